This design comes from an exercise in tuning for small area, a short achievable clock period and few clock cycles on the open sky130 flow, not from production work. Only simulation tests tie the RTL to the original design; equivalence was not proved. The runs stand in the order in which they began. Some may have run side by side, so a run need not build on the results above it, and the first need not be the original design. The series may have gaps, and a smaller design here may also do less where the tests do not look. Power and IR drop assume default switching activity.

`config.mk`:
```
export PLATFORM = sky130hd
export DESIGN_NAME = pipe_exe
export DESIGN_NICKNAME = pipe_exe
export VERILOG_FILES = /design/flow/design.v
export SDC_FILE = /design/flow/constraint.sdc
export NUM_CORES = 4
export LEC_CHECK = 0
export CAP_MARGIN = 20
export CORE_MARGIN = 2
export CORE_UTILIZATION = 40
export PLACE_DENSITY = 0.6
export SLEW_MARGIN = 20
```
`constraint.sdc`:
```
create_clock -name core_clock -period 8.5 [get_ports {clk}]
set_input_delay 1.7000 -clock core_clock [delete_from_list [all_inputs] [get_ports {clk}]]
set_output_delay 1.7000 -clock core_clock [all_outputs]
set_load 0.01 [all_outputs]
```
`design.v`:
```
package pipe_exe_pkg;
    localparam int DIV_CYCLES = 32;
    typedef enum logic [3:0] {
        ALU_ADDU = 4'b0000,
        ALU_SUBU = 4'b0001,
        ALU_ADD  = 4'b0010,
        ALU_SUB  = 4'b0011,
        ALU_AND  = 4'b0100,
        ALU_OR   = 4'b0101,
        ALU_XOR  = 4'b0110,
        ALU_NOR  = 4'b0111,
        ALU_LUI  = 4'b1000,
        ALU_SLT  = 4'b1010,
        ALU_SLTU = 4'b1011,
        ALU_SRA  = 4'b1100,
        ALU_SLL  = 4'b1110,
        ALU_SRL  = 4'b1111
    } aluc_e;
    typedef enum logic [2:0] {
        RF_ALU = 3'd0,
        RF_DM  = 3'd1,
        RF_HI  = 3'd2,
        RF_LO  = 3'd3,
        RF_PC  = 3'd4
    } rfsrc_e;
    typedef enum logic [1:0] {
        DIV_IDLE = 2'd0,
        DIV_BUSY = 2'd1,
        DIV_DONE = 2'd2
    } div_state_e;
    typedef struct packed {
        logic        w_rf;
        logic        w_dm;
        logic        w_hi;
        logic        w_lo;
        logic        div;
        logic        sign;
        logic        is_goto;
        aluc_e       aluc;
        logic        asrc;
        logic        bsrc;
        rfsrc_e      rfsrc;
        logic [31:0] rs;
        logic [31:0] rt;
        logic [31:0] imm;
        logic [31:0] pc4;
        logic [4:0]  rn;
    } idex_t;
endpackage
module pipe_div #(
    parameter int DIV_CYCLES = pipe_exe_pkg::DIV_CYCLES
) (
    input  logic        clk,
    input  logic        rst,
    input  logic        start,
    input  logic        sign,
    input  logic [31:0] a,
    input  logic [31:0] b,
    output logic        busy,
    output logic        done,
    output logic [31:0] q,
    output logic [31:0] r
);
    localparam int CW = $clog2(DIV_CYCLES + 1);
    pipe_exe_pkg::div_state_e    state_q, state_d;
    logic [CW-1:0] cnt_q;
    logic [31:0]   rem_q, quo_q, dvs_q, dvd_q, q_q, r_q;
    logic          qneg_q, rneg_q, dz_q;
    logic          last_step;
    logic [32:0]   trial;
    logic [31:0]   rem_nx, quo_nx;
    function automatic logic [31:0] magnitude(input logic [31:0] v, input logic sgn);
        magnitude = (sgn && v[31]) ? (32'd0 - v) : v;
    endfunction
    assign last_step = (cnt_q == CW'(DIV_CYCLES - 1));
    always_ff @(posedge clk) begin
        if (rst) state_q <= pipe_exe_pkg::DIV_IDLE;
        else     state_q <= state_d;
    end
    always_comb begin
        state_d = state_q;
        case (state_q)
            pipe_exe_pkg::DIV_IDLE: if (start) state_d = pipe_exe_pkg::DIV_BUSY;
            pipe_exe_pkg::DIV_BUSY: if (last_step) state_d = pipe_exe_pkg::DIV_DONE;
            pipe_exe_pkg::DIV_DONE: state_d = pipe_exe_pkg::DIV_IDLE;
            default:  state_d = pipe_exe_pkg::DIV_IDLE;
        endcase
    end
    always_comb begin
        busy = ((state_q == pipe_exe_pkg::DIV_IDLE) && start) || (state_q == pipe_exe_pkg::DIV_BUSY);
        done = (state_q == pipe_exe_pkg::DIV_DONE);
    end
    always_comb begin
        trial = {rem_q, quo_q[31]} - {1'b0, dvs_q};
        if (!trial[32]) begin
            rem_nx = trial[31:0];
            quo_nx = {quo_q[30:0], 1'b1};
        end else begin
            rem_nx = {rem_q[30:0], quo_q[31]};
            quo_nx = {quo_q[30:0], 1'b0};
        end
    end
    always_ff @(posedge clk) begin
        if (rst) begin
            cnt_q  <= '0;
            rem_q  <= '0;
            quo_q  <= '0;
            dvs_q  <= '0;
            dvd_q  <= '0;
            q_q    <= '0;
            r_q    <= '0;
            qneg_q <= 1'b0;
            rneg_q <= 1'b0;
            dz_q   <= 1'b0;
        end else begin
            case (state_q)
                pipe_exe_pkg::DIV_IDLE: begin
                    if (start) begin
                        cnt_q  <= '0;
                        rem_q  <= '0;
                        quo_q  <= magnitude(a, sign);
                        dvs_q  <= magnitude(b, sign);
                        dvd_q  <= a;
                        dz_q   <= (b == 32'd0);
                        qneg_q <= sign && (a[31] ^ b[31]);
                        rneg_q <= sign && a[31];
                    end
                end
                pipe_exe_pkg::DIV_BUSY: begin
                    rem_q <= rem_nx;
                    quo_q <= quo_nx;
                    cnt_q <= cnt_q + CW'(1);
                    if (last_step) begin
                        q_q <= dz_q ? 32'hFFFF_FFFF : (qneg_q ? 32'd0 - quo_nx : quo_nx);
                        r_q <= dz_q ? dvd_q : (rneg_q ? 32'd0 - rem_nx : rem_nx);
                    end
                end
                default: ;
            endcase
        end
    end
    assign q = q_q;
    assign r = r_q;
endmodule
module pipe_exe #(
    parameter int DIV_CYCLES = pipe_exe_pkg::DIV_CYCLES
) (
    input  logic        clk,
    input  logic        rst,
    input  logic        Dstall,
    input  logic        Dw_rf,
    input  logic        Dw_dm,
    input  logic        Dw_hi,
    input  logic        Dw_lo,
    input  logic        Ddiv,
    input  logic        Dsign,
    input  logic        DisGoto,
    input  logic [3:0]  Daluc,
    input  logic        Dasource,
    input  logic        Dbsource,
    input  logic [2:0]  Drfsource,
    input  logic [31:0] DRs,
    input  logic [31:0] DRt,
    input  logic [31:0] Dimm,
    input  logic [31:0] Dpc4,
    input  logic [4:0]  Drn,
    output logic [31:0] Ealu,
    output logic [4:0]  Ern,
    output logic        Ew_rf,
    output logic        Ew_dm,
    output logic        EisGoto,
    output logic [2:0]  Erfsource,
    output logic [31:0] Ehi,
    output logic [31:0] Elo,
    output logic        Ew_hi,
    output logic        Ew_lo,
    output logic [31:0] ERt,
    output logic        div_busy
);
    pipe_exe_pkg::idex_t              ex_q, ex_d;
    logic signed [31:0] opa, opb, sum, dif;
    logic [31:0]        alu_y;
    logic               ovf;
    logic               div_done;
    logic               div_hold;
    function automatic logic add_ovf(input logic sa, input logic sb, input logic sr);
        add_ovf = (sa == sb) && (sr != sa);
    endfunction
    always_comb begin
        ex_d = ex_q;
        if (!div_busy) begin
            ex_d.w_rf    = Dw_rf && !Dstall;
            ex_d.w_dm    = Dw_dm && !Dstall;
            ex_d.w_hi    = Dw_hi && !Dstall;
            ex_d.w_lo    = Dw_lo && !Dstall;
            ex_d.div     = Ddiv && !Dstall;
            ex_d.is_goto = DisGoto && !Dstall;
            ex_d.sign    = Dsign;
            ex_d.aluc    = pipe_exe_pkg::aluc_e'(Daluc);
            ex_d.asrc    = Dasource;
            ex_d.bsrc    = Dbsource;
            ex_d.rfsrc   = pipe_exe_pkg::rfsrc_e'(Drfsource);
            ex_d.rs      = DRs;
            ex_d.rt      = DRt;
            ex_d.imm     = Dimm;
            ex_d.pc4     = Dpc4;
            ex_d.rn      = Drn;
        end
    end
    always_ff @(posedge clk) begin
        if (rst) ex_q <= '0;
        else     ex_q <= ex_d;
    end
    always_comb begin
        opa   = ex_q.asrc ? $signed({27'b0, ex_q.imm[10:6]}) : $signed(ex_q.rs);
        opb   = ex_q.bsrc ? $signed(ex_q.imm) : $signed(ex_q.rt);
        sum   = opa + opb;
        dif   = opa - opb;
        ovf   = 1'b0;
        alu_y = 32'd0;
        case (ex_q.aluc)
            pipe_exe_pkg::ALU_ADDU: alu_y = sum;
            pipe_exe_pkg::ALU_ADD: begin
                alu_y = sum;
                ovf   = add_ovf(opa[31], opb[31], sum[31]);
            end
            pipe_exe_pkg::ALU_SUBU: alu_y = dif;
            pipe_exe_pkg::ALU_SUB: begin
                alu_y = dif;
                ovf   = add_ovf(opa[31], ~opb[31], dif[31]);
            end
            pipe_exe_pkg::ALU_AND:  alu_y = opa & opb;
            pipe_exe_pkg::ALU_OR:   alu_y = opa | opb;
            pipe_exe_pkg::ALU_XOR:  alu_y = opa ^ opb;
            pipe_exe_pkg::ALU_NOR:  alu_y = ~(opa | opb);
            pipe_exe_pkg::ALU_LUI:  alu_y = {opb[15:0], 16'h0000};
            pipe_exe_pkg::ALU_SLT:  alu_y = {31'b0, opa < opb};
            pipe_exe_pkg::ALU_SLTU: alu_y = {31'b0, $unsigned(opa) < $unsigned(opb)};
            pipe_exe_pkg::ALU_SRA:  alu_y = opb >>> opa[4:0];
            pipe_exe_pkg::ALU_SLL:  alu_y = opb << opa[4:0];
            pipe_exe_pkg::ALU_SRL:  alu_y = $unsigned(opb) >> opa[4:0];
            default:  alu_y = 32'd0;
        endcase
    end
    pipe_div #(
        .DIV_CYCLES(DIV_CYCLES)
    ) u_div (
        .clk  (clk),
        .rst  (rst),
        .start(ex_q.div),
        .sign (ex_q.sign),
        .a    (opa),
        .b    (opb),
        .busy (div_busy),
        .done (div_done),
        .q    (Elo),
        .r    (Ehi)
    );
    assign div_hold = ex_q.div && !div_done;
    always_comb begin
        Ealu      = ex_q.is_goto ? ex_q.pc4 + 32'd4 : alu_y;
        Ern       = ex_q.is_goto ? 5'd31 : ex_q.rn;
        Ew_rf     = ex_q.is_goto || (ex_q.w_rf && !ovf && !div_hold);
        Ew_dm     = ex_q.w_dm && !div_hold;
        Ew_hi     = ex_q.div ? div_done : ex_q.w_hi;
        Ew_lo     = ex_q.div ? div_done : ex_q.w_lo;
        EisGoto   = ex_q.is_goto;
        Erfsource = ex_q.rfsrc;
        ERt       = ex_q.rt;
    end
endmodule
```
`run.sh`:
```
#!/bin/bash
# synth_recipe.tcl (not shown) runs the flow's synth.tcl, then flattens the netlist and writes it again
# the make line also repeats each setting of config.mk as NAME=value (left out here)
make -C /OpenROAD-flow-scripts/flow DESIGN_CONFIG=/design/flow/config.mk WORK_HOME=/design/flow/orfs CLKGATE_MAP_FILE= SYNTH_SCRIPT=/design/flow/synth_recipe.tcl finish
```
==> results.json, run 1 <==
{
  "cp-startpoint": "ex_q[137]",
  "io_pins": 294,
  "path_max_fanout": 17,
  "cts_tree": "done",
  "end_kind": "output port",
  "cts_buffer_depth": 3,
  "final_nets": 4359,
  "critical_path_class": "flop to output port",
  "drt-pass1-iter-count": 6,
  "synthTopCellsByArea": "dfxtp_1 25%, nand2_1 9.1%, a21oi_1 8.3%",
  "fin_crit_sh_pct": 92.48,
  "arrival_ns": 6.16,
  "core_um2": 68590,
  "post_cts_resized": 0,
  "ys_async_sr_fraction_pct": 0,
  "setup-violations-final": 0,
  "dr_total_vias": 30112,
  "synth_nets": 4260,
  "die_y_um": 267.3,
  "tightest_slew_ns": 1.253,
  "setup_tns_ns": 0,
  "final_common_cell": "nand2_1",
  "synth_area_per_cell_um2": 6.985,
  "crit_path_start_kind": "flop",
  "r2r-end": "u_div.q_q[30]",
  "grt_max_degree": 154,
  "grt-ovfl-total": 0,
  "clkSlewWorstSetupHoldPaths_ns": 0.06,
  "drtAntennaViolNets": 0,
  "gp_congestion": 1.074,
  "cts-hold-fix-buffers": 0,
  "cts_setup_buffers": 0,
  "crit_end": "Ealu[27]",
  "ys_ff_latch": 352,
  "slowest_delay_ns": 0.85,
  "seq_area_um2": 7052,
  "cts_sinks": 352,
  "antenna_found_initial": 4,
  "synth_top_area_cell": "dfxtp_1",
  "fin_util_pct": 47.79,
  "reg2reg_slack_ns": 2.66,
  "grt_pass1_wl_um": 182800,
  "rsz0062_at_grt": "false",
  "synth_top_area_share_pct": 25.41,
  "period_needed_ns": 7.860,
  "grt_pass1_vias": 28083,
  "top_usage_layer": "met2",
  "root_buffer": "clkbuf_16",
  "ys.flop_type": "dfxtp_1",
  "die-area_um2": 71450,
  "maxCapViolCount": 0,
  "status": "complete, no violations",
  "post_drt_via_cell_ratio": 5.983,
  "drive_gt1_share_pct": 5.584,
  "p_per_area_nw_per_um2": 404.6,
  "fin_cells": 5033,
  "rows": 96,
  "synth_edf_count": 0,
  "cts_inserted_buffers": 42,
  "drtIter0Drc": 3436,
  "dp_slack_ns": 1.485,
  "multi_input_area_um2": 18820,
  "port_buffers": 293,
  "path_depth": 15,
  "relSlewSlack_pct": 14.31,
  "min_path_type": "flop to flop",
  "start_util_pct": 40.43,
  "hold_viol_final": 0,
  "path_cells": "nor2b_1 > inv_1 > ha_1 > a21oi_1 > nor4_1 > a22oi_1 > a21oi_1 > a211oi_1 > nor3_1 > o311a_1 > o21ai_0 > o21ai_0 > xnor2_1 > o221ai_1 > clkdlybuf4s50_1",
  "syn2layout_area_growth_pct": 18.18,
  "setup_ws_ns": 0.6396,
  "met2_usage_pct": 52.40,
  "clock_skew_ns": 0.05325,
  "clk_latency_ns": 0.60,
  "synthDistinctLibCells": 88,
  "ys_warn_count": 2,
  "reg2regPathDepth": 21,
  "grt_use_total_pct": 33.81,
  "drc": 0,
  "routed_wl_um": 124600,
  "num-fill-cells": 7050,
  "hpwl_um": 95290,
  "yosysSeqAreaShare_pct": 25.41,
  "synth_cells": 3970,
  "hold_ws_ns": 0.4469,
  "p_leak_uw": 0.01247,
  "met3_usage_pct": 6.537,
  "r2r-start": "u_div.quo_q[31]",
  "crit_family": "compound AO/OA/AOI/OAI gates",
  "slew_violations": 0,
  "worst_ep_required_time_ns": 6.80,
  "fmax_mhz": 127.2,
  "synthesis.area_um2": 27730,
  "cp_num_buf_inv": 2,
  "cp_slowest_cell": "nor2b_1",
  "drt-wirelength-per-cell_um": 24.76,
  "die_width_um": 267.3,
  "final_cell_mix": "670 x nand2_1, 461 x a21oi_1, 375 x nor2_1, 348 x dfxtp_1, 292 x clkdlybuf4s50_1",
  "cts_max_level": 2,
  "place_inst": 4955,
  "ir_drop_mv": 1.002,
  "use_met1_pct": 44.28
}
Yosys cell counts (12+ instances only):
| library cell | count |
|---|---|
| or3_1 | 32 |
| buf_2 | 15 |
| nor2_1 | 379 |
| a211oi_1 | 79 |
| a21oi_1 | 461 |
| a22oi_1 | 29 |
| nand2b_1 | 37 |
| nor2b_1 | 29 |
| a21o_1 | 30 |
| o211ai_1 | 39 |
| buf_1 | 32 |
| a311oi_1 | 17 |
| a2111oi_0 | 40 |
| clkbuf_1 | 247 |
| nand4_1 | 23 |
| o31ai_1 | 30 |
| inv_1 | 150 |
| o21bai_1 | 25 |
| a22o_1 | 12 |
| nand2_1 | 670 |
| and2_1 | 17 |
| nor4_1 | 21 |
| xnor2_1 | 149 |
| mux2i_1 | 102 |
| a221oi_1 | 24 |
| nand3_1 | 66 |
| o21ai_0 | 248 |
| o22ai_1 | 37 |
| dfxtp_1 | 352 |
| or2_2 | 15 |
| a31oi_1 | 43 |
| xor2_1 | 64 |
| buf_4 | 35 |
| and3_1 | 30 |
| ha_1 | 135 |
| nor3_1 | 75 |
| o21a_1 | 13 |
layer usage:
layer	vias up	share of wire (%)	routed length (um)
met5	-	0	0
met4	0	6.1	7543
met3	337	8.7	10810
met2	1474	43	54120
met1	14129	42	52160
li1	14172	-	-
area by class of cell:
cell class | count | share of cell area, %
diodes | 1 | 0.007635
clock buffers | 58 | 3.757
clock inverters | 18 | 0.8475
inverters | 153 | 1.768
multi-input cells | 3135 | 57.42
flip-flops and latches | 352 | 21.52
well taps | 931 | 3.554
repair buffers | 385 | 11.13
cell families after synthesis:
group,Yosys count,synth area share (%)
XOR/XNOR,213,6.727
multiplexers,110,4.007
flip-flops,352,25.41
AO/OA/AOI/OAI,1238,27.86
AND/OR/NAND/NOR,1436,22.59
adder cells (fa/ha/maj),138,6.308
buffers and inverters,483,7.106
flip-flops by register name, summed over array words and instances, names as in the netlist:
name and count:
u_div.r_q 32, u_div.rneg_q 1, u_div.qneg_q 1, u_div.q_q 32
u_div.dvs_q 32, u_div.dvd_q 32, ex_q 149, u_div.dz_q 1
u_div.rem_q 32, u_div.quo_q 32, u_div.state_q 2, u_div.cnt_q 6
per-stage QoR:
step	power (uW)	area [um^2]
final	13260	32770
after global routing	14070	32770
after CTS	13100	32760
after detailed placement	11110	31250
after global placement	11090	31240
after floorplan	8482	27730
worst min path at each step:
stage,depth (start not counted),start,endpoint
after floorplan,2,ex_q[0],ex_q[0]
after global placement,2,ex_q[147],ex_q[147]
after detailed placement,2,ex_q[3],ex_q[3]
after CTS,2,ex_q[3],ex_q[3]
after global routing,2,u_div.dvs_q[26],u_div.dvs_q[26]
final,2,ex_q[0],ex_q[0]
power by group:
group | internal, uW | leakage (uW) | switching [uW]
Sequential | 1800 | 0.00288 | 199
Combinational | 3310 | 0.00885 | 5990
Clock | 1170 | 0.000747 | 784
tightest hold or removal path, stage by stage, from the launching register on:
cell     delay, ns
dfxtp_1       0.30
nand2_1       0.05
a21oi_1       0.05
Testbench counts, summed over its fixed seeds: cycles 97,360.
==> inputs of run 2 (changes only) <==
==> design.v (replaced) <==
package pipe_exe_pkg;
    localparam logic [3:0] ALU_ADDU = 4'b0000;
    localparam logic [3:0] ALU_SUBU = 4'b0001;
    localparam logic [3:0] ALU_ADD  = 4'b0010;
    localparam logic [3:0] ALU_SUB  = 4'b0011;
    localparam logic [3:0] ALU_AND  = 4'b0100;
    localparam logic [3:0] ALU_OR   = 4'b0101;
    localparam logic [3:0] ALU_XOR  = 4'b0110;
    localparam logic [3:0] ALU_NOR  = 4'b0111;
    localparam logic [3:0] ALU_LUI  = 4'b1000;
    localparam logic [3:0] ALU_SLT  = 4'b1010;
    localparam logic [3:0] ALU_SLTU = 4'b1011;
    localparam logic [3:0] ALU_SRA  = 4'b1100;
    localparam logic [3:0] ALU_SLL  = 4'b1110;
    localparam logic [3:0] ALU_SRL  = 4'b1111;
endpackage
module pipe_div (
    input  logic [31:0] r,
    input  logic [32:0] d,
    output logic        q,
    output logic [31:0] r_nx
);
    logic [33:0] t;
    assign t    = {2'b00, r} - {1'b0, d};
    assign q    = !t[33];
    assign r_nx = q ? t[31:0] : r;
endmodule
module pipe_exe (
    input  logic        clk,
    input  logic        rst,
    input  logic        Dstall,
    input  logic        Dw_rf,
    input  logic        Dw_dm,
    input  logic        Dw_hi,
    input  logic        Dw_lo,
    input  logic        Ddiv,
    input  logic        Dsign,
    input  logic        DisGoto,
    input  logic [3:0]  Daluc,
    input  logic        Dasource,
    input  logic        Dbsource,
    input  logic [2:0]  Drfsource,
    input  logic [31:0] DRs,
    input  logic [31:0] DRt,
    input  logic [31:0] Dimm,
    input  logic [31:0] Dpc4,
    input  logic [4:0]  Drn,
    output logic [31:0] Ealu,
    output logic [4:0]  Ern,
    output logic        Ew_rf,
    output logic        Ew_dm,
    output logic        EisGoto,
    output logic [2:0]  Erfsource,
    output logic [31:0] Ehi,
    output logic [31:0] Elo,
    output logic        Ew_hi,
    output logic        Ew_lo,
    output logic [31:0] ERt,
    output logic        div_busy
);
    logic        setup_q, run_q, busy;
    logic [31:0] alu_q, rt_q;
    logic [4:0]  rn_q;
    logic [2:0]  rfs_q;
    logic        wrf_q, wdm_q, whi_q, wlo_q, goto_q;
    logic [31:0] rem_q, quo_q;
    logic [32:0] dvs_q;
    logic [3:0]  cnt_q;
    logic        rneg_q, bneg_q, qneg_q;
    assign busy = setup_q | run_q;
    logic [31:0] opa, opb;
    logic        goto_d;
    assign opa    = Dasource ? {27'b0, Dimm[10:6]} : DRs;
    assign opb    = Dbsource ? Dimm : DRt;
    assign goto_d = DisGoto && !Dstall;
    logic        is_sub;
    logic [31:0] bx, sum;
    logic        cout, ovf, slt, sltu;
    assign is_sub = (Daluc[3:2] == 2'b00) ? Daluc[0] : (Daluc[3:1] == 3'b101);
    assign bx     = opb ^ {32{is_sub}};
    assign {cout, sum} = {1'b0, opa} + {1'b0, bx} + {32'd0, is_sub};
    assign ovf    = (opa[31] == bx[31]) && (sum[31] != opa[31]);
    assign slt    = sum[31] ^ ovf;
    assign sltu   = !cout;
    logic [31:0] sh_x, sh_in, sh_r, sh_y, negq;
    logic [4:0]  sh_amt;
    logic        sh_left, sh_fill;
    function automatic logic [31:0] rev32(input logic [31:0] v);
        for (int i = 0; i < 32; i++) rev32[i] = v[31 - i];
    endfunction
    assign sh_x    = setup_q ? negq : opb;
    assign sh_amt  = setup_q ? {cnt_q, 1'b0} : opa[4:0];
    assign sh_left = setup_q || (Daluc == pipe_exe_pkg::ALU_SLL);
    assign sh_fill = !setup_q && (Daluc == pipe_exe_pkg::ALU_SRA) && opb[31];
    assign sh_in   = sh_left ? rev32(sh_x) : sh_x;
    assign sh_r    = 32'($signed({sh_fill, sh_in}) >>> sh_amt);
    assign sh_y    = sh_left ? rev32(sh_r) : sh_r;
    logic [31:0] alu_y, pc8;
    assign pc8 = Dpc4 + 32'd4;
    always_comb begin
        case (Daluc)
            pipe_exe_pkg::ALU_ADDU, pipe_exe_pkg::ALU_ADD,
            pipe_exe_pkg::ALU_SUBU, pipe_exe_pkg::ALU_SUB:  alu_y = sum;
            pipe_exe_pkg::ALU_AND:  alu_y = opa & opb;
            pipe_exe_pkg::ALU_OR:   alu_y = opa | opb;
            pipe_exe_pkg::ALU_XOR:  alu_y = opa ^ opb;
            pipe_exe_pkg::ALU_NOR:  alu_y = ~(opa | opb);
            pipe_exe_pkg::ALU_LUI:  alu_y = {opb[15:0], 16'h0000};
            pipe_exe_pkg::ALU_SLT:  alu_y = {31'b0, slt};
            pipe_exe_pkg::ALU_SLTU: alu_y = {31'b0, sltu};
            pipe_exe_pkg::ALU_SRA, pipe_exe_pkg::ALU_SLL,
            pipe_exe_pkg::ALU_SRL:  alu_y = sh_y;
            default:  alu_y = 32'd0;
        endcase
        if (goto_d) alu_y = pc8;
    end
    logic ovf_trap;
    assign ovf_trap = ovf && (Daluc == pipe_exe_pkg::ALU_ADD || Daluc == pipe_exe_pkg::ALU_SUB);
    always_ff @(posedge clk) begin
        if (rst) begin
            alu_q  <= '0;
            rt_q   <= '0;
            rn_q   <= '0;
            rfs_q  <= '0;
            wrf_q  <= 1'b0;
            wdm_q  <= 1'b0;
            whi_q  <= 1'b0;
            wlo_q  <= 1'b0;
            goto_q <= 1'b0;
        end else if (!busy) begin
            alu_q  <= alu_y;
            rt_q   <= DRt;
            rn_q   <= goto_d ? 5'd31 : Drn;
            rfs_q  <= Drfsource;
            wrf_q  <= goto_d || (Dw_rf && !Dstall && !ovf_trap);
            wdm_q  <= Dw_dm && !Dstall;
            whi_q  <= (Dw_hi || Ddiv) && !Dstall;
            wlo_q  <= (Dw_lo || Ddiv) && !Dstall;
            goto_q <= goto_d;
        end
    end
    function automatic logic [5:0] lzc(input logic [31:0] v);
        lzc = 6'd32;
        for (int i = 0; i < 32; i++) if (v[i]) lzc = 6'(31 - i);
    endfunction
    function automatic logic [5:0] mag_lz(input logic [31:0] v, input logic neg);
        logic mono;
        mono = 1'b1;
        for (int i = 1; i < 32; i++) if (!v[i] && v[i-1]) mono = 1'b0;
        mag_lz = lzc(v ^ {32{neg}}) - {5'd0, neg && mono};
    endfunction
    logic       aneg, bneg, dz, quick;
    logic [5:0] lza, lzb;
    logic [6:0] sdiff;
    assign aneg  = Dsign && opa[31];
    assign bneg  = Dsign && opb[31];
    assign dz    = (opb == 32'd0);
    assign lza   = mag_lz(opa, aneg);
    assign lzb   = mag_lz(opb, bneg);
    assign sdiff = {1'b0, lzb} - {1'b0, lza};
    assign quick = dz || sdiff[6];
    logic        nq_ctl;
    logic [31:0] negr;
    assign nq_ctl = setup_q ? bneg_q : qneg_q;
    assign negq   = nq_ctl ? 32'd0 - quo_q : quo_q;
    assign negr   = rneg_q ? 32'd0 - rem_q : rem_q;
    logic        q1, q2;
    logic [31:0] r1, r2;
    pipe_div u_s1 (.r(rem_q), .d(dvs_q),              .q(q1), .r_nx(r1));
    pipe_div u_s2 (.r(r1),    .d({1'b0, dvs_q[32:1]}), .q(q2), .r_nx(r2));
    always_ff @(posedge clk) begin
        if (rst) begin
            setup_q <= 1'b0;
            run_q   <= 1'b0;
        end else begin
            setup_q <= !busy && Ddiv && !Dstall && !quick;
            run_q   <= setup_q || (run_q && cnt_q != 4'd0);
        end
    end
    always_ff @(posedge clk) begin
        if (!busy) begin
            rem_q  <= opa;
            quo_q  <= quick ? {32{dz}} : opb;
            cnt_q  <= sdiff[4:1];
            rneg_q <= aneg && !quick;
            bneg_q <= bneg;
            qneg_q <= (aneg ^ bneg) && !quick;
        end else if (setup_q) begin
            rem_q  <= negr;
            quo_q  <= '0;
        end else begin
            rem_q  <= r2;
            quo_q  <= {quo_q[29:0], q1, q2};
            cnt_q  <= cnt_q - 4'd1;
        end
    end
    always_ff @(posedge clk) begin
        if (run_q) dvs_q <= {2'b00, dvs_q[32:2]};
        else       dvs_q <= {sh_y, 1'b0};
    end
    always_comb begin
        Ealu      = alu_q;
        Ern       = rn_q;
        Ew_rf     = wrf_q && !busy;
        Ew_dm     = wdm_q && !busy;
        Ew_hi     = whi_q && !busy;
        Ew_lo     = wlo_q && !busy;
        EisGoto   = goto_q;
        Erfsource = rfs_q;
        ERt       = rt_q;
        Elo       = negq;
        Ehi       = negr;
        div_busy  = busy;
    end
endmodule
==> run 2 against run 1 <==
Against the previous run: area after synthesis decreased by 17%; maximum frequency increased by 2.3%; largest power group unchanged; global-route usage increased by 1.9 points; register-to-register slack got worse by 1.8 ns; clock skew decreased by 0.044 ns; first-iteration DRC count decreased by 24%.
==> results.json, run 2 <==
{
  "status": "complete, no violations",
  "synth_edf_count": 8,
  "root_buffer": "clkbuf_16",
  "maxCapViolCount": 0,
  "tightest_slew_ns": 1.074,
  "synthTopCellsByArea": "dfxtp_1 15%, ha_1 9.4%, xnor2_1 6.5%",
  "ys_warn_count": 1,
  "hold_ws_ns": 0.4546,
  "crit_path_start_kind": "flop",
  "ys_async_sr_fraction_pct": 0,
  "r2r-end": "rem_q[9]",
  "drive_gt1_share_pct": 7.713,
  "cts_tree": "done",
  "die-area_um2": 59140,
  "end_kind": "flop",
  "cts_setup_buffers": 0,
  "synth_nets": 3476,
  "whs_path_depth": 2,
  "grt_max_degree": 68,
  "cts_inserted_buffers": 17,
  "place_inst": 4097,
  "rsz0062_at_grt": "false",
  "gp_congestion": 0.9969,
  "netlist_top_cells_count": "314 x nand2_1, 295 x a21oi_1, 265 x nor2_1, 191 x o21ai_0, 175 x dfxtp_1",
  "hold_viol_final": 0,
  "post_cts_resized": 0,
  "fin_crit_sh_pct": 90.41,
  "arrival_ns": 8.07,
  "num-fill-cells": 5753,
  "design_area_um2": 27240,
  "ir_drop_mv": 0.1192,
  "grt_pass1_wl_um": 159600,
  "grt_use_total_pct": 35.74,
  "drtIter0Drc": 2610,
  "setup_tns_ns": 0,
  "routed_wl_um": 109000,
  "grt_pass1_vias": 24585,
  "yosysSeqAreaShare_pct": 16.36,
  "period_needed_ns": 7.685,
  "num_antenna_cells": 0,
  "drc": 0,
  "start_util_pct": 40.51,
  "drt-pass1-iter-count": 6,
  "io_pins": 294,
  "worst_ep_required_time_ns": 8.89,
  "holdCritStartpoint": "rt_q[16]",
  "largest_reg_flops": 33,
  "post_dp_cell_area_um2": 26660,
  "p_leak_uw": 0.01123,
  "clk_latency_ns": 0.50,
  "hpwl_um": 88020,
  "final_common_cell": "nand2_1",
  "relSlewSlack_pct": 28.38,
  "post_drt_via_cell_ratio": 6.233,
  "cts_max_level": 4,
  "met3_usage_pct": 5.208,
  "ys.flop_type": "dfxtp_1",
  "cts_sinks": 183,
  "reg2regPathDepth": 30,
  "synth_area_per_cell_um2": 7.270,
  "final_cell_mix": "314 x nand2_1, 294 x a21oi_1, 288 x clkdlybuf4s50_1, 264 x nor2_1, 191 x o21ai_0",
  "top_register": "dvs_q",
  "clock_skew_ns": 0.009736,
  "core_um2": 56500,
  "cts-hold-fix-buffers": 0,
  "clkSlewWorstSetupHoldPaths_ns": 0.08,
  "fmax_mhz": 130.1,
  "port_buffers": 293,
  "worstHoldEndpoint": "rt_q[16]",
  "reg2reg_slack_ns": 0.81,
  "dr_total_vias": 25725,
  "min_path_type": "flop to flop",
  "critical_path_class": "flop to flop",
  "drtAntennaViolNets": 0,
  "use_met1_pct": 45.21,
  "synth_top_area_share_pct": 15.31,
  "synthesis.area_um2": 22890,
  "top_usage_layer": "met2",
  "r2r-start": "dvs_q[1]",
  "grt-ovfl-total": 0,
  "antenna_found_initial": 1,
  "setup-violations-final": 0,
  "final_nets": 3688,
  "syn2layout_area_growth_pct": 19.05,
  "synth_cells": 3148,
  "rows": 87,
  "die_y_um": 243.2,
  "die_width_um": 243.2,
  "cp_slowest_cell": "a311o_1",
  "slowest_delay_ns": 0.53,
  "synthDistinctLibCells": 100,
  "p_per_area_nw_per_um2": 223.0,
  "synth_top_area_cell": "dfxtp_1",
  "ys_ff_latch": 183,
  "path_max_fanout": 15,
  "drt-wirelength-per-cell_um": 26.42,
  "synth_most_common_cell": "nand2_1",
  "met2_usage_pct": 56.69,
  "cts_buffer_depth": 2,
  "slew_violations": 0,
  "fin_cells": 4127
}
-- run 2: through the flow --
stage	total power [uW]	setup slack (ns)	utilization, %
finish	6076	0.8150	48.22
floorplan	3753	1.932	-
global route	6450	0.2366	48.22
global placement	5147	0.7397	47.18
detailed placement	5161	0.7552	47.19
CTS	6009	0.9224	48.21
-- run 2: cell families (layout without fill, tap and decap cells) --
family,count (synthesis),in the layout,share of synthesized area [%]
flip-flops,183,183,16.36
AND/OR/NAND/NOR,978,978,20.04
adder cells (fa/ha/maj),176,176,9.753
multiplexers,168,168,8.720
AO/OA/AOI/OAI,1036,1036,29.53
XOR/XNOR,228,228,8.808
buffers and inverters,379,602,6.790
-- run 2: area by class of cell --
type / instances / area, um^2 / area share (%)
timing repair buffer: 385 / 3628 / 13.32
multi-input combinational: 2586 / 17650 / 64.77
clock buffer: 22 / 484.2 / 1.777
clock inverter: 8 / 88.84 / 0.3261
tap: 756 / 945.9 / 3.472
sequential: 183 / 3746 / 13.75
inverter: 187 / 704.4 / 2.586
-- run 2: how the worst max path moves through the flow --
| stage | start | end | slack [ns] |
|---|---|---|---|
| 2_1_floorplan | Dbsource | qneg_q | 1.93 |
| 4_1_cts | dvs_q[9] | rem_q[9] | 0.92 |
| 3_3_place_gp | Dbsource | quo_q[1] | 0.74 |
| 3_5_place_dp | Dbsource | quo_q[1] | 0.76 |
| 5_1_grt | rem_q[1] | rem_q[0] | 0.24 |
| 6_report | dvs_q[1] | rem_q[9] | 0.81 |
-- run 2: worst max-delay path, delay by kind of cell (launching register included) --
kind	cells	cell delay, ns
and+or+nand+nor	2	0.41
adders and majority gates	3	0.82
DFF	1	0.36
buffers and inverters	5	0.88
AOI/OAI and AO/OA	20	5.07
-- run 2: metal layers --
| layer | wire [um] | vias up |
|---|---|---|
| met3 | 7793 | 284 |
| li1 | - | 11936 |
| met5 | 13 | - |
| met2 | 48340 | 1254 |
| met1 | 44860 | 12249 |
| met4 | 8025 | 2 |
-- run 2: power by group --
group	switching (uW)	internal, uW	total, uW
clock	392	434	827
combinational	2450	1650	4100
sequential	150	1000	1150
total	2990	3090	6080
Testbench counts for the RTL of run 2, summed over its fixed seeds: cycles 27,626.
==> inputs of run 3 (changes only) <==
--- a/design.v
+++ b/design.v
@@ -18,3 +18,3 @@
     input  logic [31:0] r,
-    input  logic [32:0] d,
+    input  logic [33:0] d,
     output logic        q,
@@ -22,6 +22,24 @@
 );
-    logic [33:0] t;
-    assign t    = {2'b00, r} - {1'b0, d};
-    assign q    = !t[33];
-    assign r_nx = q ? t[31:0] : r;
+    logic [33:0] g, p, gg, pp, gn, pn;
+    logic [31:0] t;
+    always_comb begin
+        g  = {2'b00, r} & ~d;
+        p  = {2'b00, r} ^ ~d;
+        gg = g;
+        pp = p;
+        for (int k = 1; k < 34; k = k * 2) begin
+            gn = gg;
+            pn = pp;
+            for (int i = k; i < 34; i++) begin
+                gn[i] = gg[i] | (pp[i] & gg[i-k]);
+                pn[i] = pp[i] & pp[i-k];
+            end
+            gg = gn;
+            pp = pn;
+        end
+        t[0] = ~p[0];
+        for (int i = 1; i < 32; i++) t[i] = p[i] ^ (gg[i-1] | pp[i-1]);
+        q    = gg[33] | pp[33];
+    end
+    assign r_nx = q ? t : r;
 endmodule
@@ -66,5 +84,5 @@
     logic [31:0] rem_q, quo_q;
-    logic [32:0] dvs_q;
+    logic [33:0] dvs_q;
     logic [3:0]  cnt_q;
-    logic        rneg_q, bneg_q, qneg_q;
+    logic        rneg_q, bneg_q, qneg_q, quick_q, dz_q;
     assign busy = setup_q | run_q;
@@ -84,3 +102,4 @@
     assign sltu   = !cout;
-    logic [31:0] sh_x, sh_in, sh_r, sh_y, negq;
+    logic [31:0] sh_x, sh_y, negq;
+    logic [32:0] sh_in, sh_r, sh_l33;
     logic [4:0]  sh_amt;
@@ -90,28 +109,27 @@
     endfunction
+    logic is_lui;
+    assign is_lui  = (Daluc == pipe_exe_pkg::ALU_LUI);
     assign sh_x    = setup_q ? negq : opb;
-    assign sh_amt  = setup_q ? {cnt_q, 1'b0} : opa[4:0];
-    assign sh_left = setup_q || (Daluc == pipe_exe_pkg::ALU_SLL);
+    assign sh_amt  = setup_q ? {cnt_q, 1'b0} : (is_lui ? 5'd16 : opa[4:0]);
+    assign sh_left = setup_q || is_lui || (Daluc == pipe_exe_pkg::ALU_SLL);
     assign sh_fill = !setup_q && (Daluc == pipe_exe_pkg::ALU_SRA) && opb[31];
-    assign sh_in   = sh_left ? rev32(sh_x) : sh_x;
-    assign sh_r    = 32'($signed({sh_fill, sh_in}) >>> sh_amt);
-    assign sh_y    = sh_left ? rev32(sh_r) : sh_r;
+    assign sh_in   = {sh_left ? rev32(sh_x) : sh_x, 1'b0};
+    assign sh_r    = 33'($signed({sh_fill, sh_in}) >>> sh_amt);
+    assign sh_y    = sh_left ? rev32(sh_r[32:1]) : sh_r[32:1];
+    assign sh_l33  = {sh_r[0], rev32(sh_r[32:1])};
+    logic        f11, f01, f00;
+    logic [31:0] lg;
+    assign f11 = !Daluc[1];
+    assign f01 = Daluc[0] ^ Daluc[1];
+    assign f00 = Daluc[1] && Daluc[0];
+    assign lg  = ({32{f11}} & opa & opb) | ({32{f01}} & (opa ^ opb)) | ({32{f00}} & ~(opa | opb));
+    logic        s_sum, s_lg, s_sh, s_slt;
     logic [31:0] alu_y, pc8;
-    assign pc8 = Dpc4 + 32'd4;
-    always_comb begin
-        case (Daluc)
-            pipe_exe_pkg::ALU_ADDU, pipe_exe_pkg::ALU_ADD,
-            pipe_exe_pkg::ALU_SUBU, pipe_exe_pkg::ALU_SUB:  alu_y = sum;
-            pipe_exe_pkg::ALU_AND:  alu_y = opa & opb;
-            pipe_exe_pkg::ALU_OR:   alu_y = opa | opb;
-            pipe_exe_pkg::ALU_XOR:  alu_y = opa ^ opb;
-            pipe_exe_pkg::ALU_NOR:  alu_y = ~(opa | opb);
-            pipe_exe_pkg::ALU_LUI:  alu_y = {opb[15:0], 16'h0000};
-            pipe_exe_pkg::ALU_SLT:  alu_y = {31'b0, slt};
-            pipe_exe_pkg::ALU_SLTU: alu_y = {31'b0, sltu};
-            pipe_exe_pkg::ALU_SRA, pipe_exe_pkg::ALU_SLL,
-            pipe_exe_pkg::ALU_SRL:  alu_y = sh_y;
-            default:  alu_y = 32'd0;
-        endcase
-        if (goto_d) alu_y = pc8;
-    end
+    assign pc8   = Dpc4 + 32'd4;
+    assign s_sum = !goto_d && (Daluc[3:2] == 2'b00);
+    assign s_lg  = !goto_d && (Daluc[3:2] == 2'b01);
+    assign s_sh  = !goto_d && (is_lui || (Daluc[3:2] == 2'b11 && Daluc[1:0] != 2'b01));
+    assign s_slt = !goto_d && (Daluc[3:1] == 3'b101);
+    assign alu_y = ({32{s_sum}} & sum) | ({32{s_lg}} & lg) | ({32{s_sh}} & sh_y)
+                 | {31'd0, s_slt && (Daluc[0] ? sltu : slt)} | ({32{goto_d}} & pc8);
     logic ovf_trap;
@@ -141,15 +159,9 @@
     end
-    function automatic logic [5:0] lzc(input logic [31:0] v);
-        lzc = 6'd32;
-        for (int i = 0; i < 32; i++) if (v[i]) lzc = 6'(31 - i);
-    endfunction
-    function automatic logic [5:0] mag_lz(input logic [31:0] v, input logic neg);
-        logic mono;
-        mono = 1'b1;
-        for (int i = 1; i < 32; i++) if (!v[i] && v[i-1]) mono = 1'b0;
-        mag_lz = lzc(v ^ {32{neg}}) - {5'd0, neg && mono};
+    function automatic logic [4:0] lzp(input logic [31:0] v);
+        lzp = 5'd16;
+        for (int i = 0; i < 16; i++) if (v[2*i] || v[2*i+1]) lzp = 5'(15 - i);
     endfunction
     logic       aneg, bneg, dz, quick;
-    logic [5:0] lza, lzb;
-    logic [6:0] sdiff;
+    logic [4:0] na, nb;
+    logic [5:0] pdiff;
     assign aneg  = Dsign && opa[31];
@@ -157,15 +169,16 @@
     assign dz    = (opb == 32'd0);
-    assign lza   = mag_lz(opa, aneg);
-    assign lzb   = mag_lz(opb, bneg);
-    assign sdiff = {1'b0, lzb} - {1'b0, lza};
-    assign quick = dz || sdiff[6];
-    logic        nq_ctl;
+    assign na    = lzp(aneg ? {~opa[30:0], 1'b1} : opa);
+    assign nb    = lzp((opb ^ {32{bneg}}) | 32'd1);
+    assign pdiff = {1'b0, nb} - {1'b0, na};
+    assign quick = dz || pdiff[5];
+    logic        nq_ctl, nr_ctl;
     logic [31:0] negr;
-    assign nq_ctl = setup_q ? bneg_q : qneg_q;
+    assign nq_ctl = setup_q ? bneg_q : (qneg_q && !quick_q);
+    assign nr_ctl = rneg_q && !quick_q;
     assign negq   = nq_ctl ? 32'd0 - quo_q : quo_q;
-    assign negr   = rneg_q ? 32'd0 - rem_q : rem_q;
+    assign negr   = nr_ctl ? 32'd0 - rem_q : rem_q;
     logic        q1, q2;
     logic [31:0] r1, r2;
-    pipe_div u_s1 (.r(rem_q), .d(dvs_q),              .q(q1), .r_nx(r1));
-    pipe_div u_s2 (.r(r1),    .d({1'b0, dvs_q[32:1]}), .q(q2), .r_nx(r2));
+    pipe_div u_s1 (.r(rem_q), .d(dvs_q),               .q(q1), .r_nx(r1));
+    pipe_div u_s2 (.r(r1),    .d({1'b0, dvs_q[33:1]}), .q(q2), .r_nx(r2));
     always_ff @(posedge clk) begin
@@ -181,8 +194,10 @@
         if (!busy) begin
-            rem_q  <= opa;
-            quo_q  <= quick ? {32{dz}} : opb;
-            cnt_q  <= sdiff[4:1];
-            rneg_q <= aneg && !quick;
-            bneg_q <= bneg;
-            qneg_q <= (aneg ^ bneg) && !quick;
+            rem_q   <= opa;
+            quo_q   <= opb;
+            cnt_q   <= pdiff[3:0];
+            rneg_q  <= aneg;
+            bneg_q  <= bneg;
+            qneg_q  <= aneg ^ bneg;
+            quick_q <= quick;
+            dz_q    <= dz;
         end else if (setup_q) begin
@@ -197,4 +212,4 @@
     always_ff @(posedge clk) begin
-        if (run_q) dvs_q <= {2'b00, dvs_q[32:2]};
-        else       dvs_q <= {sh_y, 1'b0};
+        if (run_q) dvs_q <= {2'b00, dvs_q[33:2]};
+        else       dvs_q <= {sh_l33, 1'b0};
     end
@@ -210,3 +225,3 @@
         ERt       = rt_q;
-        Elo       = negq;
+        Elo       = quick_q ? {32{dz_q}} : negq;
         Ehi       = negr;
==> flow/run.sh (new file) <==
#!/bin/bash
# The standard layout (standard.sh), except that the port buffers are made
# from the smallest buffer cell, sky130_fd_sc_hd__buf_1, instead of the cell
# buffer_ports picks by default. Every port still gets its buffer.
set -euo pipefail
export BUFFER_PORTS_ARGS="-buffer_cell sky130_fd_sc_hd__buf_1"
bash standard.sh > standard.log 2>&1
==> standard.sh (new file) <==
#!/bin/bash
# synth_recipe.tcl (not shown) runs the flow's synth.tcl, then flattens the netlist and writes it again
# the make line also repeats each setting of config.mk as NAME=value (left out here)
make -C /OpenROAD-flow-scripts/flow DESIGN_CONFIG=/design/flow/config.mk WORK_HOME=/design/flow/orfs CLKGATE_MAP_FILE= SYNTH_SCRIPT=/design/flow/synth_recipe.tcl "${@:-finish}"
--- a/config.mk
+++ b/config.mk
@@ -11,2 +11,3 @@
 export PLACE_DENSITY = 0.6
+export SETUP_SLACK_MARGIN = 3
 export SLEW_MARGIN = 20
removed: run.sh
==> run 3 against run 2 <==
Against the previous run: combinational power down 7.1%; maximum frequency up 40%; flip-flop and latch count up 3; clock power down 0.7%; hold slack better by 0.0013 ns; area after synthesis down 8.2%; clock-buffer cell count down 2; first-iteration DRC count up 4.8%; sequential power up 6%; die area down 8.1%; setup slack better by 2.2 ns; non-clock buffer count up 26.
==> results.json, run 3 <==
{
  "status": "complete, no violations",
  "min_path_type": "flop to flop",
  "core_um2": 51610,
  "synth_nets": 3178,
  "cts_max_level": 4,
  "drtAntennaViolNets": 0,
  "synth_edf_count": 10,
  "p_per_area_nw_per_um2": 236.2,
  "routed_wl_um": 101200,
  "slew_violations": 0,
  "synth_top_area_cell": "dfxtp_1",
  "whs_path_depth": 2,
  "arrival_ns": 5.94,
  "synthMuxAreaShare_pct": 7.242,
  "ys_async_sr_fraction_pct": 0,
  "cts_buffer_depth": 2,
  "post_dp_cell_area_um2": 22710,
  "rows": 83,
  "design_area_um2": 24770,
  "drtIter0Drc": 2734,
  "tightest_slew_ns": 1.109,
  "synth-compound-area-share_pct": 29.17,
  "r2r-end": "rem_q[20]",
  "io_pins": 294,
  "ir_drop_mv": 0.1384,
  "largest_reg_flops": 34,
  "cts_sinks": 186,
  "slowest_delay_ns": 0.46,
  "synth_top_area_share_pct": 16.77,
  "top_register": "dvs_q",
  "fmax_mhz": 182.2,
  "clkSlewWorstSetupHoldPaths_ns": 0.08,
  "relSlewSlack_pct": 23.97,
  "clock_skew_ns": 0.01600,
  "gp_congestion": 1.025,
  "worst_ep_required_time_ns": 8.95,
  "critical_path_class": "flop to flop",
  "grt_pass1_vias": 21880,
  "synth_comb_area_leader": "compound AO/OA/AOI/OAI gates",
  "path_max_fanout": 11,
  "drt-wirelength-per-cell_um": 26.51,
  "die-area_um2": 54380,
  "crit_family": "compound AO/OA/AOI/OAI gates",
  "hpwl_um": 78450,
  "drive_gt1_share_pct": 12.72,
  "synthTopCellsByArea": "dfxtp_1 17%, ha_1 8.4%, a21oi_1 7.0%",
  "reg2reg_slack_ns": 3.01,
  "post_drt_via_cell_ratio": 6.423,
  "start_util_pct": 40.71,
  "dr_total_vias": 24529,
  "maxCapViolCount": 0,
  "die_width_um": 233.2,
  "rsz0062_at_grt": "true",
  "reg2regPathDepth": 23,
  "holdCritStartpoint": "wdm_q",
  "r2r-start": "rem_q[0]",
  "antenna_found_initial": 6,
  "grt_pass1_wl_um": 143600,
  "yosysSeqAreaShare_pct": 18.20,
  "drt-pass1-iter-count": 6,
  "netlist_top_cells_count": "300 x nand2_1, 292 x a21oi_1, 251 x nor2_1, 176 x dfxtp_1, 147 x o21ai_0",
  "root_buffer": "clkbuf_16",
  "setup_tns_ns": 0,
  "synth_area_per_cell_um2": 7.288,
  "ys_ff_latch": 186,
  "synthDistinctLibCells": 106,
  "syn2layout_area_growth_pct": 17.90,
  "synthesis.area_um2": 21010,
  "synth_cells": 2883,
  "synthSimpleGateAreaFrac_pct": 21.69,
  "fin_crit_sh_pct": 64.55,
  "hold_viol_final": 0,
  "num-fill-cells": 5239,
  "cp_slowest_cell": "a2111oi_2",
  "final_cell_mix": "294 x nand2_1, 290 x buf_1, 277 x a21oi_1, 247 x nor2_1, 169 x dfxtp_1",
  "ys.flop_type": "dfxtp_1",
  "synth_xor_area_share_pct": 9.129,
  "grt_max_degree": 81,
  "synthAdderAreaFrac_pct": 8.587,
  "clk_latency_ns": 0.51,
  "drc": 0,
  "period_needed_ns": 5.487,
  "power_uw": 5852,
  "die_y_um": 233.2,
  "cts_tree": "done",
  "final_common_cell": "nand2_1",
  "end_kind": "flop",
  "ys_warn_count": 2,
  "port_buffers": 293,
  "p_leak_uw": 0.009801,
  "crit_path_start_kind": "flop",
  "grt_use_total_pct": 35.60,
  "setup-violations-final": 0,
  "synth_most_common_cell": "nand2_1",
  "path_cells": "inv_2 > ha_4 > nor3_4 > nor4b_4 > o211ai_1 > nand3_1 > buf_6 > a21oi_4 > o21bai_4 > a41oi_4 > buf_12 > buf_16 > mux2_2 > ha_1 > or2_2 > a41oi_2 > o21bai_1 > a21oi_2 > nor3_1 > a2111oi_2 > xnor2_1 > o221ai_1 > o21ba_2",
  "final_nets": 3419,
  "worstHoldEndpoint": "wdm_q",
  "grt-ovfl-total": 0,
  "cts_inserted_buffers": 17,
  "cp_num_buf_inv": 4
}
## run 3: changes by cell type in the layout (fill, tap and decap cells not counted), sizes merged, moves of 31 or more
cell,before,now
ha,172,141
nor3,89,126
xnor2,170,135
clkdlybuf4s50,288,0
o22ai,65,24
o21ai,200,151
inv,185,125
buf,97,406
mux2i,117,71
## run 3: how the worst max path moves through the flow
stage	start	end	slack, ns	depth (start not counted)
after floorplan	rem_q[0]	rem_q[0]	3.02	25
after global placement	rem_q[0]	rem_q[24]	1.49	22
after detailed placement	rem_q[0]	rem_q[24]	1.40	23
after CTS	Daluc[3]	wrf_q	2.95	16
after global routing	dvs_q[15]	rem_q[20]	2.87	27
final	rem_q[0]	rem_q[20]	3.01	23
## run 3: area by class of cell
class                   instances  area [um^2]  share of cell area, %
repair buffers                411         2187                  8.830
clock inverters                11        115.1                 0.4647
well taps                     680        850.8                  3.435
inverters                     125        475.5                  1.919
multi-input cells            2383        16860                  68.06
clock buffers                  20        436.7                  1.763
diodes                          3        7.507                0.03031
flip-flops and latches        186         3840                  15.50
## run 3: repair_timing
item | CTS | global route
hold buffers | 0 | 0
gates resized for setup | 71 | 130
cloned | 2 | 4
setup buffers | 17 | 33
pin swaps | 11 | 43
setup endpoints to repair | 76 | 69
## run 3: stage by stage
stage               utilization (%)  instances  hold slack, ns  setup WS [ns]
finish                        47.99       3819          0.4558          3.013
global route                  47.99       3819          0.4788          2.869
CTS                           45.93       3779          0.4618          2.946
detailed placement            44.00       3729          0.4483          1.404
global placement              44.00       3729          0.4413          1.490
floorplan                         -       2883          0.4250          3.021
## run 3: routing by layer
layer | routed length (um) | track usage (%) | vias up
met4 | 4340 | 14.23 | 4
met3 | 9846 | 7.813 | 211
met1 | 43660 | 49.43 | 11900
met5 | 27 | 0 | -
li1 | - | - | 11080
met2 | 43350 | 53.09 | 1334
## run 3: logic make-up (layout without fill, tap and decap cells)
| kind of cell | after synthesis | after routing |
|---|---|---|
| muxes | 135 | 135 |
| buffers and inverters | 316 | 567 |
| AOI/OAI and AO/OA | 923 | 923 |
| other | 0 | 3 |
| and+or+nand+nor | 961 | 963 |
| DFF | 186 | 186 |
| xor gates and xnor gates | 219 | 219 |
| adders and majority gates | 143 | 143 |
## run 3: report_power, final
part | leakage, uW | internal (uW) | switching (uW)
logic | 0.00795 | 1530 | 2280
clock network | 0.000268 | 408 | 413
registers | 0.00158 | 1030 | 188
total | 0.00980 | 2970 | 2880
## run 3: worst min-delay path, delay by kind of cell (launching register included)
| family | cells | cell delay (ns) |
|---|---|---|
| DFF | 1 | 0.31 |
| and+or+nand+nor | 1 | 0.05 |
| AOI/OAI and AO/OA | 1 | 0.05 |
Testbench counts for the RTL of run 3, summed over its fixed seeds: cycles 28,016.
==> inputs of run 4 (changes only) <==
--- a/config.mk
+++ b/config.mk
@@ -11,3 +11,3 @@
 export PLACE_DENSITY = 0.6
-export SETUP_SLACK_MARGIN = 3
+export SETUP_SLACK_MARGIN = 3.5
 export SLEW_MARGIN = 20
==> run 4 against run 3 <==
Against the previous run: still clean on timing, DRC and antenna; hold slack hardly changed; clock-buffer cell count is 1 higher; flip-flop and latch count stayed put; sequential share of layout area is 0.56 points lower; core utilization is 1.9 points higher; cell count is 1.2% higher; first-iteration DRC count stayed put; via count is 0.95% higher; area after synthesis stayed put; cell area is 3.9% higher; non-clock buffer count is 48 higher; critical path type unchanged; highest routed layer unchanged.
==> results.json, run 4 <==
{
  "relSlewSlack_pct": 25.57,
  "cts-hold-fix-buffers": 0,
  "cts_tree": "done",
  "p_leak_uw": 0.01029,
  "drc": 0,
  "ys_async_sr_fraction_pct": 0,
  "ys.flop_type": "dfxtp_1",
  "setup-violations-final": 0,
  "top_register": "dvs_q",
  "synth_area_per_cell_um2": 7.288,
  "synthesis.area_um2": 21010,
  "grt_use_total_pct": 36.55,
  "grt_pass1_vias": 22921,
  "syn2layout_area_growth_pct": 22.53,
  "drt-pass1-iter-count": 6,
  "cp_slowest_cell": "or4_4",
  "synthTopCellsByArea": "dfxtp_1 17%, ha_1 8.4%, a21oi_1 7.0%",
  "crit_family": "simple AND/OR/NAND/NOR gates",
  "routed_wl_um": 103300,
  "clockPowerShare_pct": 13.9,
  "synthDistinctLibCells": 106,
  "min_path_type": "flop to flop",
  "crit_path_start_kind": "flop",
  "slew_violations": 0,
  "switching_power_uw": 3050,
  "tightest_slew_ns": 1.112,
  "dr_total_vias": 24763,
  "hpwl_um": 78480,
  "maxCapViolCount": 0,
  "status": "complete, no violations",
  "cp_num_buf_inv": 10,
  "grt-ovfl-total": 0,
  "synth_cells": 2883,
  "synth_nets": 3178,
  "ys_warn_count": 2,
  "largest_reg_flops": 34,
  "synth_top_area_share_pct": 16.77,
  "p_int_uw": 3160,
  "gp_congestion": 1.030,
  "drt-wirelength-per-cell_um": 26.72,
  "final_cell_mix": "288 x buf_1, 279 x nand2_1, 273 x a21oi_1, 248 x nor2_1, 163 x dfxtp_1",
  "antenna_found_initial": 7,
  "netlist_top_cells_count": "300 x nand2_1, 292 x a21oi_1, 251 x nor2_1, 176 x dfxtp_1, 147 x o21ai_0",
  "drive_gt1_share_pct": 16.93,
  "clk_latency_ns": 0.52,
  "start_util_pct": 40.71,
  "rsz0062_at_grt": "true",
  "hold_viol_final": 0,
  "fmax_mhz": 192.3,
  "grt_pass1_wl_um": 147500,
  "ir_drop_mv": 0.1402,
  "switching_share_pct": 49.12,
  "cts_buffer_depth": 2,
  "p_comb_share_pct": 66.4,
  "die_y_um": 233.2,
  "final_common_cell": "buf_1",
  "synth_top_area_cell": "dfxtp_1",
  "die-area_um2": 54380,
  "p_per_area_nw_per_um2": 241.2,
  "post_drt_via_cell_ratio": 6.407,
  "critical_path_class": "flop to flop",
  "power_frac_seq_pct": 19.6,
  "period_needed_ns": 5.201,
  "die_width_um": 233.2,
  "port_buffers": 293,
  "end_kind": "flop",
  "arrival_ns": 5.62,
  "clkSlewWorstSetupHoldPaths_ns": 0.08,
  "path_max_fanout": 7,
  "cts_sinks": 186,
  "worst_ep_required_time_ns": 8.92,
  "drtAntennaViolNets": 0,
  "synth_edf_count": 10,
  "root_buffer": "clkbuf_16",
  "io_pins": 294,
  "yosysSeqAreaShare_pct": 18.20,
  "clock_skew_ns": 0.01258,
  "rows": 83,
  "cts_inserted_buffers": 17,
  "drtIter0Drc": 2734,
  "cts_max_level": 4,
  "final_nets": 3466,
  "ys_ff_latch": 186,
  "grt_max_degree": 81,
  "core_um2": 51610,
  "fin_crit_sh_pct": 61.19,
  "setup_tns_ns": 0,
  "crit_top_cell": "buf_4",
  "slowest_delay_ns": 0.64,
  "power_uw": 6210,
  "synth_most_common_cell": "nand2_1"
}
run 4: cell counts after synthesis:
No cell type changed its count.
run 4: cell type report:
cell class                      instances  area [um^2]
Fill cell                            5092        25870
Multi-Input combinational cell       2382        17320
Sequential cell                       186         3847
Timing Repair Buffer                  459         2639
Tap cell                              680        850.8
Clock buffer                           21        491.7
Inverter                              125        491.7
Clock inverter                         11        97.59
Antenna cell                            1        2.502
run 4: kinds of logic after synthesis:
kind of cell	count (synthesis)	share of synthesized area, %
xor gates and xnor gates	219	9.129
and+or+nand+nor	961	21.69
DFF	186	18.20
buffers and inverters	316	5.979
adders and majority gates	143	8.587
muxes	135	7.241
AOI/OAI and AO/OA	923	29.17
run 4: worst paths after layout:
kind,start,to,slack (ns),cells past startpoint
min reg2reg,wdm_q,wdm_q,0.46,2
max reg2reg,dvs_q[5],rem_q[30],3.30,26
max,dvs_q[5],rem_q[30],3.30,26
min,wdm_q,wdm_q,0.46,2
run 4: what timing repair did:
item	4_1_cts	5_1_grt
setup endpoints to repair	108	81
gates cloned	4	2
pin swaps	56	60
setup buffers	52	45
resized for setup	184	133
run 4: per-stage QoR:
stage	instance area, um^2	setup WS [ns]	std cells	util [%]	hold slack, ns
CTS	24750	3.322	3817	47.96	0.4599
global route	25740	3.163	3865	49.88	0.4792
floorplan	21140	3.510	2883	-	0.4250
detailed placement	22820	1.934	3729	44.22	0.4462
global placement	22820	2.077	3729	44.22	0.4387
finish	25740	3.299	3865	49.88	0.4558
run 4: power by group through the flow:
stage / clock, uW / combinational [uW] / sequential, uW
global placement: 0 / 3240 / 1210
CTS: 871 / 3770 / 1200
detailed placement: 0 / 3250 / 1220
finish: 866 / 4130 / 1220
floorplan: 0 / 2320 / 1150
global route: 904 / 4390 / 1230
run 4: routing by layer:
| metal | part of all wire, % | global-route usage (%) | up-vias | wire length [um] |
|---|---|---|---|---|
| li1 | - | - | 11212 | - |
| met1 | 41 | 47.94 | 11910 | 42470 |
| met2 | 43 | 54.87 | 1359 | 44490 |
| met3 | 11 | 10.89 | 274 | 11120 |
| met4 | 5.0 | 16.52 | 8 | 5124 |
| met5 | 0.087 | 0.6434 | - | 90 |
run 4: worst min-delay path, cell delays in order (launching register included):
cell,delay (ns)
dfxtp_1,0.32
nand2_1,0.05
a21oi_1,0.05
==> inputs of run 5 (changes only) <==
--- a/config.mk
+++ b/config.mk
@@ -11,3 +11,3 @@
 export PLACE_DENSITY = 0.6
-export SETUP_SLACK_MARGIN = 3.5
+export SETUP_SLACK_MARGIN = 3.25
 export SLEW_MARGIN = 20
==> run 5 against run 4 <==
Against the previous run: die area unchanged; largest power group unchanged; synthesized cell count unchanged; critical path depth down 1.
==> results.json, run 5 <==
{
  "grt_use_total_pct": 35.98,
  "largest_reg_flops": 34,
  "ir_drop_mv": 0.1347,
  "whs_path_depth": 2,
  "slew_violations": 0,
  "cts_tree": "done",
  "cp_slowest_cell": "or4_4",
  "core_um2": 51610,
  "arrival_ns": 5.73,
  "fmax_mhz": 187.8,
  "top_layer": "met5",
  "final_nets": 3428,
  "crit_path_start_kind": "flop",
  "r2r-start": "dvs_q[10]",
  "status": "complete, no violations",
  "synth_most_common_cell": "nand2_1",
  "grt_pass1_wl_um": 145500,
  "dr_total_vias": 24458,
  "slowest_delay_ns": 0.53,
  "synthesis.area_um2": 21010,
  "die_width_um": 233.2,
  "die_y_um": 233.2,
  "r2r-end": "rem_q[14]",
  "root_buffer": "clkbuf_16",
  "die-area_um2": 54380,
  "post_drt_via_cell_ratio": 6.388,
  "critical_path_class": "flop to flop",
  "cts_max_level": 4,
  "synth_cells": 2883,
  "cts-hold-fix-buffers": 0,
  "synth_area_per_cell_um2": 7.288,
  "cts_buffer_depth": 2,
  "crit_top_cell": "buf_12",
  "end_kind": "flop",
  "period_needed_ns": 5.325,
  "ys.flop_type": "dfxtp_1",
  "fin_crit_sh_pct": 62.65,
  "holdCritStartpoint": "rt_q[20]",
  "drt-wirelength-per-cell_um": 26.54,
  "final_common_cell": "nand2_1",
  "met1_length_um": 42800,
  "worst_ep_required_time_ns": 8.90,
  "tightest_slew_ns": 1.170,
  "synth_edf_count": 10,
  "path_max_fanout": 12,
  "drtAntennaViolNets": 0,
  "drc": 0,
  "clkSlewWorstSetupHoldPaths_ns": 0.08,
  "hpwl_um": 77420,
  "power_uw": 5994,
  "top_register": "dvs_q",
  "maxCapViolCount": 0,
  "synth_nets": 3178,
  "relSlewSlack_pct": 19.79,
  "gp_congestion": 1.016,
  "synth_top_area_cell": "dfxtp_1",
  "drtIter0Drc": 3160,
  "port_buffers": 293,
  "antenna_found_initial": 4,
  "worstHoldEndpoint": "rt_q[20]",
  "reg2reg_slack_ns": 3.17,
  "grt_max_degree": 81,
  "wl_met3_um": 10260,
  "reg2regPathDepth": 25,
  "yosysSeqAreaShare_pct": 18.20,
  "clk_latency_ns": 0.52,
  "clock_skew_ns": 0.01663,
  "ys_async_sr_fraction_pct": 0,
  "syn2layout_area_growth_pct": 18.81,
  "cts_sinks": 186,
  "min_path_type": "flop to flop",
  "synth_top_area_share_pct": 16.77,
  "setup-violations-final": 0,
  "synthDistinctLibCells": 106,
  "start_util_pct": 40.71,
  "routed_wl_um": 101600,
  "grt_pass1_vias": 22368,
  "setup_tns_ns": 0,
  "drive_gt1_share_pct": 13.25,
  "hold_viol_final": 0,
  "cts_inserted_buffers": 17,
  "netlist_top_cells_count": "300 x nand2_1, 292 x a21oi_1, 251 x nor2_1, 176 x dfxtp_1, 147 x o21ai_0",
  "num-fill-cells": 5271,
  "rows": 83,
  "rsz0062_at_grt": "true",
  "synthTopCellsByArea": "dfxtp_1 17%, ha_1 8.4%, a21oi_1 7.0%",
  "dr_wl_met2_um": 44320,
  "ys_warn_count": 2,
  "p_leak_uw": 0.009917,
  "io_pins": 294,
  "drt-pass1-iter-count": 6,
  "p_per_area_nw_per_um2": 240.1,
  "ys_ff_latch": 186,
  "final_cell_mix": "294 x nand2_1, 288 x buf_1, 275 x a21oi_1, 248 x nor2_1, 169 x dfxtp_1",
  "grt-ovfl-total": 0
}
## run 5: critical path, delay by kind of cell (launching register included)
family          cells  cell delay [ns]
mux                 1             0.32
flops               1             0.33
compound gates      9             1.81
fa+ha+maj           2             0.51
simple gates        7             1.38
buf+inv             6             0.80
## run 5: area by class of cell
type | count | area (um^2) | area share, %
Antenna cell | 3 | 7.507 | 0.03007
Clock buffer | 18 | 429.2 | 1.719
Timing Repair Buffer | 421 | 2277 | 9.122
Tap cell | 680 | 850.8 | 3.408
Sequential cell | 186 | 3837 | 15.37
Clock inverter | 14 | 147.6 | 0.5915
Multi-Input combinational cell | 2382 | 16940 | 67.85
Inverter | 125 | 476.7 | 1.910
## run 5: cell families (layout without fill, tap and decap cells)
kind of cell             after synthesis  after routing  synth area share (%)
adder cells (fa/ha/maj)              143            143                 8.587
AND/OR/NAND/NOR                      961            962                 21.69
multiplexers                         135            135                 7.241
other                                  0              3                     0
buffers and inverters                316            578                 5.979
AO/OA/AOI/OAI                        923            923                 29.17
flip-flops                           186            186                 18.20
XOR/XNOR                             219            219                 9.129
## run 5: what timing repair did
action                     4_1_cts  5_1_grt
pin swaps                       22       52
gates resized for setup        122      106
setup buffers                   20       43
gates cloned                     2        2
setup endpoints to repair       93       91
## run 5: how the worst max path moves through the flow
stage / startpoint / to / slack [ns] / cells past startpoint
2_1_floorplan: rem_q[0] / rem_q[4] / 3.29 / 25
3_3_place_gp: rem_q[11] / rem_q[24] / 1.47 / 20
3_5_place_dp: rem_q[11] / rem_q[24] / 1.35 / 20
4_1_cts: Daluc[0] / alu_q[0] / 3.25 / 16
5_1_grt: dvs_q[14] / rem_q[18] / 3.00 / 26
6_report: dvs_q[10] / rem_q[14] / 3.17 / 25
## run 5: metal layers
metal | track usage [%] | up-vias
li1 | - | 11138
met1 | 49.82 | 11701
met2 | 54.71 | 1416
met3 | 7.007 | 201
met4 | 13.89 | 2
met5 | 0 | -
## run 5: where the power goes
part           internal, uW  total [uW]  leakage [uW]  switching [uW]
sequential             1030        1220       0.00158             188
clock                   416         865      0.000283             449
combinational          1580        3910       0.00805            2330
total                  3020        5990       0.00992            2970
## run 5: stage by stage
stage	cells	utilization, %	setup slack (ns)	instance area, um^2	hold slack, ns
CTS	3781	46.67	3.251	24090	0.4610
floorplan	2883	-	3.289	21020	0.4250
detailed placement	3727	43.99	1.349	22700	0.4481
finish	3829	48.36	3.175	24960	0.4602
global route	3828	48.36	3.003	24960	0.4854
global placement	3727	43.99	1.472	22700	0.4351
==> inputs of run 6 (changes only) <==
--- a/design.v
+++ b/design.v
@@ -86,3 +86,3 @@
     logic [3:0]  cnt_q;
-    logic        rneg_q, bneg_q, qneg_q, quick_q, dz_q;
+    logic        rneg_q, nqc_q, qneg_q, quick_q, dz_q;
     assign busy = setup_q | run_q;
@@ -173,8 +173,5 @@
     assign quick = dz || pdiff[5];
-    logic        nq_ctl, nr_ctl;
     logic [31:0] negr;
-    assign nq_ctl = setup_q ? bneg_q : (qneg_q && !quick_q);
-    assign nr_ctl = rneg_q && !quick_q;
-    assign negq   = nq_ctl ? 32'd0 - quo_q : quo_q;
-    assign negr   = nr_ctl ? 32'd0 - rem_q : rem_q;
+    assign negq   = nqc_q  ? 32'd0 - quo_q : quo_q;
+    assign negr   = rneg_q ? 32'd0 - rem_q : rem_q;
     logic        q1, q2;
@@ -197,4 +194,4 @@
             cnt_q   <= pdiff[3:0];
-            rneg_q  <= aneg;
-            bneg_q  <= bneg;
+            rneg_q  <= aneg && !quick;
+            nqc_q   <= bneg && !quick;
             qneg_q  <= aneg ^ bneg;
@@ -205,2 +202,3 @@
             quo_q  <= '0;
+            nqc_q  <= qneg_q;
         end else begin
==> run 6 against run 5 <==
Against the previous run: still clean; first-iteration DRC count shrank 11%; clock skew increased by 0.00092 ns; hold slack lost 0.0027 ns; maximum frequency rose by 1.8%; via count is 2.7% higher; area after synthesis rose by 2.9%; critical endpoint is now rem_q[10].
==> results.json, run 6 <==
{
  "status": "complete, no violations",
  "start_util_pct": 40.32,
  "core_um2": 53600,
  "drtAntennaViolNets": 0,
  "synth_nets": 3216,
  "cp_num_buf_inv": 4,
  "p_comb_share_pct": 62.3,
  "tightest_slew_ns": 1.098,
  "cts_buffer_depth": 2,
  "hold_viol_final": 0,
  "rsz0062_at_grt": "true",
  "path_depth": 22,
  "p_per_area_nw_per_um2": 220.1,
  "drt-wirelength-per-cell_um": 26.15,
  "critical_path_class": "flop to flop",
  "grt_use_total_pct": 34.57,
  "r2r-start": "dvs_q[7]",
  "synthesis.area_um2": 21610,
  "crit_top_cell": "nand3_2",
  "end_kind": "flop",
  "place_inst": 3777,
  "path_cells": "inv_1 > ha_1 > a211o_1 > a211o_1 > o221ai_2 > nand3_2 > a22oi_2 > a21oi_4 > buf_6 > mux2_2 > ha_1 > o21a_1 > o221ai_4 > o21ai_4 > o2111ai_4 > nand3_2 > nand3_2 > a211oi_4 > buf_4 > nor2_1 > buf_6 > a221o_1",
  "p_int_uw": 2699,
  "worst_ep_required_time_ns": 8.90,
  "crit_family": "compound AO/OA/AOI/OAI gates",
  "ys.flop_type": "dfxtp_1",
  "synth_top_area_share_pct": 16.30,
  "clk_latency_ns": 0.51,
  "synth_cells": 2921,
  "clkSlewWorstSetupHoldPaths_ns": 0.08,
  "cts_max_level": 4,
  "synthDistinctLibCells": 116,
  "reg2reg_slack_ns": 3.27,
  "clockPowerShare_pct": 15.7,
  "switching_share_pct": 50.26,
  "crit_path_start_kind": "flop",
  "synth_most_common_cell": "nand2_1",
  "drc": 0,
  "yosysSeqAreaShare_pct": 17.69,
  "power_frac_seq_pct": 22.1,
  "die_y_um": 236.4,
  "hpwl_um": 77140,
  "ys_async_sr_fraction_pct": 0,
  "antenna_found_initial": 7,
  "final_cell_mix": "296 x nand2_1, 289 x buf_1, 226 x nor2_1, 196 x a21oi_1, 173 x o21ai_0",
  "root_buffer": "clkbuf_16",
  "reg2regPathDepth": 22,
  "ir_drop_mv": 0.1802,
  "slew_violations": 0,
  "holdCritStartpoint": "rt_q[19]",
  "r2r-end": "rem_q[10]",
  "io_pins": 294,
  "grt_pass1_wl_um": 147400,
  "worstHoldEndpoint": "rt_q[19]",
  "post_drt_via_cell_ratio": 6.540,
  "drive_gt1_share_pct": 11.23,
  "rows": 85,
  "clock_skew_ns": 0.01755,
  "setup_tns_ns": 0,
  "synthTopCellsByArea": "dfxtp_1 16%, ha_1 8.2%, nand2_1 5.2%",
  "setup_ws_ns": 3.268,
  "whs_path_depth": 2,
  "maxCapViolCount": 0,
  "cp_slowest_cell": "a221o_1",
  "netlist_top_cells_count": "298 x nand2_1, 229 x nor2_1, 204 x a21oi_1, 182 x o21ai_0, 176 x dfxtp_1",
  "fmax_mhz": 191.1,
  "synth_edf_count": 10,
  "cts_tree": "done",
  "period_needed_ns": 5.232,
  "drtIter0Drc": 2816,
  "fin_crit_sh_pct": 61.55,
  "final_common_cell": "nand2_1",
  "top_register": "dvs_q",
  "grt_pass1_vias": 23572,
  "port_buffers": 293,
  "synth_top_area_cell": "dfxtp_1",
  "drt-pass1-iter-count": 8,
  "cts-hold-fix-buffers": 0,
  "final_nets": 3424,
  "die_width_um": 236.4,
  "slowest_delay_ns": 0.37,
  "ys_ff_latch": 186,
  "die-area_um2": 55910,
  "arrival_ns": 5.63,
  "syn2layout_area_growth_pct": 14.06,
  "switching_power_uw": 2728,
  "relSlewSlack_pct": 25.34,
  "path_max_fanout": 20,
  "dr_total_vias": 25115,
  "ys_warn_count": 2,
  "min_path_type": "flop to flop",
  "cts_inserted_buffers": 17,
  "cts_sinks": 186,
  "grt-ovfl-total": 0,
  "routed_wl_um": 100400,
  "synth_area_per_cell_um2": 7.399,
  "p_leak_uw": 0.009424,
  "dp_slack_ns": 1.853,
  "gp_congestion": 1.015,
  "fin_cells": 3840,
  "grt_max_degree": 82,
  "setup-violations-final": 0,
  "largest_reg_flops": 34
}
==> run 6: cell types whose count changed in the layout (fill, tap and decap cells not counted), moves of 22 or more <==
cell,previous run,this run
ha_1,113,138
a21oi_1,275,196
buf_4,110,88
nor2_1,248,226
o21ai_0,127,173
ha_4,23,1
nand3_1,63,102
==> run 6: how the worst max path moves through the flow <==
stage                end  slack [ns]      start
6_report       rem_q[10]        3.27   dvs_q[7]
5_1_grt        rem_q[10]        3.11   rem_q[0]
4_1_cts        rem_q[10]        3.25   dvs_q[7]
3_5_place_dp   rem_q[10]        1.85   rem_q[0]
3_3_place_gp   rem_q[10]        2.15   rem_q[0]
2_1_floorplan   rem_q[0]        3.37  dvs_q[16]
==> run 6: layout make-up <==
class,instances,area [um^2]
repair buffers,389,1869
fillers,5474,28950
clock buffers,19,452.9
multi-input cells,2417,17040
flip-flops and latches,186,3831
well taps,696,870.8
diodes,2,5.005
inverters,118,452.9
clock inverters,13,127.6
==> run 6: power groups by stage <==
stage | sequential [uW] | combinational [uW] | clock, uW
global route | 1210 | 3630 | 885
floorplan | 1150 | 2180 | 0
global placement | 1200 | 3010 | 0
CTS | 1190 | 3160 | 853
finish | 1200 | 3380 | 851
detailed placement | 1210 | 3060 | 0
==> run 6: what timing repair did <==
action,CTS,global route
endpoints found under the setup margin,71,83
gates resized for setup,49,66
pin swaps,9,17
setup buffers,11,16
gates cloned,0,1
==> run 6: tightest hold or removal path: cells and delay by family (launching register included) <==
kind / cells / cell delay (ns)
compound gates: 1 / 0.05
flops: 1 / 0.31
simple gates: 1 / 0.05
==> run 6: cell families after synthesis <==
kind of cell / synth area share [%]
flip-flops: 17.69
multiplexers: 7.462
adder cells (fa/ha/maj): 8.348
XOR/XNOR: 7.781
AO/OA/AOI/OAI: 29.73
buffers and inverters: 6.154
AND/OR/NAND/NOR: 22.83
==> run 6: per-layer routing <==
| layer | part of all wire, % | global-route usage [%] | up-vias | routed length (um) |
|---|---|---|---|---|
| met3 | 9.7 | 7.384 | 254 | 9771 |
| met1 | 41 | 45.21 | 12112 | 41480 |
| li1 | - | - | 11362 | - |
| met5 | 0.030 | 0 | - | 30 |
| met4 | 5.2 | 16.53 | 6 | 5199 |
| met2 | 44 | 54.02 | 1381 | 43940 |
==> run 6: stage by stage <==
stage	cell area, um^2	hold WS [ns]	utilization, %	power [uW]
after floorplan	21620	0.4250	-	3328
after CTS	24200	0.4594	45.15	5204
after detailed placement	23320	0.4406	43.50	4269
after global placement	23320	0.4401	43.50	4216
final	24650	0.4575	45.99	5427
after global routing	24650	0.4748	45.98	5724
Testbench counts for the RTL of run 6, summed over its fixed seeds: cycles 28,016.
==> inputs of run 7 (changes only) <==
==> run.sh (new file) <==
#!/bin/bash
# synth_recipe.tcl (not shown) runs the flow's synth.tcl, then flattens the netlist and writes it again
# the make line also repeats each setting of config.mk as NAME=value (left out here)
make -C /OpenROAD-flow-scripts/flow DESIGN_CONFIG=/design/flow/config.mk WORK_HOME=/design/flow/orfs CLKGATE_MAP_FILE= SYNTH_SCRIPT=/design/flow/synth_recipe.tcl finish
removed: flow/run.sh
removed: standard.sh
==> run 7 against run 6 <==
Against the previous run: still clean on timing, DRC and antenna; maximum frequency is essentially flat; clock power rose by 4.1%; sequential share of layout area down 1.5 points.
==> results.json, run 7 <==
{
  "critical_path_class": "primary input to flop",
  "hold_viol_final": 0,
  "power_uw": 5891,
  "largest_reg_flops": 34,
  "crit_path_start_kind": "primary input",
  "port_buffers": 293,
  "synthDistinctLibCells": 116,
  "start_util_pct": 40.32,
  "tightest_slew_ns": 1.097,
  "synth-compound-area-share_pct": 29.73,
  "drt-pass1-iter-count": 8,
  "synth_area_per_cell_um2": 7.399,
  "netlist_top_cells_count": "298 x nand2_1, 229 x nor2_1, 204 x a21oi_1, 182 x o21ai_0, 176 x dfxtp_1",
  "drt-wirelength-per-cell_um": 27.49,
  "gp_congestion": 0.9997,
  "p_comb_share_pct": 64.5,
  "worstHoldEndpoint": "rfs_q[2]",
  "synthAdderAreaFrac_pct": 8.348,
  "synth_comb_area_leader": "compound AO/OA/AOI/OAI gates",
  "top_register": "dvs_q",
  "min_path_type": "flop to flop",
  "r2r-start": "dvs_q[17]",
  "drtAntennaViolNets": 0,
  "cts_tree": "done",
  "p_per_area_nw_per_um2": 215.5,
  "synth_cells": 2921,
  "core_um2": 53600,
  "io_pins": 294,
  "die-area_um2": 55910,
  "grt_max_degree": 71,
  "fin_crit_sh_pct": 61.56,
  "p_leak_uw": 0.01052,
  "arrival_ns": 5.65,
  "post_drt_via_cell_ratio": 6.559,
  "drc": 0,
  "synth_edf_count": 10,
  "setup-violations-final": 0,
  "cts_sinks": 186,
  "synth_nets": 3216,
  "p_int_uw": 3057,
  "path_max_fanout": 17,
  "hpwl_um": 80930,
  "setup_tns_ns": 0,
  "cts_buffer_depth": 2,
  "switching_share_pct": 48.10,
  "maxCapViolCount": 0,
  "end_kind": "flop",
  "setup_ws_ns": 3.268,
  "clock_skew_ns": 0.02021,
  "reg2regPathDepth": 24,
  "clockPowerShare_pct": 15.0,
  "final_nets": 3464,
  "switching_power_uw": 2833,
  "grt_pass1_vias": 23846,
  "rows": 85,
  "yosysSeqAreaShare_pct": 17.69,
  "drtIter0Drc": 2911,
  "fmax_mhz": 191.1,
  "whs_path_depth": 2,
  "worst_ep_required_time_ns": 8.92,
  "die_width_um": 236.4,
  "cts_max_level": 4,
  "syn2layout_area_growth_pct": 26.50,
  "drive_gt1_share_pct": 13.89,
  "ys_ff_latch": 186,
  "reg2reg_slack_ns": 3.29,
  "period_needed_ns": 5.232,
  "antenna_found_initial": 6,
  "dp_slack_ns": 1.816,
  "grt_use_total_pct": 36.53,
  "grt-ovfl-total": 0,
  "slew_violations": 0,
  "root_buffer": "clkbuf_16",
  "final_common_cell": "nand2_1",
  "design_area_um2": 27340,
  "synth_top_area_share_pct": 16.30,
  "dr_total_vias": 25441,
  "grt_pass1_wl_um": 154200,
  "relSlewSlack_pct": 26.10,
  "ys.flop_type": "dfxtp_1",
  "clkSlewWorstSetupHoldPaths_ns": 0.08,
  "synth_most_common_cell": "nand2_1",
  "ys_async_sr_fraction_pct": 0,
  "synthTopCellsByArea": "dfxtp_1 16%, ha_1 8.2%, nand2_1 5.2%",
  "ys_warn_count": 2,
  "r2r-end": "rem_q[8]",
  "synthesis.area_um2": 21610,
  "synthSimpleGateAreaFrac_pct": 22.83,
  "power_frac_seq_pct": 20.4,
  "synthMuxAreaShare_pct": 7.463,
  "synth_xor_area_share_pct": 7.781,
  "rsz0062_at_grt": "true",
  "final_cell_mix": "295 x nand2_1, 285 x clkdlybuf4s50_1, 224 x nor2_1, 195 x a21oi_1, 171 x o21ai_0",
  "die_y_um": 236.4,
  "cts-hold-fix-buffers": 0,
  "ir_drop_mv": 0.1842,
  "clk_latency_ns": 0.52,
  "cts_inserted_buffers": 17,
  "status": "complete, no violations",
  "synth_top_area_cell": "dfxtp_1",
  "routed_wl_um": 106600,
  "holdCritStartpoint": "rfs_q[2]",
  "post_dp_cell_area_um2": 25190
}
## run 7: cell counts after synthesis
No cell type changed its count.
## run 7: layout make-up
cell class | instances | area [um^2]
clock buffers | 19 | 452.9
clock inverters | 13 | 145.1
inverters | 118 | 451.7
multi-input cells | 2417 | 17440
well taps | 696 | 870.8
repair buffers | 429 | 4134
fillers | 5194 | 26260
flip-flops and latches | 186 | 3839
diodes | 1 | 2.502
## run 7: worst max-delay path by stage
stage / slack, ns / end / depth (start not counted) / startpoint
2_1_floorplan: 3.37 / rem_q[0] / 22 / dvs_q[16]
3_3_place_gp: 1.97 / alu_q[18] / 12 / Daluc[0]
3_5_place_dp: 1.82 / rem_q[27] / 19 / dvs_q[16]
4_1_cts: 3.24 / alu_q[18] / 15 / DRt[0]
5_1_grt: 3.17 / rem_q[8] / 24 / rem_q[0]
6_report: 3.27 / alu_q[21] / 15 / Dasource
## run 7: logic make-up (layout without fill, tap and decap cells)
group,Yosys count,count (layout)
other,0,1
buffers and inverters,319,579
flip-flops,186,186
adder cells (fa/ha/maj),143,143
AND/OR/NAND/NOR,1007,1007
AO/OA/AOI/OAI,933,934
multiplexers,141,141
XOR/XNOR,192,192
## run 7: critical path, cell delays in order
cell and delay [ns]:
dlygate4sd2_1 0.38, bufbuf_16 0.35, nand2b_1 0.19, inv_1 0.21, ha_1 0.42, a211oi_1 0.35
o211ai_1 0.20, a221oi_2 0.38, o41ai_4 0.17, a311oi_2 0.28, buf_4 0.18, o21ai_1 0.08
xor2_1 0.32, a21oi_1 0.14, a311oi_1 0.27
## run 7: routing by layer
metal	up-vias	part of all wire (%)	global-route usage [%]
li1	11410	-	-
met1	12225	42	49.69
met2	1509	43	54.99
met3	291	9.9	6.249
met4	6	5.7	19.39
met5	-	0.038	0
## run 7: what timing repair did
item	in CTS	in global routing
pin swaps	20	30
cloned	4	2
gates resized for setup	86	120
endpoints found under the setup margin	112	96
setup buffers	37	20
## run 7: power groups by stage
stage                     Combinational [uW]  Sequential (uW)  Clock, uW
after floorplan                         2180             1150          0
after global placement                  3290             1210          0
after detailed placement                3320             1210          0
after CTS                               3520             1190        896
after global routing                    4030             1220        919
final                                   3800             1200        886
## run 7: through the flow
| step | utilization, % | std cells | hold slack [ns] |
|---|---|---|---|
| 2_1_floorplan | - | 2921 | 0.4250 |
| 3_3_place_gp | 46.99 | 3783 | 0.4369 |
| 3_5_place_dp | 46.99 | 3783 | 0.4456 |
| 4_1_cts | 49.63 | 3856 | 0.4573 |
| 5_1_grt | 51.00 | 3878 | 0.4736 |
| 6_report | 51.00 | 3879 | 0.4559 |
==> inputs of run 8 (changes only) <==
==> flow/run.sh (new file) <==
#!/bin/bash
# The standard layout (standard.sh), except that the port buffers are made
# from the smallest buffer cell, sky130_fd_sc_hd__buf_1, instead of the cell
# buffer_ports picks by default. Every port still gets its buffer.
set -euo pipefail
export BUFFER_PORTS_ARGS="-buffer_cell sky130_fd_sc_hd__buf_1"
bash standard.sh > standard.log 2>&1
==> standard.sh (new file) <==
#!/bin/bash
# synth_recipe.tcl (not shown) runs the flow's synth.tcl, then flattens the netlist and writes it again
# the make line also repeats each setting of config.mk as NAME=value (left out here)
make -C /OpenROAD-flow-scripts/flow DESIGN_CONFIG=/design/flow/config.mk WORK_HOME=/design/flow/orfs CLKGATE_MAP_FILE= SYNTH_SCRIPT=/design/flow/synth_recipe.tcl "${@:-finish}"
--- a/config.mk
+++ b/config.mk
@@ -10,3 +10,3 @@
 export CORE_UTILIZATION = 40
-export PLACE_DENSITY = 0.6
+export PLACE_DENSITY = 0.65
 export SETUP_SLACK_MARGIN = 3.25
removed: run.sh
==> run 8 against run 7 <==
Against the previous run: routed wire length shrank 8.9%; clock-buffer cell count shrank 2; synthesized cell count is the same; critical path type unchanged; largest cell class unchanged; cell area shrank 11%.
==> results.json, run 8 <==
{
  "rows": 85,
  "cts_tree": "done",
  "dr_total_vias": 24732,
  "yosysSeqAreaShare_pct": 17.69,
  "cts_max_level": 4,
  "top_register": "dvs_q",
  "drtAntennaViolNets": 0,
  "p_comb_share_pct": 61.0,
  "hold_viol_final": 0,
  "setup_tns_ns": 0,
  "whs_path_depth": 2,
  "num_antenna_cells": 0,
  "grt_use_total_pct": 33.33,
  "reg2reg_slack_ns": 3.44,
  "min_path_type": "flop to flop",
  "synth_area_per_cell_um2": 7.399,
  "worstHoldEndpoint": "rt_q[26]",
  "fin_crit_sh_pct": 61.62,
  "reg2regPathDepth": 20,
  "path_max_fanout": 22,
  "drt-pass1-iter-count": 6,
  "port_buffers": 293,
  "end_kind": "flop",
  "rsz0062_at_grt": "true",
  "clock_skew_ns": 0.02254,
  "final_nets": 3411,
  "die_y_um": 236.4,
  "seq_area_um2": 3834,
  "io_pins": 294,
  "clockPowerShare_pct": 16.4,
  "synthTopCellsByArea": "dfxtp_1 16%, ha_1 8.2%, nand2_1 5.2%",
  "synth_top_area_cell": "dfxtp_1",
  "grt_max_degree": 82,
  "drt-wirelength-per-cell_um": 25.40,
  "critical_path_class": "primary input to flop",
  "arrival_ns": 5.66,
  "multi_input_area_um2": 16910,
  "ir_drop_mv": 0.1549,
  "cts_buffer_depth": 2,
  "worst_ep_required_time_ns": 8.92,
  "fmax_mhz": 190.9,
  "netlist_top_cells_count": "298 x nand2_1, 229 x nor2_1, 204 x a21oi_1, 182 x o21ai_0, 176 x dfxtp_1",
  "status": "complete, no violations",
  "die-area_um2": 55910,
  "period_needed_ns": 5.238,
  "num-fill-cells": 5614,
  "ys_ff_latch": 186,
  "power_uw": 5340,
  "synth_cells": 2921,
  "core_um2": 53600,
  "cts_sinks": 186,
  "drtIter0Drc": 3308,
  "hpwl_um": 74350,
  "fin_cells": 3825,
  "p_leak_uw": 0.009324,
  "synth_edf_count": 10,
  "synth_most_common_cell": "nand2_1",
  "power_frac_seq_pct": 22.5,
  "synthDistinctLibCells": 116,
  "routed_wl_um": 97160,
  "maxCapViolCount": 0,
  "clk_latency_ns": 0.52,
  "p_int_uw": 2694,
  "clkSlewWorstSetupHoldPaths_ns": 0.08,
  "setup-violations-final": 0,
  "tightest_slew_ns": 1.083,
  "cts_inserted_buffers": 17,
  "start_util_pct": 40.32,
  "p_per_area_nw_per_um2": 218.5,
  "holdCritStartpoint": "rt_q[26]",
  "root_buffer": "clkbuf_16",
  "relSlewSlack_pct": 27.04,
  "ys.flop_type": "dfxtp_1",
  "drc": 0,
  "synth_top_area_share_pct": 16.30,
  "final_common_cell": "nand2_1",
  "grt-ovfl-total": 0,
  "grt_pass1_vias": 22421,
  "crit_path_start_kind": "primary input",
  "grt_pass1_wl_um": 141700,
  "syn2layout_area_growth_pct": 13.08,
  "r2r-end": "rem_q[25]",
  "post_drt_via_cell_ratio": 6.466,
  "switching_share_pct": 49.54,
  "die_width_um": 236.4,
  "slew_violations": 0,
  "largest_reg_flops": 34,
  "ys_async_sr_fraction_pct": 0,
  "drive_gt1_share_pct": 10.51,
  "synth_nets": 3216,
  "final_cell_mix": "295 x nand2_1, 289 x buf_1, 226 x nor2_1, 199 x a21oi_1, 176 x o21ai_0",
  "ys_warn_count": 2,
  "switching_power_uw": 2645,
  "place_inst": 3776,
  "gp_congestion": 1.031,
  "antenna_found_initial": 4,
  "synthesis.area_um2": 21610,
  "r2r-start": "dvs_q[23]"
}
run 8: critical path, cell delays in order:
cell and delay (ns):
buf_1 0.63, mux2_2 0.62, nand2_2 0.32, a211oi_2 0.46, nor2_1 0.13, o31ai_1 0.55
mux4_2 0.40, a21oi_1 0.16, o221a_1 0.43, a211oi_1 0.24
run 8: timing repair:
action | 4_1_cts | 5_1_grt
pin swaps | 8 | 13
gates cloned | 1 | 0
hold buffers | 0 | 0
setup buffers | 9 | 7
setup endpoints to repair | 69 | 63
hold endpoints to repair | 0 | 0
resized for setup | 39 | 51
run 8: area by class of cell:
cell class | count | share of cell area [%]
Multi-Input combinational cell | 2417 | 69.17
Sequential cell | 186 | 15.69
Timing Repair Buffer | 376 | 7.265
Tap cell | 696 | 3.563
Inverter | 118 | 1.833
Clock buffer | 17 | 1.741
Clock inverter | 15 | 0.7373
run 8: worst max path at each step:
stage | start | endpoint | slack, ns | cells after the start
floorplan | dvs_q[16] | rem_q[0] | 3.37 | 22
global placement | Dbsource | nqc_q | 2.15 | 18
detailed placement | Daluc[1] | alu_q[20] | 2.02 | 15
CTS | Dbsource | alu_q[18] | 3.26 | 15
global route | dvs_q[19] | rem_q[25] | 3.23 | 20
finish | Daluc[2] | alu_q[10] | 3.26 | 10
run 8: kinds of logic after synthesis:
family,synth area share [%]
AND/OR/NAND/NOR,22.83
AO/OA/AOI/OAI,29.73
buffers and inverters,6.154
XOR/XNOR,7.781
flip-flops,17.69
adder cells (fa/ha/maj),8.348
multiplexers,7.462
run 8: routing by layer:
layer,up-vias,track usage (%),share of wire (%)
li1,11320,-,-
met1,11575,43.46,40
met2,1524,50.11,42
met3,307,8.871,12
met4,6,17.55,6.1
met5,-,0.3463,0.085
run 8: power by group through the flow:
stage | Clock (uW) | Combinational (uW) | Sequential (uW)
5_1_grt | 924 | 3490 | 1220
3_5_place_dp | 0 | 3010 | 1210
4_1_cts | 890 | 3090 | 1200
6_report | 877 | 3260 | 1200
2_1_floorplan | 0 | 2180 | 1150
3_3_place_gp | 0 | 3010 | 1210
run 8: stage by stage:
step           hold slack [ns]  cell area, um^2  utilization [%]  worst slack, ns
2_1_floorplan           0.4250            21620                -            3.373
6_report                0.4535            24440            45.59            3.262
3_5_place_dp            0.4461            23300            43.48            2.022
5_1_grt                 0.4747            24440            45.59            3.230
4_1_cts                 0.4589            24160            45.07            3.263
3_3_place_gp            0.4362            23300            43.48            2.151

==> separate check: timing with driven ports <==
No port has a modelled driver above. Below, the same layouts with a new extraction and two added sets of constraints. Step 1 sets driving cells, clkbuf_16 on the clock port and buf_2 on the other inputs (assumed; they add their load-dependent delay and slew). Step 2, shift: input delay + t, output delay - t, t = (earliest + latest rising clock arrival at the registers) / 2. This alone moves slack from input paths to output paths. a / b / c = no drivers / after step 1 / after step 2; a / b = the first two.
run | t (ns) | setup WS [ns] | worst setup path at the end | worst data-port slew with drivers (ns) | pins driven straight from the clock port
run 1 | 0.646 | 0.640 / 0.569 / 1.215 | register to output | 0.07 | 1
run 2 | 0.556 | 0.815 / 0.815 / 0.640 | input to register | 0.06 | 1
run 3 | 0.561 | 3.013 / 3.013 / 2.459 | input to register | 0.12 | 1
run 4 | 0.579 | 3.299 / 3.299 / 2.919 | input to register | 0.11 | 1
run 5 | 0.571 | 3.175 / 3.175 / 2.701 | input to register | 0.11 | 1
run 6 | 0.562 | 3.268 / 3.268 / 2.782 | input to register | 0.08 | 1
run 7 | 0.565 | 3.268 / 3.285 / 2.740 | input to register | 0.08 | 1
run 8 | 0.566 | 3.262 / 3.208 / 2.642 | input to register | 0.10 | 1
After both steps setup and hold are still met in every run listed. For run 8, which loses most, drivers alone change the setup slack by -0.054 ns; drivers and shift together by -0.620 ns.
